Context: an optimization exercise on an open-source flow, tuned for small area. The choices shown serve that exercise and are no tape-out recipe.
Only simulation tests tie the RTL to the original design; equivalence was not proved.
Order is by start time. A run may have started before the one above it ended, and the first run may already hold edits.
Not every run is shown, and edits may drop behaviour that the tests do not exercise.
Power figures rest on the tool's default switching activity, not on a simulated workload.

===== config.mk =====
export PLATFORM = sky130hd
export DESIGN_NAME = softreg_fabric_top
export DESIGN_NICKNAME = softreg_fabric_top
export VERILOG_FILES = /design/flow/design.v
export SDC_FILE = /design/flow/constraint.sdc
export NUM_CORES = 4
export LEC_CHECK = 0
export CAP_MARGIN = 20
export CORE_MARGIN = 2
export CORE_UTILIZATION = 35
export SLEW_MARGIN = 20

===== constraint.sdc =====
create_clock -name core_clock -period 5.0 [get_ports {global_clk}]
set_input_delay 1.0000 -clock core_clock [delete_from_list [all_inputs] [get_ports {global_clk}]]
set_output_delay 1.0000 -clock core_clock [all_outputs]
set_load 0.01 [all_outputs]

===== design.v =====
`timescale 1ns/1ns
package softreg_pkg;
	localparam int SR_ADDR_W = 32;
	localparam int SR_DATA_W = 64;
	localparam int BANK_SEL_W = 8;
	localparam int REG_SEL_W  = 8;
	localparam int SR_REQ_W  = 2 + SR_ADDR_W + SR_DATA_W;
	localparam int SR_RESP_W = 1 + SR_DATA_W;
	localparam int UNUSED_HI_W = SR_ADDR_W - BANK_SEL_W - REG_SEL_W;
	typedef struct packed {
		logic [UNUSED_HI_W-1:0] unused_hi;
		logic [BANK_SEL_W-1:0]  bank_sel;
		logic [REG_SEL_W-1:0]   reg_sel;
	} sr_addr_t;
	typedef struct packed {
		logic                 valid;
		logic                 is_write;
		sr_addr_t             addr;
		logic [SR_DATA_W-1:0] data;
	} softreg_req_t;
	typedef struct packed {
		logic                 valid;
		logic [SR_DATA_W-1:0] data;
	} softreg_resp_t;
endpackage
`timescale 1ns/1ns
module pipe_delay #(
	parameter int WIDTH  = 1,
	parameter int STAGES = 1
) (
	input  logic             global_clk,
	input  logic             global_rst_n,
	input  logic [WIDTH-1:0] in_bus,
	output logic [WIDTH-1:0] out_bus
);
	generate
		if (STAGES == 0) begin : gen_no_delay
			assign out_bus = in_bus;
		end else begin : gen_delay
			logic [WIDTH-1:0] stage_q [STAGES];
			always_ff @(posedge global_clk) begin
				if (global_rst_n) begin
					for (int s = 0; s < STAGES; s++) begin
						stage_q[s] <= '0;
					end
				end else begin
					stage_q[0] <= in_bus;
					for (int s = 1; s < STAGES; s++) begin
						stage_q[s] <= stage_q[s-1];
					end
				end
			end
			assign out_bus = stage_q[STAGES-1];
		end
	endgenerate
endmodule
`timescale 1ns/1ns
module softreg_bank #(
	parameter int BANK_ID       = 0,
	parameter int REGS_PER_BANK = 8
) (
	input  logic          global_clk,
	input  logic          global_rst_n,
	input  softreg_pkg::softreg_req_t  req,
	output softreg_pkg::softreg_resp_t resp
);
	localparam int BANK_SEL_W = softreg_pkg::BANK_SEL_W;
	localparam int REG_IDX_W = (REGS_PER_BANK > 1) ? $clog2(REGS_PER_BANK) : 1;
	softreg_pkg::sr_addr_t req_addr;
	logic                  bank_hit;
	logic                  reg_hit;
	logic                  access_hit;
	logic                  wr_hit;
	logic                  rd_hit;
	logic [REG_IDX_W-1:0]  reg_idx;
	assign req_addr = req.addr;
	assign bank_hit = (req_addr.unused_hi == '0) &&
		(req_addr.bank_sel == BANK_SEL_W'(BANK_ID));
	assign reg_hit = (int'(req_addr.reg_sel) < REGS_PER_BANK);
	assign access_hit = req.valid && bank_hit && reg_hit;
	assign wr_hit     = access_hit && req.is_write;
	assign rd_hit     = access_hit && !req.is_write;
	assign reg_idx = req_addr.reg_sel[REG_IDX_W-1:0];
	logic [softreg_pkg::SR_DATA_W-1:0] regs_q [REGS_PER_BANK];
	always_ff @(posedge global_clk) begin
		if (global_rst_n) begin
			for (int r = 0; r < REGS_PER_BANK; r++) begin
				regs_q[r] <= '0;
			end
		end else if (wr_hit) begin
			regs_q[reg_idx] <= req.data;
		end
	end
	always_ff @(posedge global_clk) begin
		if (global_rst_n) begin
			resp <= '0;
		end else if (rd_hit) begin
			resp <= {1'b1, regs_q[reg_idx]};
		end else begin
			resp <= '0;
		end
	end
endmodule
`timescale 1ns/1ns
module resp_or_tree #(
	parameter int NUM_BANKS = 4
) (
	input  logic          global_clk,
	input  logic          global_rst_n,
	input  logic [NUM_BANKS*softreg_pkg::SR_RESP_W-1:0] leaf_resp,
	output softreg_pkg::softreg_resp_t root_resp
);
	localparam int NUM_NODES = 2 * NUM_BANKS - 1;
	localparam int LEAF_BASE = NUM_BANKS - 1;
	logic [softreg_pkg::SR_RESP_W-1:0] node_q [NUM_NODES];
	always_ff @(posedge global_clk) begin
		if (global_rst_n) begin
			for (int n = 0; n < NUM_NODES; n++) begin
				node_q[n] <= '0;
			end
		end else begin
			for (int b = 0; b < NUM_BANKS; b++) begin
				node_q[LEAF_BASE + b] <= leaf_resp[b*softreg_pkg::SR_RESP_W +: softreg_pkg::SR_RESP_W];
			end
			for (int n = 0; n < LEAF_BASE; n++) begin
				node_q[n] <= node_q[2*n + 1] | node_q[2*n + 2];
			end
		end
	end
	assign root_resp = node_q[0];
endmodule
`timescale 1ns/1ns
module softreg_fabric_top #(
	parameter int NUM_BANKS     = 4,
	parameter int REGS_PER_BANK = 8,
	parameter int REQ_STAGES    = 2,
	parameter int RESP_STAGES   = 2
) (
	input  logic          global_clk,
	input  logic          global_rst_n,
	input  logic [softreg_pkg::SR_REQ_W-1:0]  softreg_req,
	output logic [softreg_pkg::SR_RESP_W-1:0] softreg_resp
);
	softreg_pkg::softreg_req_t bank_req;
	logic [NUM_BANKS*softreg_pkg::SR_RESP_W-1:0] bank_resp;
	softreg_pkg::softreg_resp_t tree_resp;
	pipe_delay #(
		.WIDTH(softreg_pkg::SR_REQ_W),
		.STAGES(REQ_STAGES)
	) req_pipe (
		.global_clk(global_clk),
		.global_rst_n(global_rst_n),
		.in_bus(softreg_req),
		.out_bus(bank_req)
	);
	genvar b;
	generate
		for (b = 0; b < NUM_BANKS; b++) begin : gen_bank
			softreg_bank #(
				.BANK_ID(b),
				.REGS_PER_BANK(REGS_PER_BANK)
			) bank (
				.global_clk(global_clk),
				.global_rst_n(global_rst_n),
				.req(bank_req),
				.resp(bank_resp[b*softreg_pkg::SR_RESP_W +: softreg_pkg::SR_RESP_W])
			);
		end
	endgenerate
	resp_or_tree #(
		.NUM_BANKS(NUM_BANKS)
	) resp_tree (
		.global_clk(global_clk),
		.global_rst_n(global_rst_n),
		.leaf_resp(bank_resp),
		.root_resp(tree_resp)
	);
	pipe_delay #(
		.WIDTH(softreg_pkg::SR_RESP_W),
		.STAGES(RESP_STAGES)
	) resp_pipe (
		.global_clk(global_clk),
		.global_rst_n(global_rst_n),
		.in_bus(tree_resp),
		.out_bus(softreg_resp)
	);
endmodule

===== run.sh =====
#!/bin/bash
# synth_recipe.tcl (not shown) runs the flow's synth.tcl, then flattens the netlist and writes it again
# the make line also repeats each setting of config.mk as NAME=value (left out here)
make -C /OpenROAD-flow-scripts/flow DESIGN_CONFIG=/design/flow/config.mk WORK_HOME=/design/flow/orfs CLKGATE_MAP_FILE= SYNTH_SCRIPT=/design/flow/synth_recipe.tcl finish

==> flow_metrics.tcl, run 1 <==
set metrics [dict create \
    setup.worst_path.end_class "flip-flop" \
    layout-drive-gt1-share 0.124 \
    syn-instance-count 8831 \
    cts.repair.resized 0 \
    yosysSeqAreaShare 0.711 \
    fin_skew_ns 0.0659 \
    start_util 0.351 \
    yosysUniqueCellTypes 57 \
    drt-initial-drc-count 11500 \
    io_buffers 164 \
    fin_crit_ns 3.80 \
    synth-seq-cells 3089 \
    grt_pass1_vias 74100 \
    cts_tree "done" \
    async_reset_ff_frac 0 \
    hold_path_class "reg2reg" \
    post_drt_wl_per_cell_um 29.6 \
    min_period_over_period 0.761 \
    antenna_left 0 \
    synth_area_per_cell_um2 13.1 \
    insertion_delay_ns 0.90 \
    die_x_um 579 \
    p_per_area_nw_per_um2 405 \
    postCtsSetupRepairBufs 0 \
    vias_per_cell 5.61 \
    maxSlewViolCount 0 \
    overflow 0 \
    gp_congestion 0.849 \
    rsz0062_at_grt "false" \
    worst_ep_arrival_time_ns 4.48 \
    worst_pin_slew_ns 1.22 \
    finalHoldViolations 0 \
    io-pin-count 165 \
    routed_wl_um 400000 \
    die-area_um2 336000 \
    ys_warn_count 10 \
    num_rows 211 \
    cts.sinks 3089 \
    use_met3 0.0786 \
    worst-endpoint-required_ns 5.68 \
    layout.cells.most_common "nor2_1" \
    crit_path_max_incr_delay_ns 0.86 \
    syn2layout_area_growth_pct 14.9 \
    nets 8970 \
    grt_start_max_net_pins 172 \
    status "no timing/DRC/antenna violations" \
    root_buffer "clkbuf_16" \
    power_uw 53900 \
    synth_ff_type "edfxtp_1" \
    path_cells "buf_4 > and2_1 > buf_12 > a22oi_1 > a21oi_1 > o21a_1" \
    critPathSlowestCell "dfxtp_4" \
    post-route-util 0.404 \
    grtUsageMet1 0.323 \
    grt_use_total 0.234 \
    slew_headroom 0.184 \
    crit_fanout 49 \
    netlist_area_um2 116000 \
    synth-edff-count 2048 \
    timing.fmax_mhz 263 \
    setup_viol 0 \
    tns_ns 0 \
    cts.hold.buffers_added 0 \
    power.leakage_uw 0.0446 \
    cts_buffers 318 \
    hpwl_um 218000 \
    dp_slack_ns 1.18 \
    cts_htree_levels 5 \
    critPathKind "reg2reg" \
    top_usage_layer "met2" \
    drtPass1Iterations 9 \
    max_cap_violations 0 \
    setup_ws_ns 1.20 \
    fill_cells 30500 \
    clk_pin_slew_worst_paths_ns 0.07 \
    grt_pass1_wl_um 559000 \
    synth_nets 8931 \
    drcViolationCount 0 \
    die_h_um 579 \
    grt_antenna_before_repair 39 \
    start_kind "flip-flop" \
    vias 75800 \
    final_cell_mix "nor2_1 (2497), edfxtp_1 (2048), dfxtp_1 (1037)" \
    vdd_drop_max_uv 279 \
    cts_buffer_depth 4 \
    use_met2 0.343 \
    core_area_um2 330000 \
]
-- layer usage --
layer  share of wire  vias up
met3            0.15      910
met5          0.0011        -
li1                -    31200
met2            0.42     5684
met4           0.037       26
met1            0.39    38000
-- power breakdown --
| group | internal, µW | switching (µW) | total (µW) |
|---|---|---|---|
| clock network | 13700 | 10100 | 23800 |
| registers | 27600 | 226 | 27800 |
| logic | 633 | 1600 | 2240 |
| total | 41900 | 12000 | 53900 |
-- cell usage after synthesis, types with 6 or more instances --
master	n	area [µm²]
o22a_1	17	149
a221o_1	9	90.1
mux2i_1	271	2710
nor3_1	7	35.0
o21a_1	89	668
or3_1	7	43.8
o21ai_1	8	40.0
a22oi_1	149	1120
buf_6	66	743
nor2_2	82	513
mux4_2	243	5470
buf_2	163	816
nand3_1	197	986
clkbuf_1	385	1450
buf_1	36	135
o21ai_0	22	110
a31oi_1	10	62.6
nand2_1	299	1120
mux2_2	21	236
nor2b_1	659	4120
nand4_1	6	37.5
o22ai_1	105	657
edfxtp_1	2048	61500
nor4_1	9	56.3
a221oi_1	140	1230
a21o_1	21	158
nor2_1	2500	9380
a2bb2oi_1	6	52.6
a21oi_1	120	601
a22o_1	31	272
dfxtp_1	1041	20800
-- path summary, 6_finish.rpt --
path | start | to | slack, ns | cells after the start
worst max-delay path | req_pipe.gen_delay.stage_q[1][65] | gen_bank[1].bank.resp[63] | 1.20 | 6
worst max register to register | req_pipe.gen_delay.stage_q[1][65] | gen_bank[1].bank.resp[63] | 1.20 | 6
worst min register to register | resp_tree.node_q[5][20] | resp_tree.node_q[2][20] | 0.43 | 2
worst min-delay path | resp_tree.node_q[5][20] | resp_tree.node_q[2][20] | 0.43 | 2
-- worst max-delay path: cells and delay by family, from the launching register on --
kind	cells	cell delay, ns
AOI/OAI and AO/OA	3	0.80
DFF	1	0.86
buffers and inverters	2	1.16
and+or+nand+nor	1	0.62
-- kinds of logic (layout without fill, tap and decap cells) --
| kind of cell | Yosys count | in the layout | synth area share |
|---|---|---|---|
| AOI/OAI and AO/OA | 743 | 743 | 0.0462 |
| buffers and inverters | 663 | 962 | 0.0276 |
| DFF | 3089 | 3089 | 0.711 |
| muxes | 535 | 535 | 0.0727 |
| other | 0 | 13 | 0 |
| and+or+nand+nor | 3801 | 3801 | 0.143 |
-- state kept, by name, summed over array words and instances, names as in the netlist --
| name | count |
|---|---|
| resp_pipe.gen_delay.stage_q | 130 |
| gen_bank.bank.regs_q | 2048 |
| gen_bank.bank.resp | 260 |
| resp_tree.node_q | 455 |
| req_pipe.gen_delay.stage_q | 196 |
-- per-stage QoR --
| stage | hold slack, ns | cells | instance area [µm²] |
|---|---|---|---|
| after floorplan | 0.411 | 8831 | 116000 |
| after global placement | 0.416 | 12900 | 123000 |
| after detailed placement | 0.420 | 12900 | 123000 |
| after CTS | 0.430 | 13500 | 133000 |
| after global routing | 0.451 | 13500 | 133000 |
| final | 0.427 | 13500 | 133000 |
-- cell type report --
cell class | instances | area, µm² | share of cell area
Timing Repair Buffer | 373 | 4070 | 0.0306
Clock inverter | 144 | 1310 | 0.00987
Clock buffer | 436 | 9100 | 0.0683
Multi-Input combinational cell | 5079 | 30800 | 0.231
Sequential cell | 3089 | 82400 | 0.618
Inverter | 9 | 38.8 | 0.000291
Tap cell | 4366 | 5460 | 0.0410
Antenna cell | 13 | 32.5 | 0.000244
==> run 2, diff against run 1 <==
--- a/design.v
+++ b/design.v
@@ -132,8 +132,3 @@
 `timescale 1ns/1ns
-module softreg_fabric_top #(
-	parameter int NUM_BANKS     = 4,
-	parameter int REGS_PER_BANK = 8,
-	parameter int REQ_STAGES    = 2,
-	parameter int RESP_STAGES   = 2
-) (
+module softreg_fabric_top (
 	input  logic          global_clk,
@@ -143,45 +138,48 @@
 );
-	softreg_pkg::softreg_req_t bank_req;
-	logic [NUM_BANKS*softreg_pkg::SR_RESP_W-1:0] bank_resp;
-	softreg_pkg::softreg_resp_t tree_resp;
-	pipe_delay #(
-		.WIDTH(softreg_pkg::SR_REQ_W),
-		.STAGES(REQ_STAGES)
-	) req_pipe (
-		.global_clk(global_clk),
-		.global_rst_n(global_rst_n),
-		.in_bus(softreg_req),
-		.out_bus(bank_req)
-	);
-	genvar b;
+	localparam int NREGS  = 32;
+	localparam int DW     = softreg_pkg::SR_DATA_W;
+	localparam int DSTAGES = 7;
+	logic rst;
+	assign rst = global_rst_n;
+	logic       req_valid;
+	logic       req_write;
+	logic       in_range;
+	logic [4:0] req_idx;
+	assign req_valid = softreg_req[97];
+	assign req_write = softreg_req[96];
+	assign in_range = req_valid && (softreg_req[95:74] == '0) && (softreg_req[71:67] == '0);
+	assign req_idx  = {softreg_req[73:72], softreg_req[66:64]};
+	logic [DW-1:0] wr_data;
+	assign wr_data = rst ? '0 : softreg_req[DW-1:0];
+	logic [DW-1:0] regs_q [NREGS];
+	genvar r;
 	generate
-		for (b = 0; b < NUM_BANKS; b++) begin : gen_bank
-			softreg_bank #(
-				.BANK_ID(b),
-				.REGS_PER_BANK(REGS_PER_BANK)
-			) bank (
-				.global_clk(global_clk),
-				.global_rst_n(global_rst_n),
-				.req(bank_req),
-				.resp(bank_resp[b*softreg_pkg::SR_RESP_W +: softreg_pkg::SR_RESP_W])
-			);
+		for (r = 0; r < NREGS; r++) begin : gen_reg
+			logic wr_en;
+			assign wr_en = rst || (in_range && req_write && (req_idx == 5'(r)));
+			always_ff @(posedge global_clk) begin
+				if (wr_en) regs_q[r] <= wr_data;
+			end
 		end
 	endgenerate
-	resp_or_tree #(
-		.NUM_BANKS(NUM_BANKS)
-	) resp_tree (
-		.global_clk(global_clk),
-		.global_rst_n(global_rst_n),
-		.leaf_resp(bank_resp),
-		.root_resp(tree_resp)
-	);
-	pipe_delay #(
-		.WIDTH(softreg_pkg::SR_RESP_W),
-		.STAGES(RESP_STAGES)
-	) resp_pipe (
-		.global_clk(global_clk),
-		.global_rst_n(global_rst_n),
-		.in_bus(tree_resp),
-		.out_bus(softreg_resp)
-	);
+	logic       rd_valid_q [DSTAGES + 1];
+	logic [4:0] rd_idx_q;
+	logic [DW-1:0] rd_data_q [DSTAGES];
+	always_ff @(posedge global_clk) begin
+		if (rst) begin
+			for (int s = 0; s <= DSTAGES; s++) rd_valid_q[s] <= 1'b0;
+		end else begin
+			rd_valid_q[0] <= in_range && !req_write;
+			for (int s = 1; s <= DSTAGES; s++) rd_valid_q[s] <= rd_valid_q[s-1];
+		end
+	end
+	always_ff @(posedge global_clk) begin
+		rd_idx_q <= req_idx;
+	end
+	always_ff @(posedge global_clk) begin
+		rd_data_q[0] <= regs_q[rd_idx_q];
+		for (int s = 1; s < DSTAGES - 1; s++) rd_data_q[s] <= rd_data_q[s-1];
+		rd_data_q[DSTAGES-1] <= (rd_valid_q[DSTAGES-1] && !rst) ? rd_data_q[DSTAGES-2] : '0;
+	end
+	assign softreg_resp = {rd_valid_q[DSTAGES], rd_data_q[DSTAGES-1]};
 endmodule
==> run 2 against run 1 <==
Die area fell by 26%. Cell count shrank 36%. Setup slack worse by 0.067 ns. Critical endpoint is now rd_data_q[0][28]. Total power shrank 14%. Combinational power up 7%. First-iteration DRC count fell by 18%. Sequential power is 8.6% lower. Clock skew is 0.013 ns lower. Still clean on timing, DRC and antenna. Sequential cell count fell by 580. Routed wire length fell by 25%.
==> flow_metrics.tcl, run 2 <==
set metrics [dict create \
    status "no timing/DRC/antenna violations" \
    setup_viol 0 \
    die_h_um 497 \
    worst_pin_slew_ns 1.28 \
    vias 51100 \
    yosysSeqAreaShare 0.831 \
    timing.fmax_mhz 258 \
    cts.repair.resized 0 \
    grt_pass1_vias 48800 \
    num_rows 181 \
    cp.depth 7 \
    post_drt_wl_per_cell_um 34.7 \
    crit_buf_inv 1 \
    grt_antenna_before_repair 18 \
    cts.hold.buffers_added 0 \
    critPathSlowestCell "a22oi_1" \
    grt_use_total 0.235 \
    layout-drive-gt1-share 0.159 \
    drt-initial-drc-count 9409 \
    netlist_area_um2 85100 \
    layout.cells.most_common "edfxtp_1" \
    setup.worst_path.start "rd_idx_q[3]" \
    dpl_cell_area_um2 93800 \
    setup.worst_path.end_class "flip-flop" \
    synth-seq-cells 2509 \
    hold_path_class "reg2reg" \
    largest-register "regs_q" \
    io-pin-count 165 \
    slew_headroom 0.143 \
    synth_ff_type "edfxtp_1" \
    r2r_cells 7 \
    maxSlewViolCount 0 \
    critPathKind "reg2reg" \
    power_uw 46100 \
    rsz0062_at_grt "false" \
    p_per_area_nw_per_um2 453 \
    cts_buffer_depth 3 \
    routed_wl_um 299000 \
    gp_congestion 0.873 \
    cts_buffers 238 \
    crit_family "simple AND/OR/NAND/NOR gates" \
    overflow 0 \
    worst-endpoint-required_ns 5.72 \
    hpwl_um 175000 \
    yosys-top-cells-area "edfxtp_1 (72%), dfxtp_1 (11%), a22oi_1 (6.4%)" \
    clk_pin_slew_worst_paths_ns 0.06 \
    worst_ep_arrival_time_ns 4.59 \
    antenna_left 0 \
    grt_pass1_wl_um 406000 \
    syn-instance-count 4726 \
    finish.instance_area_um2 102000 \
    dp_slack_ns 0.497 \
    start_kind "flip-flop" \
    crit_path_end "rd_data_q[0][28]" \
    rr_startpoint "rd_idx_q[3]" \
    vias_per_cell 5.93 \
    yosysMostFrequentCell "edfxtp_1" \
    top_regs "regs_q: 2048 flops, rd_data_q: 448 flops, rd_valid_q: 8 flops" \
    fin_crit_ns 3.87 \
    final_cell_mix "edfxtp_1 (2048), a22oi_1 (728), dfxtp_1 (456)" \
    die_x_um 497 \
    largest_register_ffs 2048 \
    cts.sinks 2509 \
    drcViolationCount 0 \
    min_period_over_period 0.774 \
    postCtsSetupRepairBufs 0 \
    die-area_um2 247000 \
    io_buffers 164 \
    fill_cells 21100 \
    synth-edff-count 2048 \
    yosysUniqueCellTypes 63 \
    start_util 0.351 \
    max_cap_violations 0 \
    fin_skew_ns 0.0526 \
    synth_nets 4826 \
    cts_htree_levels 4 \
    finalHoldViolations 0 \
    vdd_drop_max_uv 349 \
    nets 5298 \
    cts_tree "done" \
    synth_common_cells "edfxtp_1 (2048), a22oi_1 (728), dfxtp_1 (461), nand2_1 (196), nor2_1 (122)" \
    drtPass1Iterations 7 \
    crit_path_max_incr_delay_ns 0.75 \
    ys_warn_count 4 \
    syn2layout_area_growth_pct 19.5 \
    core_area_um2 243000 \
    path_cells "nand2b_1 > buf_4 > nor2_4 > a22oi_1 > nand4_1 > or3_1 > o32a_1" \
    insertion_delay_ns 0.90 \
    async_reset_ff_frac 0 \
    synth_area_per_cell_um2 18.0 \
    reg2reg_slack_ns 1.13 \
    r2r-end "rd_data_q[0][28]" \
    grt_start_max_net_pins 70 \
    power.leakage_uw 0.0345 \
    root_buffer "clkbuf_16" \
    setup_ws_ns 1.13 \
    netlist.area_leader.share 0.722 \
    crit_fanout 23 \
    yosysTopAreaCell "edfxtp_1" \
]
==> run 2: routing by layer <==
metal | share of wire | track usage | vias up
li1 | - | - | 20000
met2 | 0.45 | 0.363 | 4224
met1 | 0.37 | 0.314 | 26200
met4 | 0.044 | 0.0952 | 20
met5 | 0.00041 | 0 | -
met3 | 0.13 | 0.0647 | 672
==> run 2: stage by stage <==
stage | cells | hold slack (ns) | setup TNS, ns | util
after floorplan | 4726 | 0.310 | -254.10 | -
after global placement | 8157 | 0.312 | 0 | 0.386
after detailed placement | 8159 | 0.312 | 0 | 0.387
after CTS | 8612 | 0.301 | 0 | 0.419
after global routing | 8614 | 0.320 | 0 | 0.419
final | 8619 | 0.304 | 0 | 0.419
==> run 2: worst min path at each step <==
stage,start,end,slack [ns],cells after the start
after CTS,rd_data_q[4][36],rd_data_q[5][36],0.30,0
after global placement,rd_data_q[4][27],rd_data_q[5][27],0.31,0
after floorplan,rd_data_q[0][0],rd_data_q[1][0],0.31,0
after global routing,rd_data_q[4][36],rd_data_q[5][36],0.32,0
final,rd_data_q[4][36],rd_data_q[5][36],0.30,0
after detailed placement,rd_data_q[2][24],rd_data_q[3][24],0.31,0
==> run 2: final cells by class <==
type | instances | area (µm²) | share of cell area
sequential | 2509 | 70700 | 0.695
multi-input combinational | 1958 | 14000 | 0.137
clock buffer | 305 | 6440 | 0.0633
timing repair buffer | 484 | 5060 | 0.0498
tap | 3202 | 4010 | 0.0394
clock inverter | 148 | 1460 | 0.0143
inverter | 7 | 26.3 | 0.000258
antenna | 6 | 15.0 | 0.000148
==> run 2: report_power, final <==
part / switching, µW / internal [µW]
Sequential: 652 / 24700
Clock: 7910 / 10400
Combinational: 1750 / 650
==> run 2: kinds of logic (layout without fill, tap and decap cells) <==
group,count (synthesis),after routing,synth area share
muxes,87,87,0.0109
and+or+nand+nor,753,753,0.0460
buffers and inverters,259,944,0.0141
DFF,2509,2509,0.831
AOI/OAI and AO/OA,1118,1118,0.0983
other,0,6,0
==> run 3, diff against run 2 <==
--- a/config.mk
+++ b/config.mk
@@ -9,3 +9,5 @@
 export CORE_MARGIN = 2
-export CORE_UTILIZATION = 35
+export CORE_UTILIZATION = 60
+export CTS_BUF_LIST = sky130_fd_sc_hd__clkbuf_8
+export PLACE_DENSITY = 0.7
 export SLEW_MARGIN = 20
==> run 3 against run 2 <==
Clock power down 14%. Maximum frequency down 2.4%. Non-clock buffer count down 36. Core utilization up 28 points. Via count up 2.2%. Combinational power down 6%. Clock skew up 0.031 ns. Synthesized area unchanged. Setup slack worse by 0.097 ns. Sequential share of layout area up 2.0 points. Synthesized cell count unchanged. Register-to-register slack worse by 0.097 ns. Critical endpoint is now rd_data_q[0][44]. Largest cell class unchanged.
==> flow_metrics.tcl, run 3 <==
set metrics [dict create \
    status "no timing/DRC/antenna violations" \
    timing.fmax_mhz 252 \
    dpl_cell_area_um2 91800 \
    hpwl_um 157000 \
    core_area_um2 141000 \
    critPathKind "reg2reg" \
    cts.sinks 2509 \
    post-route-util 0.700 \
    nets 5414 \
    fin_crit_ns 3.97 \
    drt-initial-drc-count 10000 \
    async_reset_ff_frac 0 \
    vias_per_cell 6.95 \
    antenna_left 0 \
    slew_headroom 0.135 \
    yosys-top-cells-area "edfxtp_1 (72%), dfxtp_1 (11%), a22oi_1 (6.4%)" \
    finish.instance_area_um2 98900 \
    worst-endpoint-required_ns 5.94 \
    cts.repair.resized 0 \
    overflow 0 \
    syn2layout_area_growth_pct 16.2 \
    min_path_cells 0 \
    grt_antenna_before_repair 16 \
    cts_buffer_depth 4 \
    setup.worst_path.end_class "flip-flop" \
    seqCellArea_um2 70700 \
    drcViolationCount 0 \
    grt_start_max_net_pins 66 \
    largest_register_ffs 2048 \
    maxSlewViolCount 0 \
    fill_cells 8917 \
    netlist_area_um2 85100 \
    worst_pin_slew_ns 1.29 \
    hold_path_class "reg2reg" \
    finalHoldViolations 0 \
    netlist.area_leader.share 0.722 \
    io-pin-count 165 \
    r2r_cells 8 \
    top_layer "met5" \
    grt_pass1_wl_um 378000 \
    wl_met3_um 45100 \
    cts_buffers 390 \
    post_drt_wl_per_cell_um 36.8 \
    start_kind "flip-flop" \
    worst_ep_arrival_time_ns 4.91 \
    fin_skew_ns 0.0834 \
    tns_ns 0 \
    instances_no_fill 7503 \
    synth_area_per_cell_um2 18.0 \
    crit_fanout 20 \
    cts_htree_levels 5 \
    top_regs "regs_q: 2048 flops, rd_data_q: 448 flops, rd_valid_q: 8 flops" \
    gp_congestion 0.904 \
    layout.cells.most_common "edfxtp_1" \
    synth_common_cells "edfxtp_1 (2048), a22oi_1 (728), dfxtp_1 (461), nand2_1 (196), nor2_1 (122)" \
    io_buffers 164 \
    start_util 0.603 \
    route.met2.wl_um 121000 \
    cts.hold.buffers_added 0 \
    vdd_drop_max_uv 292 \
    multi_input_area_um2 14000 \
    largest-register "regs_q" \
    final_cell_mix "edfxtp_1 (2048), a22oi_1 (728), dfxtp_1 (456)" \
    p_per_area_nw_per_um2 438 \
    yosysSeqAreaShare 0.831 \
    dp_cells 6810 \
    layout-drive-gt1-share 0.167 \
    grt_pass1_vias 50100 \
    drtPass1Iterations 9 \
    setup_viol 0 \
    synth_nets 4826 \
    yosysTopAreaCell "edfxtp_1" \
    rsz0062_at_grt "false" \
    grt_use_total 0.377 \
    power.leakage_uw 0.0346 \
    synth_ff_type "edfxtp_1" \
    max_cap_violations 0 \
    min_period_over_period 0.793 \
    yosysUniqueCellTypes 63 \
    cts_tree "done" \
    die_h_um 381 \
    die_x_um 381 \
    syn-instance-count 4726 \
    routed_wl_um 276000 \
    root_buffer "clkbuf_8" \
    vias 52200 \
    synth-seq-cells 2509 \
    m1WireLength_um 92900 \
    ys_warn_count 4 \
    num_rows 138 \
    clk_pin_slew_worst_paths_ns 0.06 \
    insertion_delay_ns 1.08 \
    postCtsSetupRepairBufs 0 \
    synth-edff-count 2048 \
    yosysMostFrequentCell "edfxtp_1" \
    die-area_um2 145000 \
]
## run 3: where the power goes
part,switching [µW],leakage (µW),internal [µW]
clock network,7620,0.00419,8030
logic,1650,0.00685,611
registers,685,0.0236,24800
total,9950,0.0346,33400
## run 3: cell families (layout without fill, tap and decap cells)
kind of cell / count (synthesis) / count (layout) / share of synthesized area
flip-flops: 2509 / 2509 / 0.831
AO/OA/AOI/OAI: 1118 / 1118 / 0.0983
AND/OR/NAND/NOR: 753 / 753 / 0.0460
buffers and inverters: 259 / 1138 / 0.0141
multiplexers: 87 / 87 / 0.0109
other: 0 / 8 / 0
## run 3: critical path: stages, from the launching register on
cell and delay, ns:
dfxtp_2 0.49, buf_4 0.40, nand3b_1 0.53, nor2_4 1.17
buf_4 0.50, a22oi_1 0.12, nand4_1 0.23, nor4_1 0.14
a31oi_1 0.28
## run 3: area by class of cell
| type | instances | share of cell area |
|---|---|---|
| diodes | 8 | 0.000202 |
| clock buffers | 433 | 0.0603 |
| clock inverters | 250 | 0.0109 |
| inverters | 7 | 0.000266 |
| multi-input cells | 1958 | 0.141 |
| flip-flops and latches | 2509 | 0.715 |
| well taps | 1890 | 0.0239 |
| repair buffers | 448 | 0.0479 |
## run 3: final timing paths
kind	from	end	slack, ns
max	rd_idx_q[1]	rd_data_q[0][44]	1.03
min	rd_data_q[4][27]	rd_data_q[5][27]	0.30
max reg2reg	rd_idx_q[1]	rd_data_q[0][44]	1.03
min reg2reg	rd_data_q[4][27]	rd_data_q[5][27]	0.30
## run 3: routing by layer
metal | GRT usage | up-vias
met5 | 0 | -
met4 | 0.201 | 22
met3 | 0.119 | 964
met2 | 0.551 | 5244
met1 | 0.510 | 25700
li1 | - | 20300
## run 3: stage by stage
step	total power (µW)	hold slack [ns]	worst slack [ns]
2_1_floorplan	26500	0.310	-0.331
3_3_place_gp	27900	0.309	0.661
3_5_place_dp	28000	0.312	0.701
4_1_cts	43300	0.285	1.31
5_1_grt	44400	0.295	1.18
6_report	43300	0.295	1.03
==> run 4, diff against run 3 <==
==> flow/run.sh (new file) <==
#!/bin/bash
# Standard ORFS layout with smaller port buffers and no CTS dummy loads.
set -uo pipefail
cd "$(dirname "${BASH_SOURCE[0]}")/.."
bash standard.sh \
  "BUFFER_PORTS_ARGS=-buffer_cell sky130_fd_sc_hd__buf_1" \
  "CTS_ARGS=-sink_clustering_enable -repair_clock_nets -buf_list sky130_fd_sc_hd__clkbuf_8 -dont_use_dummy_load" \
  finish > flow_make.log 2>&1
status=$?
tail -20 flow_make.log
exit $status
==> standard.sh (new file) <==
#!/bin/bash
# synth_recipe.tcl (not shown) runs the flow's synth.tcl, then flattens the netlist and writes it again
# the make line also repeats each setting of config.mk as NAME=value (left out here)
make -C /OpenROAD-flow-scripts/flow DESIGN_CONFIG=/design/flow/config.mk WORK_HOME=/design/flow/orfs CLKGATE_MAP_FILE= SYNTH_SCRIPT=/design/flow/synth_recipe.tcl "${@:-finish}"
removed: run.sh
==> run 4 against run 3 <==
Still clean on timing, DRC and antenna. Maximum frequency increased by 2.0%. Synthesized cell count unchanged. Clock power decreased by 12%. Sequential cell count unchanged. Critical path depth decreased by 1. Sequential power about the same. Cell area decreased by 3.2%. Count of clock-buffer cells in the layout decreased by 43. Die area unchanged. Synthesized area unchanged. Critical endpoint is now rd_data_q[0][57].
==> flow_metrics.tcl, run 4 <==
set metrics [dict create \
    status "no timing/DRC/antenna violations" \
    ys_warn_count 4 \
    drtPass1Iterations 9 \
    instances_no_fill 7180 \
    power.leakage_uw 0.0326 \
    yosysSeqAreaShare 0.831 \
    overflow 0 \
    num_rows 138 \
    synth-edff-count 2048 \
    hold_path_class "reg2reg" \
    worst_ep_arrival_time_ns 4.76 \
    maxSlewViolCount 0 \
    r2r_cells 7 \
    clk_pin_slew_worst_paths_ns 0.06 \
    tns_ns 0 \
    critPathSlowestCell "nor2_4" \
    drt-initial-drc-count 10700 \
    yosysTopAreaCell "edfxtp_1" \
    post_drt_wl_per_cell_um 38.7 \
    yosysUniqueCellTypes 63 \
    r2r-end "rd_data_q[0][57]" \
    setup_viol 0 \
    crit_path_end "rd_data_q[0][57]" \
    finalHoldViolations 0 \
    vdd_drop_max_uv 259 \
    fin_skew_ns 0.106 \
    max_cap_violations 0 \
    crit_fanout 25 \
    routed_wl_um 278000 \
    io-pin-count 165 \
    finish.instance_area_um2 95700 \
    yosysMostFrequentCell "edfxtp_1" \
    insertion_delay_ns 1.10 \
    grt_pass1_vias 49800 \
    crit_path_max_incr_delay_ns 1.12 \
    largest-register "regs_q" \
    p_per_area_nw_per_um2 433 \
    layout.cells.most_common "edfxtp_1" \
    yosys-top-cells-area "edfxtp_1 (72%), dfxtp_1 (11%), a22oi_1 (6.4%)" \
    post-route-util 0.678 \
    crit_buf_inv 1 \
    grt_antenna_before_repair 17 \
    top_regs "regs_q: 2048 flops, rd_data_q: 448 flops, rd_valid_q: 8 flops" \
    dp_cells 6784 \
    cts.repair.resized 0 \
    root_buffer "clkbuf_8" \
    fill_cells 9174 \
    async_reset_ff_frac 0 \
    cts_htree_levels 5 \
    seqCellArea_um2 70700 \
    dpl_cell_area_um2 90300 \
    multi_input_area_um2 14000 \
    grt_use_total 0.380 \
    die-area_um2 145000 \
    syn2layout_area_growth_pct 12.5 \
    holdWs_ns 0.235 \
    route.met2.wl_um 120000 \
    grt_pass1_wl_um 380000 \
    reg2reg_slack_ns 1.11 \
    cts_tree "done" \
    die_h_um 381 \
    vias 51700 \
    path_cells "or3b_1 > nor2_4 > buf_4 > a22oi_1 > nand4_1 > nor2_1 > a21oi_1" \
    min_period_over_period 0.778 \
    critPathKind "reg2reg" \
    syn-instance-count 4726 \
    start_util 0.603 \
    start_kind "flip-flop" \
    cts_buffer_depth 4 \
    netlist.area_leader.share 0.722 \
    die_x_um 381 \
    cts.hold.buffers_added 0 \
    largest_register_ffs 2048 \
    io_buffers 164 \
    slew_headroom 0.108 \
    rsz0062_at_grt "false" \
    wl_met3_um 49900 \
    antenna_left 0 \
    nets 5387 \
    synth_common_cells "edfxtp_1 (2048), a22oi_1 (728), dfxtp_1 (461), nand2_1 (196), nor2_1 (122)" \
    grt_start_max_net_pins 65 \
    postCtsSetupRepairBufs 0 \
    gp_congestion 0.902 \
    final_cell_mix "edfxtp_1 (2048), a22oi_1 (728), dfxtp_1 (456)" \
    top_layer "met5" \
    layout-drive-gt1-share 0.157 \
    core_area_um2 141000 \
    crit_family "simple AND/OR/NAND/NOR gates" \
    cts_buffers 390 \
    vias_per_cell 7.20 \
    worst-endpoint-required_ns 5.88 \
    rr_startpoint "rd_idx_q[4]" \
    drcViolationCount 0 \
    setup.worst_path.end_class "flip-flop" \
    hpwl_um 157000 \
    m1WireLength_um 92300 \
    cts.sinks 2509 \
    setup.worst_path.start "rd_idx_q[4]" \
    synth_nets 4826 \
    synth_area_per_cell_um2 18.0 \
    timing.fmax_mhz 257 \
    worst_pin_slew_ns 1.34 \
    synth-seq-cells 2509 \
    cp.depth 7 \
    synth_ff_type "edfxtp_1" \
    fin_crit_ns 3.89 \
    netlist_area_um2 85100 \
]
## run 4: per-layer routing
layer / track usage / up-vias
met4: 0.189 / 16
met3: 0.138 / 964
met1: 0.514 / 25400
met5: 0 / -
met2: 0.550 / 5476
li1: - / 19900
## run 4: logic make-up (layout without fill, tap and decap cells)
logic type | after synthesis | after routing | synth area share
flops | 2509 | 2509 | 0.831
mux | 87 | 87 | 0.0109
compound gates | 1118 | 1118 | 0.0983
buf+inv | 259 | 818 | 0.0141
other cells | 0 | 5 | 0
simple gates | 753 | 753 | 0.0460
## run 4: how the worst min path moves through the flow
stage / end / slack (ns) / cells past startpoint / start
3_5_place_dp: rd_data_q[1][47] / 0.31 / 0 / rd_data_q[0][47]
5_1_grt: rd_idx_q[4] / 0.21 / 1 / softreg_req[73]
3_3_place_gp: rd_data_q[4][30] / 0.31 / 0 / rd_data_q[3][30]
6_report: rd_data_q[3][24] / 0.23 / 0 / rd_data_q[2][24]
4_1_cts: rd_idx_q[4] / 0.17 / 1 / softreg_req[73]
2_1_floorplan: rd_data_q[1][0] / 0.31 / 0 / rd_data_q[0][0]
## run 4: where the power goes
part           total [µW]  internal [µW]  switching [µW]
Sequential          25500          24800             699
Clock               13800           6860            6940
Combinational        2210            537            1670
## run 4: final cells by class
cell class	instances	area share
diodes	5	0.000131
clock buffers	390	0.0561
inverters	7	0.000274
multi-input cells	1958	0.146
flip-flops and latches	2509	0.739
well taps	1890	0.0247
repair buffers	421	0.0342
## run 4: per-stage QoR
stage / power (µW) / setup WS [ns]
6_report: 41500 / 1.11
5_1_grt: 42500 / 1.29
3_5_place_dp: 27900 / 0.989
3_3_place_gp: 27800 / 1.00
4_1_cts: 41400 / 1.35
2_1_floorplan: 26500 / -0.331
==> run 5, diff against run 4 <==
--- a/design.v
+++ b/design.v
@@ -165,3 +165,3 @@
 	logic       rd_valid_q [DSTAGES + 1];
-	logic [4:0] rd_idx_q;
+	logic [NREGS-1:0] rd_sel_q;
 	logic [DW-1:0] rd_data_q [DSTAGES];
@@ -176,6 +176,12 @@
 	always_ff @(posedge global_clk) begin
-		rd_idx_q <= req_idx;
+		for (int i = 0; i < NREGS; i++) rd_sel_q[i] <= (req_idx == 5'(i));
+	end
+	logic [DW-1:0] rd_mux;
+	always_comb begin
+		rd_mux = '0;
+		for (int i = 0; i < NREGS; i++)
+			rd_mux = rd_mux | (regs_q[i] & {DW{rd_sel_q[i]}});
 	end
 	always_ff @(posedge global_clk) begin
-		rd_data_q[0] <= regs_q[rd_idx_q];
+		rd_data_q[0] <= rd_mux;
 		for (int s = 1; s < DSTAGES - 1; s++) rd_data_q[s] <= rd_data_q[s-1];
==> flow/run.sh (replaced) <==
#!/bin/bash
# Standard ORFS layout (standard.sh) with these changes:
#  - synthesis maps the combinational logic with an area-oriented ABC script
#    (flow/abc_area_map.script in place of ORFS's abc_speed.script); the rest of
#    the synthesis, and so every register, is the standard one,
#  - buf_1 port buffers instead of the default clkdlybuf4s50_1,
#  - CTS with larger sink clusters on clkbuf_8 and no dummy loads,
#  - power recovery (gate downsizing) after global routing.
# Make output goes to synth_make.log and flow_make.log; ORFS writes each step's
# log under orfs/logs.
set -uo pipefail
cd "$(dirname "${BASH_SOURCE[0]}")/.."
rm -rf scripts_mod
cp -r "$FLOW_HOME/scripts" scripts_mod
cp flow/abc_area_map.script scripts_mod/abc_speed.script
bash standard.sh "SCRIPTS_DIR=$PWD/scripts_mod" synth > synth_make.log 2>&1
status=$?
if [[ $status -ne 0 ]]; then tail -20 synth_make.log; exit $status; fi
bash standard.sh \
  "BUFFER_PORTS_ARGS=-buffer_cell sky130_fd_sc_hd__buf_1" \
  "CTS_ARGS=-sink_clustering_enable -repair_clock_nets -dont_use_dummy_load -buf_list sky130_fd_sc_hd__clkbuf_8 -sink_clustering_size 18 -sink_clustering_max_diameter 60" \
  "RECOVER_POWER=100" \
  finish > flow_make.log 2>&1
status=$?
tail -20 flow_make.log
exit $status
==> flow/abc_area_map.script (new file) <==
&get -n
&st
&dch
&nf -R 1000 -p -C 32 -F 8
&put
topo
stime -c
--- a/config.mk
+++ b/config.mk
@@ -9,5 +9,4 @@
 export CORE_MARGIN = 2
-export CORE_UTILIZATION = 60
-export CTS_BUF_LIST = sky130_fd_sc_hd__clkbuf_8
-export PLACE_DENSITY = 0.7
+export CORE_UTILIZATION = 55
+export PLACE_DENSITY = 0.65
 export SLEW_MARGIN = 20
==> run 5 against run 4 <==
Now fails the layout checks on max-capacitance violations, max-slew violations. Sequential power is essentially flat. Worst hold slack lost 0.0079 ns. Cell area shrank 7.9%. Sequential cell count grew 27. Largest power group unchanged.
==> flow_metrics.tcl, run 5 <==
set metrics [dict create \
    drcViolationCount 0 \
    worst_pin_slew_ns 2.39 \
    synth-edff-count 2048 \
    grt_pass1_vias 40500 \
    rsz0062_at_grt "false" \
    yosysSeqAreaShare 0.872 \
    vdd_drop_max_uv 290 \
    critPathSlowestCell "a21o_1" \
    synth_comb_area_leader "compound AO/OA/AOI/OAI gates" \
    cts_htree_levels 4 \
    top_regs "regs_q: 2048 flops, rd_data_q: 448 flops, rd_sel_q: 32 flops" \
    yosysUniqueCellTypes 21 \
    seq_power_share 0.710 \
    synth_ff_type "edfxtp_1" \
    vias_per_cell 6.70 \
    status "finished with violations" \
    grt_start_max_net_pins 66 \
    clockPowerShare 0.248 \
    check-failures "max-capacitance violations, max-slew violations" \
    synth_area_per_cell_um2 20.9 \
    yosys-top-cells-area "edfxtp_1 (75%), dfxtp_1 (12%), a222oi_1 (5.8%)" \
    worst_ep_arrival_time_ns 4.42 \
    setup.worst_path.end_class "flip-flop" \
    crit_fanout 41 \
    fill_cells 10500 \
    yosys.area_share.simple 0.0405 \
    reg2reg_slack_ns 1.33 \
    synth_common_cells "edfxtp_1 (2048), dfxtp_1 (488), a222oi_1 (472), a22oi_1 (255), nand2_1 (138)" \
    cts_tree "done" \
    largest-register "regs_q" \
    layout-drive-gt1-share 0.0640 \
    netSwitchingPower_uw 7680 \
    cts.hold.buffers_added 0 \
    setup_viol 0 \
    synth_mux_area_frac 0 \
    cts.sinks 2536 \
    drtPass1Iterations 10 \
    async_reset_ff_frac 0 \
    worst-endpoint-required_ns 5.65 \
    io-pin-count 165 \
    post_drt_wl_per_cell_um 32.6 \
    largest_register_ffs 2048 \
    overflow 0 \
    die_h_um 389 \
    hold_path_class "in2reg" \
    synth_xor_area_frac 0 \
    gp_congestion 0.822 \
    grt_antenna_before_repair 15 \
    antenna_left 0 \
    crit_family "compound AO/OA/AOI/OAI gates" \
    root_buffer "clkbuf_8" \
    postCtsSetupRepairBufs 0 \
    die-area_um2 152000 \
    start_kind "input port" \
    io_buffers 164 \
    yosysTopAreaCell "edfxtp_1" \
    crit_path_max_incr_delay_ns 1.81 \
    vias 42300 \
    max_cap_violations 76 \
    die_x_um 389 \
    fin_crit_ns 3.77 \
    cell_internal_pwr_uw 28300 \
    yosysMostFrequentCell "edfxtp_1" \
    synth-seq-cells 2536 \
    p_per_area_nw_per_um2 408 \
    cts_buffers 170 \
    drt-initial-drc-count 7039 \
    layout.cells.most_common "edfxtp_1" \
    swShare 0.213 \
    nets 4480 \
    min_period_over_period 0.754 \
    cts_buffer_depth 3 \
    critPathKind "in2reg" \
    synth_compound_area_frac 0.0870 \
    maxSlewViolCount 2678 \
    slew_headroom -0.596 \
    start_util 0.553 \
    p_comb_frac 0.041 \
    synth-adder-area-share 0 \
    netlist.area_leader.share 0.753 \
    holdWs_ns 0.227 \
    crit_buf_inv 3 \
    insertion_delay_ns 0.97 \
    netlist_area_um2 81700 \
    timing.fmax_mhz 265 \
    routed_wl_um 206000 \
    clk_pin_slew_worst_paths_ns 0.10 \
    grt_pass1_wl_um 294000 \
    multi_input_area_um2 10500 \
    finalHoldViolations 0 \
    seqCellArea_um2 71400 \
    hpwl_um 116000 \
    core_area_um2 148000 \
    tns_ns 0 \
    fin_skew_ns 0.102 \
    cts.repair.resized 0 \
    final_cell_mix "edfxtp_1 (2048), a222oi_1 (472), dfxtp_1 (456)" \
    grt_use_total 0.270 \
    num_rows 141 \
    syn2layout_area_growth_pct 8.00 \
    syn-instance-count 3913 \
    path_cells "buf_1 > nor4_1 > nand4_1 > nor3b_1 > buf_4 > a21o_1 > buf_12" \
    power.leakage_uw 0.0288 \
    synth_nets 4013 \
    ys_warn_count 4 \
]
[run 5: cell count changes after synthesis, sizes merged, moves of 59 or more]
cell    before  now
buf        150    1
a222oi      22  472
clkbuf     102    0
a22oi      728  255
nand2      197  138
a21oi       78    0
nor2       140   53
[run 5: final cells by class]
cell class	instances	area share
sequential	2536	0.809
tap	1930	0.0274
multi-input combinational	1376	0.119
clock buffer	170	0.0265
antenna	2	0.0000567
timing repair buffer	296	0.0180
[run 5: worst paths after layout]
kind / to / depth (start not counted) / startpoint
max: regs_q[8][55] / 7 / softreg_req[79]
min: rd_valid_q[0] / 2 / softreg_req[96]
max reg2reg: rd_data_q[0][35] / 5 / rd_sel_q[26]
min reg2reg: rd_data_q[3][9] / 0 / rd_data_q[2][9]
[run 5: cells by family (layout without fill, tap and decap cells)]
family,count (synthesis),count (layout)
simple gates,591,591
flops,2536,2536
other cells,0,2
compound gates,785,785
buf+inv,1,466
[run 5: stage by stage]
step           cell area (µm²)   util  power, µW  worst slack (ns)  instances
2_1_floorplan            81700      -      26500             0.669       3913
3_3_place_gp             86400  0.585      27400              1.22       6138
3_5_place_dp             86400  0.585      27500              1.16       6138
4_1_cts                  88800  0.601      36200              2.19       6308
5_1_grt                  88200  0.597      37100              1.05       6309
6_report                 88200  0.597      36000              1.23       6310
[run 5: metal layers]
layer / wire length (µm) / share of wire / track usage
met5: 69 / 0.00034 / 0
met4: 4230 / 0.021 / 0.0595
met3: 21000 / 0.10 / 0.0541
met2: 98300 / 0.48 / 0.431
met1: 81900 / 0.40 / 0.389
[run 5: power groups by stage]
stage	clock network (µW)	registers, µW	logic (µW)
5_1_grt	9830	25700	1570
2_1_floorplan	0	25800	663
3_5_place_dp	0	26000	1540
4_1_cts	9150	25500	1540
3_3_place_gp	0	25900	1510
6_report	8940	25600	1490
==> run 6, diff against run 5 <==
--- a/flow/run.sh
+++ b/flow/run.sh
@@ -20,3 +20,3 @@
   "BUFFER_PORTS_ARGS=-buffer_cell sky130_fd_sc_hd__buf_1" \
-  "CTS_ARGS=-sink_clustering_enable -repair_clock_nets -dont_use_dummy_load -buf_list sky130_fd_sc_hd__clkbuf_8 -sink_clustering_size 18 -sink_clustering_max_diameter 60" \
+  "CTS_ARGS=-sink_clustering_enable -repair_clock_nets -dont_use_dummy_load -buf_list sky130_fd_sc_hd__clkbuf_8 -sink_clustering_size 16 -sink_clustering_max_diameter 50" \
   "RECOVER_POWER=100" \
==> run 6 against run 5 <==
The layout still fails its checks (max-capacitance violations, max-slew violations). Cell area grew 0.39%. Setup slack got worse by 0.21 ns. Non-clock buffer count unchanged. Maximum frequency fell by 5.2%. Synthesized cell count did not move. Worst hold slack improved by 0.041 ns. Critical path type is now reg2reg. Global-route usage about the same. Via count up 0.59%. Synthesized area is the same. Clock skew up 0.016 ns.
==> flow_metrics.tcl, run 6 <==
set metrics [dict create \
    check-failures "max-capacitance violations, max-slew violations" \
    synth_comb_area_leader "compound AO/OA/AOI/OAI gates" \
    top_regs "regs_q: 2048 flops, rd_data_q: 448 flops, rd_sel_q: 32 flops" \
    setup_viol 0 \
    io_buffers 164 \
    overflow 0 \
    critPathKind "reg2reg" \
    drcViolationCount 0 \
    synth_common_cells "edfxtp_1 (2048), dfxtp_1 (488), a222oi_1 (472), a22oi_1 (255), nand2_1 (138)" \
    min_period_over_period 0.796 \
    yosys.area_share.simple 0.0405 \
    seq_power_share 0.700 \
    crit_fanout 35 \
    use_met3 0.0563 \
    tns_ns 0 \
    timing.fmax_mhz 251 \
    reg2reg_slack_ns 1.02 \
    cell_internal_pwr_uw 28700 \
    synth_nets 4013 \
    grt_start_max_net_pins 66 \
    netlist_area_um2 81700 \
    vias_per_cell 6.71 \
    yosys-top-cells-area "edfxtp_1 (75%), dfxtp_1 (12%), a222oi_1 (5.8%)" \
    setup.worst_path.end_class "flip-flop" \
    min_delay_worst_endpoint "rd_data_q[2][28]" \
    ys_warn_count 4 \
    use_met2 0.429 \
    clockPowerShare 0.259 \
    yosysSeqAreaShare 0.872 \
    die_h_um 389 \
    cts.repair.resized 0 \
    synth-seq-cells 2536 \
    gp_congestion 0.822 \
    syn2layout_area_growth_pct 8.42 \
    max_cap_violations 76 \
    synth_compound_area_frac 0.0870 \
    power.leakage_uw 0.0290 \
    clk_pin_slew_worst_paths_ns 0.09 \
    hold_path_class "reg2reg" \
    routed_wl_um 206000 \
    cts_tree "done" \
    cts.hold.buffers_added 0 \
    layout.cells.most_common "edfxtp_1" \
    top_usage_layer "met2" \
    start_kind "flip-flop" \
    synth_area_per_cell_um2 20.9 \
    rr_startpoint "rd_sel_q[28]" \
    yosysUniqueCellTypes 21 \
    largest_register_ffs 2048 \
    dp_slack_ns 1.16 \
    num_rows 141 \
    async_reset_ff_frac 0 \
    cts_buffers 195 \
    grtUsageMet1 0.388 \
    setup_ws_ns 1.02 \
    fin_crit_ns 3.98 \
    largest-register "regs_q" \
    netSwitchingPower_uw 7780 \
    syn-instance-count 3913 \
    fill_cells 10500 \
    instances_no_fill 6338 \
    setup.worst_path.start "rd_sel_q[28]" \
    yosysTopAreaCell "edfxtp_1" \
    vias 42500 \
    io-pin-count 165 \
    swShare 0.213 \
    grt_pass1_wl_um 294000 \
    synth-edff-count 2048 \
    yosysMostFrequentCell "edfxtp_1" \
    post_drt_wl_per_cell_um 32.5 \
    hold_start "rd_data_q[1][28]" \
    slew_headroom -0.935 \
    hpwl_um 116000 \
    grt_antenna_before_repair 12 \
    root_buffer "clkbuf_8" \
    nets 4505 \
    worst_pin_slew_ns 2.90 \
    postCtsSetupRepairBufs 0 \
    finalHoldViolations 0 \
    maxSlewViolCount 2653 \
    r2r-end "rd_data_q[0][12]" \
    multi_input_area_um2 10500 \
    grt_use_total 0.270 \
    layout-drive-gt1-share 0.0686 \
    worst-endpoint-required_ns 5.87 \
    start_util 0.553 \
    cts_buffer_depth 3 \
    rsz0062_at_grt "false" \
    synth_ff_type "edfxtp_1" \
    core_area_um2 148000 \
    netlist.area_leader.share 0.753 \
    dp_cells 6138 \
    synth_mux_area_frac 0 \
    die_x_um 389 \
    cts.sinks 2536 \
    status "finished with violations" \
    drtPass1Iterations 10 \
    p_per_area_nw_per_um2 412 \
    drt-initial-drc-count 7098 \
    min_path_cells 0 \
    worst_ep_arrival_time_ns 4.85 \
    insertion_delay_ns 0.95 \
    seqCellArea_um2 71400 \
    synth_xor_area_frac 0 \
    vdd_drop_max_uv 277 \
    die-area_um2 152000 \
    cts_htree_levels 4 \
    r2r_cells 4 \
    final_cell_mix "edfxtp_1 (2048), a222oi_1 (472), dfxtp_1 (457)" \
    fin_skew_ns 0.118 \
    synth-adder-area-share 0 \
    p_comb_frac 0.041 \
    grt_pass1_vias 40800 \
    antenna_left 0 \
]
## run 6: power by group through the flow
stage / sequential [µW] / combinational, µW / clock (µW)
6_report: 25600 / 1490 / 9470
3_3_place_gp: 25900 / 1510 / 0
4_1_cts: 25500 / 1540 / 9670
5_1_grt: 25700 / 1570 / 10400
2_1_floorplan: 25800 / 663 / 0
3_5_place_dp: 26000 / 1540 / 0
## run 6: worst max-delay path, cell delays in order, from the launching register on
cell      delay [ns]
dfxtp_1         1.91
clkbuf_1        1.00
a222oi_1        0.40
and4_1          0.37
nand4_1         0.21
## run 6: final cells by class
cell class / instances / share of cell area
sequential: 2536 / 0.806
multi-input combinational: 1376 / 0.118
antenna: 5 / 0.000141
timing repair buffer: 296 / 0.0179
clock buffer: 195 / 0.0303
tap: 1930 / 0.0273
## run 6: worst max path at each step
stage,slack [ns],end,depth (start not counted)
6_report,1.02,rd_data_q[0][12],4
5_1_grt,0.99,rd_data_q[0][4],4
4_1_cts,2.14,regs_q[22][39],7
3_5_place_dp,1.16,regs_q[11][51],7
3_3_place_gp,1.22,regs_q[11][51],7
2_1_floorplan,0.67,regs_q[0][0],4
## run 6: cells by family after synthesis
logic type / after synthesis
AO/OA/AOI/OAI: 785
buffers and inverters: 1
flip-flops: 2536
AND/OR/NAND/NOR: 591
## run 6: metal layers
layer  part of all wire  vias up  wire (µm)
li1                   -    17800          -
met1               0.39    21900      81300
met2               0.48     2550      97900
met3               0.11      296      21900
met4              0.022       10       4520
met5            0.00085        -        174
## run 6: stage by stage
stage | hold WS, ns | util | cell area (µm²) | power, µW
global placement | 0.310 | 0.585 | 86400 | 27400
finish | 0.268 | 0.600 | 88600 | 36500
CTS | 0.184 | 0.603 | 89100 | 36700
global route | 0.240 | 0.600 | 88600 | 37700
detailed placement | 0.312 | 0.585 | 86400 | 27500
floorplan | 0.310 | - | 81700 | 26500
==> run 7, diff against run 6 <==
--- a/flow/run.sh
+++ b/flow/run.sh
@@ -7,3 +7,2 @@
 #  - CTS with larger sink clusters on clkbuf_8 and no dummy loads,
-#  - power recovery (gate downsizing) after global routing.
 # Make output goes to synth_make.log and flow_make.log; ORFS writes each step's
@@ -20,4 +19,3 @@
   "BUFFER_PORTS_ARGS=-buffer_cell sky130_fd_sc_hd__buf_1" \
-  "CTS_ARGS=-sink_clustering_enable -repair_clock_nets -dont_use_dummy_load -buf_list sky130_fd_sc_hd__clkbuf_8 -sink_clustering_size 16 -sink_clustering_max_diameter 50" \
-  "RECOVER_POWER=100" \
+  "CTS_ARGS=-sink_clustering_enable -repair_clock_nets -dont_use_dummy_load -buf_list sky130_fd_sc_hd__clkbuf_8 -sink_clustering_size 18 -sink_clustering_max_diameter 60" \
   finish > flow_make.log 2>&1
==> run 7 against run 6 <==
The run now finishes clean. First-iteration DRC count grew 1.6%. Total power shrank 1.4%. Non-clock buffer count is the same. Maximum frequency grew 37%. Die area is the same. Sequential cell count is the same. Synthesized area is the same. Clock power shrank 5.4%. Sequential share of layout area shrank 0.18 points. Via count shrank 0.61%. Critical path type is now in2reg. Critical endpoint is now regs_q[29][56].
==> flow_metrics.tcl, run 7 <==
set metrics [dict create \
    synth-seq-cells 2536 \
    gp_congestion 0.822 \
    finalHoldViolations 0 \
    postCtsSetupRepairBufs 0 \
    setup_ws_ns 2.11 \
    grt_use_total 0.270 \
    routed_wl_um 205000 \
    vdd_drop_max_uv 292 \
    path_cells "buf_1 > nor4_1 > nand4_1 > nor3b_4 > buf_4 > a21o_4 > buf_4" \
    hold_path_class "in2reg" \
    critPathKind "in2reg" \
    fin_crit_ns 2.89 \
    yosys-top-cells-area "edfxtp_1 (75%), dfxtp_1 (12%), a222oi_1 (5.8%)" \
    yosysSeqAreaShare 0.872 \
    tns_ns 0 \
    crit_family "buffers and inverters" \
    synth_nets 4013 \
    grt_pass1_wl_um 294000 \
    critPathSlowestCell "a21o_4" \
    final_cell_mix "edfxtp_1 (2048), a222oi_1 (472), dfxtp_1 (456)" \
    grt_start_max_net_pins 66 \
    synth_area_per_cell_um2 20.9 \
    r2r-end "rd_data_q[0][39]" \
    cp.depth 7 \
    die_h_um 389 \
    cts_tree "done" \
    slew_headroom 0.246 \
    setup.worst_path.start "softreg_req[79]" \
    largest_register_ffs 2048 \
    rsz0062_at_grt "false" \
    overflow 0 \
    top_regs "regs_q: 2048 flops, rd_data_q: 448 flops, rd_sel_q: 32 flops" \
    fin_skew_ns 0.105 \
    min_period_over_period 0.579 \
    yosysTopAreaCell "edfxtp_1" \
    grt_antenna_before_repair 15 \
    io-pin-count 165 \
    p_per_area_nw_per_um2 406 \
    status "no timing/DRC/antenna violations" \
    maxSlewViolCount 0 \
    instances_no_fill 6309 \
    cts.sinks 2536 \
    netlist.area_leader.share 0.753 \
    core_area_um2 148000 \
    vias 42300 \
    root_buffer "clkbuf_8" \
    ys_warn_count 4 \
    netlist_area_um2 81700 \
    vias_per_cell 6.70 \
    r2r_cells 5 \
    layout-drive-gt1-share 0.0889 \
    path_common_cell "buf_4" \
    cts_htree_levels 4 \
    drt-initial-drc-count 7213 \
    worst_pin_slew_ns 1.13 \
    crit_path_end "regs_q[29][56]" \
    worst_ep_arrival_time_ns 3.46 \
    grt_pass1_vias 40500 \
    largest-register "regs_q" \
    power_uw 36000 \
    dp_cells 6138 \
    clk_pin_slew_worst_paths_ns 0.10 \
    cts.hold.buffers_added 0 \
    rr_startpoint "rd_sel_q[26]" \
    num_rows 141 \
    fill_cells 10400 \
    yosysUniqueCellTypes 21 \
    dp_slack_ns 1.16 \
    synth_ff_type "edfxtp_1" \
    drtPass1Iterations 10 \
    drcViolationCount 0 \
    start_util 0.553 \
    synth-edff-count 2048 \
    setup.worst_path.end_class "flip-flop" \
    setup_viol 0 \
    timing.fmax_mhz 346 \
    layout.cells.most_common "edfxtp_1" \
    post_drt_wl_per_cell_um 32.6 \
    die_x_um 389 \
    syn-instance-count 3913 \
    antenna_left 0 \
    hpwl_um 116000 \
    yosysMostFrequentCell "edfxtp_1" \
    async_reset_ff_frac 0 \
    max_cap_violations 0 \
    crit_fanout 32 \
    reg2reg_slack_ns 2.39 \
    syn2layout_area_growth_pct 8.66 \
    worst-endpoint-required_ns 5.57 \
    die-area_um2 152000 \
    cts_buffers 170 \
    crit_buf_inv 3 \
    cts.repair.resized 0 \
    nets 4480 \
    cts_buffer_depth 3 \
    synth_common_cells "edfxtp_1 (2048), dfxtp_1 (488), a222oi_1 (472), a22oi_1 (255), nand2_1 (138)" \
    io_buffers 164 \
    crit_path_max_incr_delay_ns 0.67 \
    start_kind "input port" \
    power.leakage_uw 0.0291 \
    post-route-util 0.601 \
    insertion_delay_ns 0.97 \
]
## run 7: cell families after synthesis
logic type,share of synthesized area
AND/OR/NAND/NOR,0.0405
buffers and inverters,0.0000919
flip-flops,0.872
AO/OA/AOI/OAI,0.0870
## run 7: stage by stage
step                      hold slack (ns)  instance area, µm²
final                               0.240               88800
after global routing                0.200               88800
after CTS                           0.156               88800
after detailed placement            0.312               86400
after global placement              0.310               86400
after floorplan                     0.310               81700
## run 7: worst min-delay path by stage
stage,startpoint,depth (start not counted),end
final,softreg_req[96],2,rd_valid_q[0]
after global routing,softreg_req[96],2,rd_valid_q[0]
after CTS,softreg_req[96],2,rd_valid_q[0]
after detailed placement,rd_data_q[1][8],0,rd_data_q[2][8]
after global placement,rd_data_q[1][13],0,rd_data_q[2][13]
after floorplan,rd_data_q[0][0],0,rd_data_q[1][0]
## run 7: final cells by class
type | count | area, µm² | area share
clock buffer | 170 | 2340 | 0.0264
antenna | 1 | 2.50 | 0.0000282
timing repair buffer | 296 | 1870 | 0.0211
tap | 1930 | 2410 | 0.0272
multi-input combinational | 1376 | 10700 | 0.121
sequential | 2536 | 71400 | 0.804
## run 7: metal layers
layer / vias up / wire [µm] / GRT usage
met3: 245 / 21600 / 0.0541
met5: - / 80 / 0
met1: 21800 / 81700 / 0.389
li1: 17700 / - / -
met2: 2499 / 98100 / 0.431
met4: 12 / 3850 / 0.0595
## run 7: where the power goes
group | switching [µW] | internal, µW | leakage (µW)
combinational | 1180 | 345 | 0.00406
clock | 5910 | 3050 | 0.00122
sequential | 608 | 24900 | 0.0238
total | 7700 | 28300 | 0.0291
==> run 8, diff against run 7 <==
--- a/flow/run.sh
+++ b/flow/run.sh
@@ -19,3 +19,3 @@
   "BUFFER_PORTS_ARGS=-buffer_cell sky130_fd_sc_hd__buf_1" \
-  "CTS_ARGS=-sink_clustering_enable -repair_clock_nets -dont_use_dummy_load -buf_list sky130_fd_sc_hd__clkbuf_8 -sink_clustering_size 18 -sink_clustering_max_diameter 60" \
+  "CTS_ARGS=-sink_clustering_enable -repair_clock_nets -dont_use_dummy_load -buf_list sky130_fd_sc_hd__clkbuf_8 -sink_clustering_size 16 -sink_clustering_max_diameter 50" \
   finish > flow_make.log 2>&1
==> run 8 against run 7 <==
Cell count grew 0.48%. First-iteration DRC count grew 1.4%. Worst hold slack gained 0.025 ns. Setup slack lost 0.034 ns. Combinational power is essentially flat. Sequential share of layout area shrank 0.32 points. Clock skew grew 0.017 ns. Total power grew 1.5%. Synthesized cell count is the same. Non-clock buffer count is the same. Highest routed layer unchanged.
==> flow_metrics.tcl, run 8 <==
set metrics [dict create \
    post_drt_wl_per_cell_um 32.4 \
    core_area_um2 148000 \
    hold_path_class "reg2reg" \
    yosys-top-cells-area "edfxtp_1 (75%), dfxtp_1 (12%), a222oi_1 (5.8%)" \
    overflow 0 \
    fill_cells 10400 \
    critPathKind "in2reg" \
    yosysSeqAreaShare 0.872 \
    antenna_left 0 \
    nets 4505 \
    power_uw 36500 \
    grt_use_total 0.270 \
    worst_pin_slew_ns 1.11 \
    cts_buffers 195 \
    cts_buffer_depth 3 \
    p_per_area_nw_per_um2 410 \
    final_cell_mix "edfxtp_1 (2048), a222oi_1 (472), dfxtp_1 (456)" \
    synth-edff-count 2048 \
    synth_mux_area_frac 0 \
    hold_start "rd_data_q[1][28]" \
    routed_wl_um 206000 \
    reg2reg_slack_ns 2.37 \
    critPathSlowestCell "a21o_4" \
    fin_crit_ns 2.93 \
    syn2layout_area_growth_pct 9.10 \
    top_regs "regs_q: 2048 flops, rd_data_q: 448 flops, rd_sel_q: 32 flops" \
    max_cap_violations 0 \
    gp_congestion 0.822 \
    crit_path_max_incr_delay_ns 0.63 \
    crit_family "buffers and inverters" \
    insertion_delay_ns 0.95 \
    cts_tree "done" \
    r2r-end "rd_data_q[0][4]" \
    synth_comb_area_leader "compound AO/OA/AOI/OAI gates" \
    cts.sinks 2536 \
    async_reset_ff_frac 0 \
    yosysTopAreaCell "edfxtp_1" \
    grt_antenna_before_repair 13 \
    grt_pass1_vias 40800 \
    layout.cells.most_common "edfxtp_1" \
    finalHoldViolations 0 \
    yosysMostFrequentCell "edfxtp_1" \
    yosysUniqueCellTypes 21 \
    min_delay_worst_endpoint "rd_data_q[2][28]" \
    io-pin-count 165 \
    cts.repair.resized 0 \
    min_period_over_period 0.586 \
    path_cells "buf_1 > nor4_1 > nand4_1 > nor3b_4 > buf_4 > a21o_4 > buf_4" \
    synth_common_cells "edfxtp_1 (2048), dfxtp_1 (488), a222oi_1 (472), a22oi_1 (255), nand2_1 (138)" \
    crit_buf_inv 3 \
    tns_ns 0 \
    slew_headroom 0.259 \
    root_buffer "clkbuf_8" \
    rr_startpoint "rd_sel_q[10]" \
    vias_per_cell 6.69 \
    drt-initial-drc-count 7312 \
    drtPass1Iterations 9 \
    worst_ep_arrival_time_ns 3.43 \
    start_util 0.553 \
    timing.fmax_mhz 342 \
    die_x_um 389 \
    min_path_cells 0 \
    syn-instance-count 3913 \
    postCtsSetupRepairBufs 0 \
    ys_warn_count 4 \
    synth_nets 4013 \
    cts.hold.buffers_added 0 \
    vias 42400 \
    io_buffers 164 \
    netlist_area_um2 81700 \
    hpwl_um 116000 \
    synth_xor_area_frac 0 \
    num_rows 141 \
    setup.worst_path.start "softreg_req[79]" \
    synth_area_per_cell_um2 20.9 \
    netlist.area_leader.share 0.753 \
    worst-endpoint-required_ns 5.50 \
    rsz0062_at_grt "false" \
    largest-register "regs_q" \
    setup.worst_path.end_class "flip-flop" \
    power.leakage_uw 0.0293 \
    seqCellArea_um2 71400 \
    largest_register_ffs 2048 \
    clk_pin_slew_worst_paths_ns 0.09 \
    status "no timing/DRC/antenna violations" \
    setup_viol 0 \
    synth-adder-area-share 0 \
    grt_start_max_net_pins 66 \
    crit_fanout 34 \
    die_h_um 389 \
    synth-seq-cells 2536 \
    grt_pass1_wl_um 294000 \
    layout-drive-gt1-share 0.0940 \
    r2r_cells 5 \
    cp.depth 7 \
    yosys.area_share.simple 0.0405 \
    synth_compound_area_frac 0.0870 \
    cts_htree_levels 4 \
    fin_skew_ns 0.123 \
    path_common_cell "buf_4" \
    vdd_drop_max_uv 277 \
    die-area_um2 152000 \
    maxSlewViolCount 0 \
    drcViolationCount 0 \
    start_kind "input port" \
    synth_ff_type "edfxtp_1" \
    multi_input_area_um2 10700 \
]
==> run 8: cell count changes in the layout (fill, tap and decap cells not counted) <==
cell      delta
diode_2      +5
clkbuf_8    +25
==> run 8: worst register-to-register path: stages, from the launching register on <==
cell      delay (ns)
dfxtp_4         0.52
buf_4           0.39
a222oi_1        0.43
nand4_1         0.24
nor2_1          0.29
nand4_1         0.42
==> run 8: worst max-delay path by stage <==
stage	to	slack, ns
2_1_floorplan	regs_q[0][0]	0.67
3_3_place_gp	regs_q[11][51]	1.22
3_5_place_dp	regs_q[11][51]	1.16
4_1_cts	regs_q[22][39]	2.14
5_1_grt	regs_q[22][39]	1.93
6_report	regs_q[22][39]	2.07
==> run 8: layout make-up <==
cell class | count | area share
multi-input cells | 1376 | 0.121
well taps | 1930 | 0.0271
flip-flops and latches | 2536 | 0.801
clock buffers | 195 | 0.0301
repair buffers | 296 | 0.0210
diodes | 6 | 0.000168
==> run 8: cell families (layout without fill, tap and decap cells) <==
group	Yosys count	count (layout)
AOI/OAI and AO/OA	785	785
and+or+nand+nor	591	591
DFF	2536	2536
other	0	6
buffers and inverters	1	491
==> run 8: power by group <==
| part | total, µW | internal (µW) | switching [µW] |
|---|---|---|---|
| registers | 25500 | 24900 | 607 |
| logic | 1530 | 345 | 1190 |
| clock network | 9490 | 3470 | 6020 |
==> run 8: routing by layer <==
metal  up-vias  part of all wire  wire (µm)  global-route usage
li1      17800                 -          -                   -
met1     21900              0.40      82400               0.388
met2      2469              0.48      97800               0.429
met3       280              0.10      21100              0.0563
met4         4             0.021       4230              0.0625
met5         -           0.00020         41                   0
==> run 8: through the flow <==
step / hold WS, ns / area (µm²) / std cells / setup WS, ns / util
after floorplan: 0.310 / 81700 / 3913 / 0.669 / -
after global placement: 0.310 / 86400 / 6138 / 1.22 / 0.585
after detailed placement: 0.312 / 86400 / 6138 / 1.16 / 0.585
after CTS: 0.184 / 89100 / 6333 / 2.14 / 0.603
after global routing: 0.256 / 89100 / 6334 / 1.93 / 0.603
final: 0.265 / 89100 / 6339 / 2.07 / 0.604
==> run 9, diff against run 8 <==
--- a/flow/run.sh
+++ b/flow/run.sh
@@ -19,3 +19,3 @@
   "BUFFER_PORTS_ARGS=-buffer_cell sky130_fd_sc_hd__buf_1" \
-  "CTS_ARGS=-sink_clustering_enable -repair_clock_nets -dont_use_dummy_load -buf_list sky130_fd_sc_hd__clkbuf_8 -sink_clustering_size 16 -sink_clustering_max_diameter 50" \
+  "CTS_ARGS=-sink_clustering_enable -repair_clock_nets -dont_use_dummy_load -buf_list sky130_fd_sc_hd__clkbuf_8 -sink_clustering_size 18 -sink_clustering_max_diameter 60" \
   finish > flow_make.log 2>&1
--- a/config.mk
+++ b/config.mk
@@ -9,4 +9,4 @@
 export CORE_MARGIN = 2
-export CORE_UTILIZATION = 55
-export PLACE_DENSITY = 0.65
+export CORE_UTILIZATION = 65
+export PLACE_DENSITY = 0.75
 export SLEW_MARGIN = 20
==> run 9 against run 8 <==
Combinational power rose by 3%. Routed wire length fell by 0.96%. Register-to-register slack got worse by 0.39 ns.
==> flow_metrics.tcl, run 9 <==
set metrics [dict create \
    yosysUniqueCellTypes 21 \
    min_path_cells 2 \
    cts.hold.buffers_added 0 \
    yosys-top-cells-area "edfxtp_1 (75%), dfxtp_1 (12%), a222oi_1 (5.8%)" \
    power_uw 35800 \
    cts_tree "done" \
    setup_ws_ns 1.98 \
    nets 4460 \
    worst_pin_slew_ns 1.18 \
    synth-edff-count 2048 \
    fill_cells 7357 \
    synth_area_per_cell_um2 20.9 \
    synth_nets 4013 \
    grt_pass1_wl_um 289000 \
    cts_buffer_depth 3 \
    min_delay_worst_endpoint "rd_valid_q[0]" \
    async_reset_ff_frac 0 \
    ys_warn_count 4 \
    setup_viol 0 \
    r2r-end "rd_data_q[0][49]" \
    vdd_drop_max_uv 319 \
    yosysSeqAreaShare 0.872 \
    tns_ns 0 \
    antenna_left 0 \
    worst_ep_arrival_time_ns 3.68 \
    die_h_um 359 \
    start_kind "flip-flop" \
    synth-seq-cells 2536 \
    layout.cells.most_common "edfxtp_1" \
    reg2reg_slack_ns 1.98 \
    cts_buffers 162 \
    largest_register_ffs 2048 \
    die-area_um2 129000 \
    swShare 0.212 \
    syn-instance-count 3913 \
    synth_ff_type "edfxtp_1" \
    start_util 0.652 \
    setup.worst_path.end_class "flip-flop" \
    dp_cells 5846 \
    root_buffer "clkbuf_8" \
    slew_headroom 0.215 \
    p_comb_frac 0.044 \
    vias 43400 \
    finalHoldViolations 0 \
    io_buffers 164 \
    worst-endpoint-required_ns 5.66 \
    routed_wl_um 204000 \
    netSwitchingPower_uw 7590 \
    num_rows 130 \
    syn2layout_area_growth_pct 8.13 \
    status "no timing/DRC/antenna violations" \
    cts.sinks 2536 \
    hold_path_class "in2reg" \
    netlist.area_leader.share 0.753 \
    min_period_over_period 0.605 \
    insertion_delay_ns 0.93 \
    postCtsSetupRepairBufs 0 \
    dpl_cell_area_um2 86100 \
    netlist_area_um2 81700 \
    crit_fanout 34 \
    clk_pin_slew_worst_paths_ns 0.10 \
    drt-initial-drc-count 9352 \
    fin_crit_ns 3.02 \
    overflow 0 \
    vias_per_cell 7.22 \
    grt_antenna_before_repair 16 \
    hold_start "softreg_req[96]" \
    fin_skew_ns 0.0798 \
    drcViolationCount 0 \
    final_cell_mix "edfxtp_1 (2048), a222oi_1 (472), dfxtp_1 (456)" \
    die_x_um 359 \
    cts.repair.resized 0 \
    rr_startpoint "rd_sel_q[7]" \
    finish.instance_area_um2 88300 \
    power.leakage_uw 0.0290 \
    yosysMostFrequentCell "edfxtp_1" \
    largest-register "regs_q" \
    synth_common_cells "edfxtp_1 (2048), dfxtp_1 (488), a222oi_1 (472), a22oi_1 (255), nand2_1 (138)" \
    seq_power_share 0.714 \
    rsz0062_at_grt "false" \
    max_cap_violations 0 \
    dp_slack_ns 1.21 \
    grt_pass1_vias 41600 \
    critPathKind "reg2reg" \
    cts_htree_levels 4 \
    layout-drive-gt1-share 0.0828 \
    maxSlewViolCount 0 \
    yosysTopAreaCell "edfxtp_1" \
    r2r_cells 4 \
    cell_internal_pwr_uw 28200 \
    post_drt_wl_per_cell_um 33.9 \
    core_area_um2 125000 \
    timing.fmax_mhz 331 \
    instances_no_fill 6016 \
    io-pin-count 165 \
    grt_start_max_net_pins 65 \
    grt_use_total 0.318 \
    top_regs "regs_q: 2048 flops, rd_data_q: 448 flops, rd_sel_q: 32 flops" \
    hpwl_um 115000 \
    drtPass1Iterations 10 \
    gp_congestion 0.844 \
    p_per_area_nw_per_um2 405 \
    clockPowerShare 0.242 \
]
==> run 9: cell counts after synthesis <==
Identical to the previous run, type by type.
==> run 9: kinds of logic after synthesis <==
kind of cell | after synthesis | share of synthesized area
AO/OA/AOI/OAI | 785 | 0.0870
AND/OR/NAND/NOR | 591 | 0.0405
buffers and inverters | 1 | 0.0000919
flip-flops | 2536 | 0.872
==> run 9: routing by layer <==
layer	up-vias	track usage	wire length, µm
met5	-	0	51
met4	8	0.103	6870
met3	419	0.0908	30600
met2	3586	0.482	92700
met1	21700	0.457	73400
li1	17700	-	-
==> run 9: cell type report <==
| type | count | area, µm² | area share |
|---|---|---|---|
| well taps | 1650 | 2060 | 0.0234 |
| multi-input cells | 1376 | 10700 | 0.122 |
| repair buffers | 284 | 1880 | 0.0213 |
| diodes | 8 | 20.0 | 0.000227 |
| flip-flops and latches | 2536 | 71400 | 0.808 |
| clock buffers | 162 | 2230 | 0.0252 |
==> run 9: power groups by stage <==
| stage | logic, µW | registers [µW] | clock network [µW] |
|---|---|---|---|
| after floorplan | 663 | 25800 | 0 |
| after global placement | 1510 | 25900 | 0 |
| after detailed placement | 1550 | 26000 | 0 |
| after CTS | 1550 | 25500 | 8750 |
| after global routing | 1650 | 25700 | 9410 |
| final | 1580 | 25500 | 8650 |
==> run 9: stage by stage <==
step	hold slack, ns	util
6_report	0.249	0.705
5_1_grt	0.230	0.705
4_1_cts	0.180	0.705
3_5_place_dp	0.312	0.687
3_3_place_gp	0.310	0.687
2_1_floorplan	0.310	-
==> run 9: critical path, cell delays in order (launching register included) <==
cell and delay, ns:
dfxtp_4 0.53, a222oi_1 0.70, nand4_1 0.20, nor2_1 0.79, nand4_1 0.47
==> run 9: worst max-delay path by stage <==
stage,from,endpoint,cells past startpoint
after floorplan,softreg_req[75],regs_q[0][0],4
after global placement,softreg_req[87],regs_q[14][51],7
after detailed placement,softreg_req[87],regs_q[23][10],7
after CTS,rd_sel_q[6],rd_data_q[0][38],6
after global routing,rd_sel_q[6],rd_data_q[0][38],6
final,rd_sel_q[7],rd_data_q[0][49],4
==> run 10, diff against run 9 <==
==> flow/run.sh (replaced) <==
#!/bin/bash
# Standard ORFS layout (standard.sh, unchanged synthesis) with:
#  - buf_1 port buffers instead of the default clkdlybuf4s50_1,
#  - CTS with larger sink clusters on clkbuf_8 and no dummy loads,
# The make output goes to flow_make.log; ORFS writes each step's log under orfs/logs.
set -uo pipefail
cd "$(dirname "${BASH_SOURCE[0]}")/.."
bash standard.sh \
  "BUFFER_PORTS_ARGS=-buffer_cell sky130_fd_sc_hd__buf_1" \
  "CTS_ARGS=-sink_clustering_enable -repair_clock_nets -dont_use_dummy_load -buf_list sky130_fd_sc_hd__clkbuf_8 -sink_clustering_size 18 -sink_clustering_max_diameter 60" \
  finish > flow_make.log 2>&1
status=$?
tail -20 flow_make.log
exit $status
--- a/config.mk
+++ b/config.mk
@@ -9,4 +9,4 @@
 export CORE_MARGIN = 2
-export CORE_UTILIZATION = 65
-export PLACE_DENSITY = 0.75
+export CORE_UTILIZATION = 55
+export PLACE_DENSITY = 0.65
 export SLEW_MARGIN = 20
removed: flow/abc_area_map.script
==> run 10 against run 9 <==
Still clean. Cell area increased by 2.4%. Routed wire length is 20% higher. Sequential share of layout area down 1.9 points. Count of clock-buffer cells in the layout is 5 higher. Synthesized cell count increased by 12%. Maximum frequency is 2.4% lower. Via count rose by 5.9%. Synthesized area up 2.5%. Cell count increased by 11%. Setup slack got worse by 0.075 ns. Non-clock buffer count increased by 42. First-iteration DRC count is 14% lower. Critical path type is now in2reg. Highest routed layer unchanged.
==> flow_metrics.tcl, run 10 <==
set metrics [dict create \
    setup_viol 0 \
    rr_startpoint "rd_sel_q[7]" \
    yosysSeqAreaShare 0.851 \
    synth_area_per_cell_um2 19.1 \
    cts.hold.buffers_added 0 \
    netlist_area_um2 83800 \
    holdWs_ns 0.269 \
    netlist.area_leader.share 0.734 \
    crit_fanout 23 \
    slew_headroom 0.198 \
    grt_antenna_before_repair 8 \
    finalHoldViolations 0 \
    yosysTopAreaCell "edfxtp_1" \
    final_cell_mix "edfxtp_1 (2048), a22oi_1 (1024), dfxtp_1 (456)" \
    synth_nets 4478 \
    r2r_cells 4 \
    min_period_over_period 0.620 \
    timing.fmax_mhz 323 \
    power.leakage_uw 0.0294 \
    synth-seq-cells 2536 \
    async_reset_ff_frac 0 \
    largest-register "regs_q" \
    io-pin-count 165 \
    synth_ff_type "edfxtp_1" \
    top_regs "regs_q: 2048 flops, rd_data_q: 448 flops, rd_sel_q: 32 flops" \
    io_buffers 164 \
    root_buffer "clkbuf_8" \
    min_delay_worst_endpoint "rd_data_q[1][36]" \
    post_drt_wl_per_cell_um 36.8 \
    power_uw 36100 \
    synth_common_cells "edfxtp_1 (2048), a22oi_1 (1024), dfxtp_1 (488), nand4_1 (261), buf_2 (134)" \
    num_rows 143 \
    hold_path_class "reg2reg" \
    status "no timing/DRC/antenna violations" \
    dpl_cell_area_um2 88100 \
    cts.sinks 2536 \
    vdd_drop_max_uv 264 \
    yosysMostFrequentCell "edfxtp_1" \
    drcViolationCount 0 \
    hpwl_um 119000 \
    cts_tree "done" \
    drtPass1Iterations 8 \
    routed_wl_um 244000 \
    cts.repair.resized 0 \
    cts_buffers 167 \
    core_area_um2 152000 \
    syn-instance-count 4378 \
    overflow 0 \
    grt_start_max_net_pins 65 \
    worst-endpoint-required_ns 5.60 \
    start_kind "input port" \
    r2r-end "rd_data_q[0][27]" \
    yosysUniqueCellTypes 30 \
    gp_congestion 0.806 \
    syn2layout_area_growth_pct 8.02 \
    worst_pin_slew_ns 1.20 \
    start_util 0.553 \
    cts_htree_levels 4 \
    antenna_left 0 \
    clk_pin_slew_worst_paths_ns 0.10 \
    die_h_um 394 \
    hold_start "rd_data_q[0][36]" \
    max_cap_violations 0 \
    grt_pass1_wl_um 334000 \
    worst_ep_arrival_time_ns 3.70 \
    rsz0062_at_grt "false" \
    grt_use_total 0.310 \
    largest_register_ffs 2048 \
    drt-initial-drc-count 8033 \
    insertion_delay_ns 0.96 \
    reg2reg_slack_ns 2.46 \
    synth-edff-count 2048 \
    fin_crit_ns 3.10 \
    layout-drive-gt1-share 0.0906 \
    ys_warn_count 4 \
    p_per_area_nw_per_um2 399 \
    die-area_um2 155000 \
    vias_per_cell 6.92 \
    min_path_cells 0 \
    setup.worst_path.end_class "flip-flop" \
    layout.cells.most_common "edfxtp_1" \
    die_x_um 394 \
    yosys-top-cells-area "edfxtp_1 (73%), dfxtp_1 (12%), a22oi_1 (9.2%)" \
    finish.instance_area_um2 90500 \
    dp_slack_ns 1.06 \
    critPathKind "in2reg" \
    vias 46000 \
    setup_ws_ns 1.90 \
    maxSlewViolCount 0 \
    cts_buffer_depth 3 \
    postCtsSetupRepairBufs 0 \
    fin_skew_ns 0.0859 \
    nets 4716 \
    grt_pass1_vias 44000 \
]
-- run 10: changes by cell type in the layout (fill, tap and decap cells not counted), sizes merged, moves of 31 or more --
cell	delta
nand4	+127
a21o	-32
or4	+38
a22oi	+769
nand2	-128
a222oi	-472
buf	+42
nor2	-31
and4	-38
-- run 10: worst max-delay path by stage --
stage,startpoint,endpoint,slack [ns],depth (start not counted)
floorplan,softreg_req[84],regs_q[16][0],-0.96,4
global placement,softreg_req[73],regs_q[31][31],1.10,5
detailed placement,softreg_req[73],regs_q[18][22],1.06,5
CTS,softreg_req[73],regs_q[18][22],2.08,5
global route,softreg_req[73],regs_q[18][55],1.91,5
finish,softreg_req[73],regs_q[18][36],1.90,5
-- run 10: power by group --
group / total [µW] / switching (µW) / internal, µW
registers: 25500 / 622 / 24900
logic: 1640 / 1280 / 361
clock network: 8960 / 5960 / 3000
total: 36100 / 7860 / 28300
-- run 10: kinds of logic after synthesis --
kind of cell / count (synthesis) / synth area share
compound gates: 1056 / 0.0953
buf+inv: 258 / 0.0137
flops: 2536 / 0.851
simple gates: 528 / 0.0401
-- run 10: through the flow --
stage | TNS, ns | cells | utilization
global placement | 0 | 6473 | 0.581
finish | 0 | 6649 | 0.597
CTS | 0 | 6641 | 0.596
floorplan | -1117.42 | 4378 | -
global route | 0 | 6645 | 0.597
detailed placement | 0 | 6474 | 0.581
-- run 10: metal layers --
| layer | wire, µm | track usage |
|---|---|---|
| met4 | 8700 | 0.103 |
| met2 | 112000 | 0.473 |
| met5 | 21 | 0 |
| met1 | 90300 | 0.441 |
| met3 | 33800 | 0.0771 |
-- run 10: worst max-delay path, stage by stage --
cell and delay, ns:
buf_1 0.66, and2_1 0.34, nand2_1 0.29, o41ai_4 0.89, buf_4 0.48
-- run 10: final cells by class --
cell class              count  area, µm²
flip-flops and latches   2536      71400
inverters                   1       3.75
diodes                      5       12.5
clock buffers             167       2300
fillers                 11000      61100
multi-input cells        1584      11900
well taps                2030       2540
repair buffers            326       2320

separate check: timing with driven ports:
How much do the figures lean on ideal ports? The routed layouts below were timed once more, with nothing changed but the port constraints. Step 1 (the two cells are an assumption about what drives the block):
set clk [get_ports {global_clk}]
set_driving_cell -lib_cell sky130_fd_sc_hd__clkbuf_16 $clk
set_driving_cell -lib_cell sky130_fd_sc_hd__buf_2 [delete_from_list [all_inputs] $clk]
Step 2 moves the port delays by t, midway between the first and last clock arrival at a register: inputs arrive t later, outputs are due t later. That takes back most of the time a late clock gives input paths. Slacks: no drivers / after step 1 / after step 2; pairs: no drivers / after step 1.
| run | shift t [ns] | setup slack, ns | latest minus earliest clock arrival (ns) |
|---|---|---|---|
| run 1 | 0.973 | 1.197 / 1.197 / 0.905 | 0.067 / 0.067 |
| run 2 | 0.965 | 1.130 / 1.130 / 0.463 | 0.056 / 0.056 |
| run 3 | 1.117 | 1.033 / 1.033 / 0.541 | 0.105 / 0.106 |
| run 4 | 1.112 | 1.112 / 1.112 / 0.860 | 0.127 / 0.127 |
| run 5 | 1.008 | 1.231 / 1.290 / 0.282 | 0.123 / 0.122 |
| run 6 | 0.976 | 1.023 / 1.023 / 0.266 | 0.124 / 0.124 |
| run 7 | 1.010 | 2.106 / 2.166 / 1.156 | 0.130 / 0.130 |
| run 8 | 0.973 | 2.072 / 2.131 / 1.158 | 0.130 / 0.130 |
| run 9 | 0.979 | 1.976 / 1.976 / 1.154 | 0.104 / 0.104 |
| run 10 | 0.994 | 1.901 / 1.942 / 0.948 | 0.098 / 0.098 |
The setup slack of run 10, which loses most, moves by +0.041 ns with the drivers and by -0.953 ns with both steps.
